This design comes from an exercise in tuning for small area on the open sky130 flow, not from production work. In this exercise RTL edits were held to simulation tests only and were not proved equivalent to the original. Order is by start time. A run may have started before the one above it ended, and the first run may already hold edits. Not every run is shown, and edits may drop behaviour that the tests do not exercise. Power figures rest on the tool's default switching activity, not on a simulated workload.

`flow/config.mk`:
```
export PLATFORM = sky130hd
export DESIGN_NAME = monopix_core
export DESIGN_NICKNAME = monopix_core
export VERILOG_FILES = /design/flow/design.v
export SDC_FILE = /design/flow/constraint.sdc
export NUM_CORES = 4
export LEC_CHECK = 0
export CAP_MARGIN = 20
export CORE_MARGIN = 2
export CORE_UTILIZATION = 30
export PLACE_DENSITY = 0.5
export SLEW_MARGIN = 20
```
`flow/constraint.sdc`:
```
create_clock -name core_clock -period 8.0 [get_ports {CLK_BX_PAD}]
set_input_delay 1.6000 -clock core_clock [delete_from_list [all_inputs] [get_ports {CLK_BX_PAD}]]
set_output_delay 1.6000 -clock core_clock [all_outputs]
set_load 0.01 [all_outputs]
```
`flow/design.v`:
```
module monopix_core #(
  parameter int unsigned N_COL = 8,
  parameter int unsigned N_ROW = 16
) (
  input  logic                   CLK_BX_PAD,
  input  logic                   RESET_BCID_PAD,
  input  logic [N_COL*N_ROW-1:0] ANA_HIT,
  input  logic                   PULSE_PAD,
  input  logic [N_COL*N_ROW-1:0] INJ_EN,
  input  logic                   FREEZE_PAD,
  input  logic                   READ_PAD,
  output logic                   TOKEN_PAD,
  output logic                   OUT_PAD,
  output logic                   HIT_OR_PAD
);
  localparam int unsigned NPix = N_COL * N_ROW;
  typedef enum logic [1:0] {StIdle, StBusy, StDone, StPend} pix_state_e;
  logic [NPix-1:0] hit, hit_q, hit_rise, hit_fall;
  logic [NPix-1:0] pend, pend_first, pend_d, grant;
  logic            reset_q;
  logic [5:0]      bcid_q, ts;
  logic            read_q, read_edge;
  logic [26:0]     sr_q, word;
  logic            token_q, hit_or_q;
  logic [NPix:0][26:0] word_acc;
  assign hit       = ANA_HIT | ({NPix{PULSE_PAD}} & INJ_EN);
  assign hit_rise  = hit & ~hit_q & {NPix{~reset_q}};
  assign hit_fall  = ~hit & hit_q;
  assign read_edge = READ_PAD & ~read_q;
  assign ts = bcid_q;
  assign pend_first  = pend & (~pend + NPix'(1));
  assign word_acc[0] = '0;
  assign word        = word_acc[NPix];
  for (genvar g = 0; g < int'(NPix); g++) begin : g_pix
    localparam logic [5:0] Col = 6'(g / int'(N_ROW));
    localparam logic [8:0] Row = 9'(g % int'(N_ROW));
    pix_state_e state_q;
    logic [5:0] le_q, te_q;
    assign pend[g]  = (state_q == StPend);
    assign grant[g] = read_edge & pend_first[g];
    assign pend_d[g] = (pend[g] & ~grant[g]) | ((state_q == StDone) & ~FREEZE_PAD);
    assign word_acc[g+1] = word_acc[g] | (pend_first[g] ? {Col, te_q, le_q, Row} : 27'd0);
    always_ff @(posedge CLK_BX_PAD) begin
      if (RESET_BCID_PAD) begin
        state_q <= StIdle;
        le_q    <= '0;
        te_q    <= '0;
      end else begin
        case (state_q)
          StIdle: if (hit_rise[g]) begin
            le_q    <= ts;
            state_q <= StBusy;
          end
          StBusy: if (hit_fall[g]) begin
            te_q    <= ts;
            state_q <= StDone;
          end
          StDone: if (!FREEZE_PAD) state_q <= StPend;
          StPend: if (grant[g]) state_q <= StIdle;
          default: state_q <= StIdle;
        endcase
      end
    end
  end
  always_ff @(posedge CLK_BX_PAD) begin
    if (RESET_BCID_PAD) begin
      bcid_q   <= '0;
      hit_q    <= '0;
      reset_q  <= 1'b1;
      read_q   <= 1'b0;
      token_q  <= 1'b0;
      hit_or_q <= 1'b0;
    end else begin
      bcid_q   <= bcid_q + 6'd1;
      hit_q    <= hit;
      reset_q  <= 1'b0;
      read_q   <= READ_PAD;
      token_q  <= |pend_d;
      hit_or_q <= |hit;
    end
  end
  always_ff @(posedge CLK_BX_PAD) begin
    if (RESET_BCID_PAD) begin
      sr_q <= '0;
    end else if (read_edge) begin
      sr_q <= word;
    end else begin
      sr_q <= {sr_q[25:0], 1'b0};
    end
  end
  assign TOKEN_PAD  = token_q;
  assign OUT_PAD    = sr_q[26];
  assign HIT_OR_PAD = hit_or_q;
endmodule
```
`flow/run.sh`:
```
#!/bin/bash
# synth_recipe.tcl (not shown) runs the flow's synth.tcl, then flattens the netlist and writes it again
# the make line also repeats each setting of config.mk as NAME=value (left out here)
make -C /OpenROAD-flow-scripts/flow DESIGN_CONFIG=/design/flow/config.mk WORK_HOME=/design/flow/orfs CLKGATE_MAP_FILE= SYNTH_SCRIPT=/design/flow/synth_recipe.tcl finish
```
==> results of run 1 <==
-- cell usage after synthesis (94+ instances only) --
master    number  share of area (%)
a22oi_1      259                2.0
nor3_1       380                2.0
nor4_1       227                1.5
a222oi_1      94               0.97
a22o_1       108               0.97
a221oi_1     137                1.2
clkbuf_1     755                2.9
a211oi_1     128               0.99
nand2_1      553                2.1
nand3_1      263                1.4
a21oi_1      317                1.6
inv_1        419                1.6
and3_1       228                1.5
ha_1         516                6.6
dfxtp_1     1957                 40
nor2_1      2096                8.1
nand4_1      201                1.3
mux2i_1     1539                 16
-- flip-flops by register name, indices dropped and copies added (netlist names) --
name           cells
g_pix.le_q       768
hit_or_q           1
g_pix.te_q       768
bcid_q             6
read_q             1
hit_q            128
sr_q              27
g_pix.state_q    256
reset_q            1
token_q            1
-- final cells by class --
cell class	instances	area [um^2]	area share (%)
diodes	47	118	0.104
clock buffers	325	6600	5.82
clock inverters	76	1030	0.908
inverters	419	1570	1.39
multi-input cells	7847	53900	47.5
flip-flops and latches	1957	39200	34.5
well taps	4325	5410	4.77
repair buffers	640	5650	4.98
-- critical path, cell delays in order, from the launching register on --
cell	delay [ns]
dfxtp_1	0.35
ha_1	0.36
or4_1	0.87
nor4_1	0.99
nand4_1	0.72
o31a_1	0.57
a2111oi_0	0.69
nand4_1	0.49
a2111oi_2	0.66
nand4_1	0.15
o41a_1	0.35
-- per-layer routing --
layer / GRT usage [%] / vias to the layer above / part of all wire, %
li1: - / 39484 / -
met1: 45.3 / 47358 / 41
met2: 49.5 / 6061 / 41
met3: 8.16 / 1241 / 11
met4: 22.1 / 20 / 7.6
met5: 0.247 / - / 0.043
-- metrics by stage --
step	instance area [um^2]	hold slack, ns	worst slack (ns)
2_1_floorplan	97200	0.432	4.02
3_3_place_gp	106000	0.442	1.45
3_5_place_dp	106000	0.448	1.56
4_1_cts	113000	0.456	1.75
5_1_grt	113000	0.472	1.65
6_report	113000	0.456	1.62
-- how the worst max path moves through the flow --
stage | startpoint | to | slack (ns) | cells past startpoint
after floorplan | READ_PAD | token_q | 4.02 | 10
after global placement | READ_PAD | token_q | 1.45 | 11
after detailed placement | READ_PAD | token_q | 1.56 | 11
after CTS | g_pix[22].state_q[0] | token_q | 1.75 | 10
after global routing | g_pix[22].state_q[0] | token_q | 1.65 | 10
final | g_pix[24].state_q[0] | token_q | 1.62 | 10
-- cell families (layout without fill, tap and decap cells) --
logic type	after synthesis	in the layout	share of synthesized area [%]
xor+xnor	4	4	0.0360
flops	1957	1957	40.3
simple gates	4294	4294	20.7
compound gates	1494	1494	11.5
buf+inv	1248	1460	4.90
other cells	0	47	0
mux	1539	1539	15.8
fa+ha+maj	516	516	6.64
-- power by group through the flow --
| stage | logic, mW | registers, mW | clock network (mW) |
|---|---|---|---|
| 5_1_grt | 17.7 | 11.2 | 11.3 |
| 2_1_floorplan | 8.62 | 11.1 | 0 |
| 3_5_place_dp | 16.6 | 11.3 | 0 |
| 3_3_place_gp | 16.3 | 11.2 | 0 |
| 6_report | 17.4 | 11.1 | 10.9 |
| 4_1_cts | 16.6 | 11.1 | 10.9 |
==> summary.md, run 1 <==
| Metric | Value |
|---|---|
| Status | `complete, no violations` |
| WL/cell | `37.7 um` |
| Max Fanout on Critical Path | `8` |
| Reg-to-Reg Start | `g_pix[24].state_q[0]` |
| CTS root buf | `clkbuf_16` |
| Post-Syn Instances | `11052` |
| R2R setup slack | `1.62 ns` |
| Tot GR Track Use | `34.2%` |
| Worst Hold Depth | `2` |
| #FFs+latches synth | `1957` |
| DR vias/cell | `6.02` |
| DRC Markers | `0` |
| Mapped Nets | `11829` |
| Pwr per Cell Area | `347 mW/mm^2` |
| Antenna Violating Nets Remaining | `0` |
| Predominant post-synthesis flop cell | `dfxtp_1` |
| Post CTS Setup Buffer Count | `0` |
| Most frequent cells in the layout | `nor2_1 (2094), dfxtp_1 (1950), mux2i_1 (1539)` |
| Worst-Margin Slew | `1.37 ns` |
| Iteration-0 DRC Markers | `14589` |
| Final-report hold violation count | `0` |
| CP Class | `reg -> reg` |
| Initial core utilization | `30.1%` |
| Nets | `11863` |
| Seq/Total Area, Yosys | `40.3%` |
| Worst Path Required | `8.78 ns` |
| Reg2reg end | `token_q` |
| Number of flops mapped to enable cells by yosys | `0` |
| Switching power | `17.9 mW` |
| Cell Count Post-Placement | `15188` |
| I/O pins | `264` |
| LEAKAGE | `46.6 nW` |
| DR pass1 iterations | `8` |
| HPWL after DPL | `454 mm` |
| Hold_sp | `g_pix[124].le_q[3]` |
| Gp weighted congestion | `1.05` |
| Chip height | `573 um` |
| GRT overflow | `0` |
| Avg Cell Area, Syn | `8.79 um^2` |
| Final Util | `35.1%` |
| Yosys warns | `1` |
| Die Area | `0.329 mm^2` |
| Crit path capture type | `register` |
| Skew-Pair Late Insertion Delay | `0.95 ns` |
| Clock network power share | `27.6%` |
| Fin Clk Skew | `0.106 ns` |
| Quantity of gates resized following cts | `0` |
| CTS sink cnt | `1957` |
| Setup TNS | `0 ns` |
| Type of element launching the critical path | `register` |
| Vias in the first global route | `86368` |
| Port buffer count | `263` |
| Share of power burned in registers | `28.2%` |
| Fin cells | `15636` |
| Critical Path AT | `7.16 ns` |
| Via count | `94164` |
| Core area | `0.323 mm^2` |
| Final Slew Violations | `0` |
| Filler Cell Count | `32932` |
| Post-Synthesis Cell Area | `0.0972 mm^2` |
| F_max | `0.157 GHz` |
| Sw Ratio | `45.4%` |
| Clk pin slew, worst setup/hold paths | `0.06 ns` |
| Synth cell types | `89` |
| Die width | `573 um` |
| Minimum clock period | `6.38 ns` |
| Setup Viol. Count Final | `0` |
| Gate power share | `44.2%` |
| Routed WL | `590 mm` |
| TritonCTS clock tree | `built` |
| Final period util | `79.8%` |
| Internal | `21.5 mW` |
| First-pass GRT wire length | `775 mm` |
| H-Tree Level Count | `4` |
| MaxCap Viol Count | `0` |
| Worst IR Drop VDD | `237 uV` |
| Relative slew slack | `8.44%` |
| Final Power | `39.4 mW` |
| R2R depth | `10` |
| # rows | `209` |
| Initial antenna violation count | `57` |
| Fraction of registers with async set/reset | `0%` |
| TritonCTS Buffers | `221` |
| Maximum buffer depth of the clock tree | `4` |
| Layout cell share with drive strength beyond 1 | `8.19%` |
| Area grow syn2layout | `16.8%` |
| RSZ-0062 raised after global routing | `false` |
| Tightest Hold Check Type | `reg -> reg` |
| Hold buffers post-CTS | `0` |
| Leading cell type in the layout, fill and taps excluded | `nor2_1` |
| Hold-critical path endpoint | `g_pix[124].le_q[3]` |
| Largest net degree at the start of global routing | `228` |
==> run 2, diff against run 1 <==
==> flow/design.v (replaced) <==
module monopix_core #(
  parameter int unsigned N_COL = 8,
  parameter int unsigned N_ROW = 16
) (
  input  logic                   CLK_BX_PAD,
  input  logic                   RESET_BCID_PAD,
  input  logic [N_COL*N_ROW-1:0] ANA_HIT,
  input  logic                   PULSE_PAD,
  input  logic [N_COL*N_ROW-1:0] INJ_EN,
  input  logic                   FREEZE_PAD,
  input  logic                   READ_PAD,
  output logic                   TOKEN_PAD,
  output logic                   OUT_PAD,
  output logic                   HIT_OR_PAD
);
  localparam int unsigned NPix = N_COL * N_ROW;
  logic [NPix-1:0] hit, hit_q;
  logic [NPix-1:0] st_an, st_b;
  logic [NPix-1:0] pend, first;
  logic [5:0]      bcid_q;
  logic            read_q, read_edge;
  logic [26:0]     sr_q, word;
  logic            hit_or_q;
  assign hit       = ANA_HIT | ({NPix{PULSE_PAD}} & INJ_EN);
  assign read_edge = READ_PAD & ~read_q;
  assign pend      = ~st_an & ~st_b;
  logic [N_COL-1:0]            col_any, col_first;
  logic [N_COL-1:0][N_ROW-1:0] row_first;
  logic [N_COL-1:0][11:0]      col_ts;
  logic [N_COL-1:0][3:0]       col_row;
  logic [NPix-1:0][11:0]       pix_ts;
  logic [11:0]                 sel_ts;
  logic [3:0]                  sel_row;
  logic [2:0]                  sel_col;
  always_comb begin
    logic seen;
    for (int c = 0; c < int'(N_COL); c++) begin
      seen       = 1'b0;
      col_ts[c]  = '0;
      col_row[c] = '0;
      for (int r = 0; r < int'(N_ROW); r++) begin
        row_first[c][r] = pend[c*N_ROW+r] & ~seen;
        seen            = seen | pend[c*N_ROW+r];
        col_ts[c]  |= row_first[c][r] ? pix_ts[c*N_ROW+r] : 12'd0;
        col_row[c] |= row_first[c][r] ? 4'(r) : 4'd0;
      end
      col_any[c] = seen;
    end
    seen    = 1'b0;
    sel_ts  = '0;
    sel_row = '0;
    sel_col = '0;
    for (int c = 0; c < int'(N_COL); c++) begin
      col_first[c] = col_any[c] & ~seen;
      seen         = seen | col_any[c];
      sel_ts  |= col_first[c] ? col_ts[c] : 12'd0;
      sel_row |= col_first[c] ? col_row[c] : 4'd0;
      sel_col |= col_first[c] ? 3'(c) : 3'd0;
    end
  end
  assign word = {3'd0, sel_col, sel_ts, 5'd0, sel_row};
  for (genvar g = 0; g < int'(NPix); g++) begin : g_pix
    logic [5:0] le_q, te_q;
    logic       grant;
    assign first[g]  = col_first[g / int'(N_ROW)] & row_first[g / int'(N_ROW)][g % int'(N_ROW)];
    assign grant     = read_edge & first[g];
    assign pix_ts[g] = {te_q, le_q};
    always_ff @(posedge CLK_BX_PAD) begin
      if (st_an[g] & ~st_b[g]) le_q <= bcid_q;
      if (st_an[g]) te_q <= bcid_q;
    end
    always_ff @(posedge CLK_BX_PAD) begin
      hit_q[g] <= RESET_BCID_PAD | hit[g];
      if (RESET_BCID_PAD) begin
        st_an[g] <= 1'b1;
        st_b[g]  <= 1'b0;
      end else if (st_an[g]) begin
        st_an[g] <= ~st_b[g] | hit[g];
        st_b[g]  <= st_b[g] | (hit[g] & ~hit_q[g]);
      end else begin
        st_an[g] <= ~st_b[g] & grant;
        st_b[g]  <= st_b[g] & FREEZE_PAD;
      end
    end
  end
  always_ff @(posedge CLK_BX_PAD) begin
    if (RESET_BCID_PAD) begin
      bcid_q   <= '0;
      read_q   <= 1'b0;
      hit_or_q <= 1'b0;
      sr_q     <= '0;
    end else begin
      bcid_q   <= bcid_q + 6'd1;
      read_q   <= READ_PAD;
      hit_or_q <= |hit;
      sr_q     <= read_edge ? word : {sr_q[25:0], 1'b0};
    end
  end
  assign TOKEN_PAD  = |pend;
  assign OUT_PAD    = sr_q[26];
  assign HIT_OR_PAD = hit_or_q;
endmodule
--- a/flow/config.mk
+++ b/flow/config.mk
@@ -9,4 +9,6 @@
 export CORE_MARGIN = 2
-export CORE_UTILIZATION = 30
-export PLACE_DENSITY = 0.5
+export CORE_UTILIZATION = 40
+export CTS_CLUSTER_DIAMETER = 100
+export CTS_CLUSTER_SIZE = 30
+export PLACE_DENSITY = 0.55
 export SLEW_MARGIN = 20
==> summary.md, run 2 <==
| Metric | Value |
|---|---|
| Mapped Nets | `5765 (-51%)` |
| Area grow syn2layout | `11.4%` |
| Internal | `14.7 mW (-32%)` |
| Pre-CTS setup slack | `2.79 ns (+1.23 ns)` |
| Skew-Pair Late Insertion Delay | `0.77 ns (-0.18 ns)` |
| Type of element launching the critical path | `register` |
| Die Area | `0.191 mm^2 (-42%)` |
| Crit path capture type | `output pin` |
| Post-Syn Instances | `5503 (-50%)` |
| Final period util | `74.6% (-5.2 points)` |
| Die width | `437 um (-24%)` |
| Setup ws final | `2.04 ns (+0.416 ns)` |
| Multiplexer share of the synthesized area | `0% (-16 points)` |
| Nets | `5996 (-49%)` |
| Area of placed instances | `0.0809 mm^2 (-23%)` |
| Final Power | `20.0 mW (-49%)` |
| Top post-synthesis cells by area | `edfxtp_1 (62%), dfxtp_1 (11%), a21oi_1 (3.2%)` |
| Most frequent cells in the layout | `edfxtp_1 (1536), a21oi_1 (474), nand2_1 (452)` |
| Relative slew slack | `15.7% (+7.3 points)` |
| Vias in the first global route | `47011 (-46%)` |
| Post-synthesis share of cell area spent on xor and xnor gates | `0.0468% (+0.011 points)` |
| HPWL after DPL | `157 mm (-65%)` |
| I/O pins | `264 (unchanged)` |
| Setup Viol. Count Final | `0 (unchanged)` |
| Avg Cell Area, Syn | `13.6 um^2 (+55%)` |
| Switching power | `5.27 mW (-71%)` |
| Setup TNS | `0 ns (unchanged)` |
| Tightest Hold Check Type | `reg -> reg` |
| Number of flops mapped to enable cells by yosys | `1536 (+1536)` |
| Via count | `49566 (-47%)` |
| Maximum buffer depth of the clock tree | `3 (-1)` |
| Worst-Margin Slew | `1.25 ns (-0.121 ns)` |
| DR pass1 iterations | `9 (+1)` |
| Seq/Total Area, Yosys | `72.8% (+32 points)` |
| Synth cell types | `85 (-4.5%)` |
| Port buffer count | `263 (unchanged)` |
| CTS sink cnt | `1955 (-0.10%)` |
| Fraction of the mapped netlist area in simple logic gates | `10.7% (-10 points)` |
| Worst Path Required | `6.40 ns (-2.38 ns)` |
| CTS root buf | `clkbuf_16` |
| Max Fanout on Critical Path | `14 (+6)` |
| Core area | `0.186 mm^2 (-43%)` |
| GRT overflow | `0 (unchanged)` |
| Gp weighted congestion | `0.912 (-13%)` |
| DRC Markers | `0 (unchanged)` |
| MaxCap Viol Count | `0 (unchanged)` |
| H-Tree Level Count | `3 (-1)` |
| Compound-Gate Fraction of Synth Area | `15.0% (+3.5 points)` |
| Yosys warns | `1 (unchanged)` |
| R2R setup slack | `3.36 ns (+1.74 ns)` |
| Layout cell share with drive strength beyond 1 | `6.07% (-2.1 points)` |
| Post CTS Setup Buffer Count | `0 (unchanged)` |
| Pwr per Cell Area | `240 mW/mm^2 (-31%)` |
| Gate power share | `11.0% (-33 points)` |
| WL/cell | `27.7 um (-26%)` |
| Sw Ratio | `26.4% (-19 points)` |
| Status | `complete, no violations` |
| # rows | `158 (-24%)` |
| Tot GR Track Use | `23.4% (-11 points)` |
| Initial antenna violation count | `7 (-88%)` |
| Design area | `0.0834 mm^2 (-27%)` |
| Antenna Violating Nets Remaining | `0 (unchanged)` |
| Adder-cell share of the synthesized area | `0.0167% (-6.6 points)` |
| TritonCTS clock tree | `built` |
| Largest net degree at the start of global routing | `192 (-16%)` |
| Final Slew Violations | `0 (unchanged)` |
| Quantity of gates resized following cts | `0 (unchanged)` |
| Post-synth top cells | `edfxtp_1 (1536), a21oi_1 (475), nand2_1 (452)` |
| Final-report hold violation count | `0 (unchanged)` |
| Worst IR Drop VDD | `175 uV (-26%)` |
| Leading cell type in the layout, fill and taps excluded | `edfxtp_1` |
| Chip height | `437 um (-24%)` |
| First-pass GRT wire length | `332 mm (-57%)` |
| Area share of the largest cell type after synthesis | `61.6% (+21 points)` |
| CP Class | `reg -> out` |
| Hold buffers post-CTS | `0 (unchanged)` |
| Routed WL | `230 mm (-61%)` |
| Post-Synthesis Cell Area | `0.0749 mm^2 (-23%)` |
| TritonCTS Buffers | `78 (-65%)` |
| #FFs+latches synth | `1955 (-0.10%)` |
| Clk pin slew, worst setup/hold paths | `0.12 ns (+0.06 ns)` |
| Clock network power share | `26.0% (-1.6 points)` |
| RSZ-0062 raised after global routing | `false` |
| Iteration-0 DRC Markers | `6791 (-53%)` |
| Most common cell in the synthesized netlist | `edfxtp_1` |
| Synth area leader | `edfxtp_1` |
| Hold_ws | `0.443 ns (-0.0127 ns)` |
| Biggest registers after layout | `g_pix.le_q: 768 flops, g_pix.te_q: 768 flops` |
| Minimum clock period | `5.96 ns (-0.416 ns)` |
| DR vias/cell | `5.99 (-0.59%)` |
| F_max | `0.168 GHz (+7.0%)` |
| LEAKAGE | `29.5 nW (-37%)` |
| Fin Clk Skew | `0.0526 ns (-0.0530 ns)` |
| Main combinational cell family by area after synthesis | `compound AO/OA/AOI/OAI gates` |
| Critical Path AT | `4.36 ns (-2.80 ns)` |
| Initial core utilization | `40.3% (+10 points)` |
| Fraction of registers with async set/reset | `0% (unchanged)` |
| Share of power burned in registers | `63.0% (+35 points)` |
| Predominant post-synthesis flop cell | `edfxtp_1` |
run 2: changes by cell type after synthesis, moves of 172 or more:
cell      change
o21ai_0     +172
mux2i_1    -1539
clkbuf_1    -515
edfxtp_1   +1536
ha_1        -515
nor2_1     -1679
inv_1       -398
nor3_1      -260
dfxtp_1    -1538
nand3_1     -184
and3_1      -198
run 2: cell type report:
cell class / instances / area, um^2
Timing Repair Buffer: 407 / 3790
Sequential cell: 1955 / 54500
Antenna cell: 3 / 7.51
Clock inverter: 14 / 204
Clock buffer: 128 / 2220
Fill cell: 16819 / 102000
Multi-Input combinational cell: 3271 / 19500
Tap cell: 2480 / 3100
Inverter: 21 / 78.8
run 2: worst paths after layout:
| kind | depth (start not counted) | end | from |
|---|---|---|---|
| max | 7 | TOKEN_PAD | st_an[81] |
| min | 1 | sr_q[6] | sr_q[5] |
| max reg2reg | 9 | st_an[124] | st_an[26] |
| min reg2reg | 1 | sr_q[6] | sr_q[5] |
run 2: cell families after synthesis:
group,after synthesis
fa+ha+maj,1
flops,1955
compound gates,1629
xor+xnor,4
buf+inv,277
simple gates,1637
run 2: routing by layer:
layer | track usage [%] | part of all wire, %
met3 | 2.64 | 6.4
met5 | 0 | 0.024
met2 | 38.0 | 47
met4 | 6.75 | 3.1
met1 | 33.1 | 43
run 2: power by group through the flow:
stage	combinational, mW	sequential [mW]	clock [mW]
floorplan	1.16	12.7	0
global placement	2.17	12.8	0
detailed placement	2.18	12.8	0
CTS	2.19	12.6	5.28
global route	2.34	12.7	5.57
finish	2.20	12.6	5.20
run 2: critical path: stages, from the launching register on:
cell             delay (ns)
dfxtp_1                0.59
o22ai_1                0.31
or4_1                  0.89
nor2_1                 0.51
nand3_1                0.30
nor3_1                 0.27
nand2_1                0.21
clkdlybuf4s50_1        0.55
run 2: through the flow:
stage	util, %	std cells
after global routing	44.9	8277
after floorplan	-	5503
after detailed placement	43.6	8132
after CTS	44.9	8274
final	44.9	8279
after global placement	43.6	8131
==> run 3, diff against run 2 <==
--- a/flow/design.v
+++ b/flow/design.v
@@ -38,3 +38,2 @@
       seen       = 1'b0;
-      col_ts[c]  = '0;
       col_row[c] = '0;
@@ -43,3 +42,2 @@
         seen            = seen | pend[c*N_ROW+r];
-        col_ts[c]  |= row_first[c][r] ? pix_ts[c*N_ROW+r] : 12'd0;
         col_row[c] |= row_first[c][r] ? 4'(r) : 4'd0;
@@ -49,3 +47,2 @@
     seen    = 1'b0;
-    sel_ts  = '0;
     sel_row = '0;
@@ -55,3 +52,2 @@
       seen         = seen | col_any[c];
-      sel_ts  |= col_first[c] ? col_ts[c] : 12'd0;
       sel_row |= col_first[c] ? col_row[c] : 4'd0;
@@ -60,2 +56,10 @@
   end
+  for (genvar c = 0; c < int'(N_COL); c++) begin : g_colmux
+    monopix_andor #(.N(N_ROW), .W(12)) u_mux (
+      .sel(row_first[c]),
+      .d  (pix_ts[c*N_ROW +: N_ROW]),
+      .y  (col_ts[c])
+    );
+  end
+  monopix_andor #(.N(N_COL), .W(12)) u_colmux (.sel(col_first), .d(col_ts), .y(sel_ts));
   assign word = {3'd0, sel_col, sel_ts, 5'd0, sel_row};
@@ -67,5 +71,8 @@
     assign pix_ts[g] = {te_q, le_q};
+    logic [5:0] le_d, te_d;
+    monopix_hold u_le (.load(st_an[g] & ~st_b[g]), .d(bcid_q), .q(le_q), .y(le_d));
+    monopix_hold u_te (.load(st_an[g]), .d(bcid_q), .q(te_q), .y(te_d));
     always_ff @(posedge CLK_BX_PAD) begin
-      if (st_an[g] & ~st_b[g]) le_q <= bcid_q;
-      if (st_an[g]) te_q <= bcid_q;
+      le_q <= le_d;
+      te_q <= te_d;
     end
@@ -98,3 +105,3 @@
   end
-  assign TOKEN_PAD  = |pend;
+  monopix_or #(.N(NPix)) u_token (.a(pend), .y(TOKEN_PAD));
   assign OUT_PAD    = sr_q[26];
@@ -102 +109,30 @@
 endmodule
+module monopix_andor #(
+  parameter int unsigned N = 16,
+  parameter int unsigned W = 12
+) (
+  input  logic [N-1:0]        sel,
+  input  logic [N-1:0][W-1:0] d,
+  output logic [W-1:0]        y
+);
+  always_comb begin
+    y = '0;
+    for (int i = 0; i < int'(N); i++) y |= sel[i] ? d[i] : W'(0);
+  end
+endmodule
+module monopix_hold (
+  input  logic       load,
+  input  logic [5:0] d,
+  input  logic [5:0] q,
+  output logic [5:0] y
+);
+  assign y = load ? d : q;
+endmodule
+module monopix_or #(
+  parameter int unsigned N = 128
+) (
+  input  logic [N-1:0] a,
+  output logic         y
+);
+  assign y = |a;
+endmodule
==> flow/flow/run.sh (new file) <==
#!/bin/bash
# Standard ORFS layout with three changes:
#  * abc maps the combinational logic with an area-oriented script
#    (flow/abc_area.script) in place of ORFS's delay-oriented one; the
#    flip-flops are mapped before abc runs, so they are the standard ones
#  * a leaner clock tree: no dummy loads, larger sink clusters
#  * minimum-size port buffers
set -euo pipefail
rm -rf myscripts
cp -r "$FLOW_HOME/scripts" myscripts
cp flow/abc_area.script myscripts/abc_speed.script
export CTS_ARGS="-sink_clustering_enable -repair_clock_nets -dont_use_dummy_load -sink_clustering_size 25 -sink_clustering_max_diameter 100 -buf_list {sky130_fd_sc_hd__clkbuf_16}"
export BUFFER_PORTS_ARGS="-buffer_cell sky130_fd_sc_hd__buf_1"
bash standard.sh SCRIPTS_DIR="$PWD/myscripts" finish > standard.log 2>&1
==> flow/flow/abc_area.script (new file) <==
strash
ifraig
dc2
dch -f
amap
strash
dch -f
amap
==> flow/standard.sh (new file) <==
#!/bin/bash
# synth_recipe.tcl (not shown) runs the flow's synth.tcl, then flattens the netlist and writes it again
# the make line also repeats each setting of config.mk as NAME=value (left out here)
make -C /OpenROAD-flow-scripts/flow DESIGN_CONFIG=/design/flow/config.mk WORK_HOME=/design/flow/orfs CLKGATE_MAP_FILE= SYNTH_SCRIPT=/design/flow/synth_recipe.tcl "${@:-finish}"
--- a/flow/config.mk
+++ b/flow/config.mk
@@ -9,6 +9,6 @@
 export CORE_MARGIN = 2
-export CORE_UTILIZATION = 40
-export CTS_CLUSTER_DIAMETER = 100
-export CTS_CLUSTER_SIZE = 30
-export PLACE_DENSITY = 0.55
+export CORE_UTILIZATION = 35
+export PLACE_DENSITY = 0.5
 export SLEW_MARGIN = 20
+export SYNTH_HIERARCHICAL = 1
+export SYNTH_MINIMUM_KEEP_SIZE = 0
removed: flow/run.sh
==> summary.md, run 3 <==
| Metric | Value |
|---|---|
| Status | `complete, no violations` |
| Biggest registers after layout | `g_pix.le_q: 768 flops, g_pix.te_q: 768 flops` |
| Area grow syn2layout | `12.3%` |
| Via count | `60381 (+22%)` |
| Fin cells | `9859 (+19%)` |
| First-pass GRT wire length | `394 mm (+18%)` |
| Most frequent cells in the layout | `dfxtp_1 (1949), o22a_1 (1536), nor2_1 (566)` |
| F_max | `0.135 GHz (-20%)` |
| CP Class | `reg -> reg` |
| TritonCTS clock tree | `built` |
| Die Area | `0.207 mm^2 (+8.5%)` |
| DR pass1 iterations | `10 (+1)` |
| RSZ-0062 raised after global routing | `false` |
| Nets | `7448 (+24%)` |
| DR vias/cell | `6.12 (+2.3%)` |
| GRT overflow | `0 (unchanged)` |
| Tightest Hold Check Type | `reg -> reg` |
| # rows | `165 (+4.4%)` |
| Largest net degree at the start of global routing | `137 (-29%)` |
| MaxCap Viol Count | `0 (unchanged)` |
| Antenna Violating Nets Remaining | `0 (unchanged)` |
| DR WL met2 | `124 mm (+14%)` |
| Yosys warns | `9 (+8)` |
| Skew-Pair Late Insertion Delay | `0.75 ns (-0.02 ns)` |
| Worst Hold Depth | `1 (unchanged)` |
| Synth cell types | `43 (-49%)` |
| Most common cell in the synthesized netlist | `dfxtp_1` |
| Tot GR Track Use | `25.3% (+1.9 points)` |
| Port buffer count | `263 (unchanged)` |
| H-Tree Level Count | `3 (unchanged)` |
| Crit path capture type | `register` |
| Seq. cell area | `0.0392 mm^2 (-28%)` |
| Max Used Layer | `met5` |
| Setup Viol. Count Final | `0 (unchanged)` |
| Area share of the largest cell type after synthesis | `55.0% (-6.6 points)` |
| #FFs+latches synth | `1955 (unchanged)` |
| Type of element launching the critical path | `register` |
| Final-report hold violation count | `0 (unchanged)` |
| Critical Path AT | `8.05 ns (+3.69 ns)` |
| TritonCTS Buffers | `91 (+17%)` |
| Post-Syn Instances | `6624 (+20%)` |
| Mapped Nets | `6886 (+19%)` |
| Layout cell share with drive strength beyond 1 | `5.41% (-0.66 points)` |
| Pwr per Cell Area | `229 mW/mm^2 (-4.6%)` |
| Post CTS Setup Buffer Count | `0 (unchanged)` |
| Worst Path Required | `8.62 ns (+2.22 ns)` |
| HPWL after DPL | `194 mm (+24%)` |
| Worst IR Drop VDD | `162 uV (-7.6%)` |
| Synth area leader | `dfxtp_1` |
| Clk pin slew, worst setup/hold paths | `0.10 ns (-0.02 ns)` |
| Final Slew Violations | `0 (unchanged)` |
| Gp weighted congestion | `0.903 (-0.95%)` |
| Fin Clk Skew | `0.0558 ns (+0.00327 ns)` |
| DRC Markers | `0 (unchanged)` |
| Post-synth top cells | `dfxtp_1 (1955), o22a_1 (1536), nor2_1 (573)` |
| CTS sink cnt | `1955 (unchanged)` |
| Minimum clock period | `7.43 ns (+1.46 ns)` |
| LEAKAGE | `30.0 nW (+2.0%)` |
| Iteration-0 DRC Markers | `6213 (-8.5%)` |
| Routed WL | `271 mm (+18%)` |
| Filler Cell Count | `19800 (+18%)` |
| I/O pins | `264 (unchanged)` |
| Worst-Margin Slew | `1.15 ns (-0.104 ns)` |
| Relative slew slack | `22.8% (+7.1 points)` |
| Cell Count Post-Placement | `9764 (+20%)` |
| CTS root buf | `clkbuf_16` |
| Seq/Total Area, Yosys | `55.0% (-18 points)` |
| Max Fanout on Critical Path | `15 (+1)` |
| Initial core utilization | `35.2% (-5.2 points)` |
| Top post-synthesis cells by area | `dfxtp_1 (55%), o22a_1 (19%), a22o_1 (3.9%)` |
| Predominant post-synthesis flop cell | `dfxtp_1` |
| Core area | `0.202 mm^2 (+8.9%)` |
| Hold buffers post-CTS | `0 (unchanged)` |
| R2R setup slack | `0.57 ns (-2.79 ns)` |
| Post-Synthesis Cell Area | `0.0711 mm^2 (-5.0%)` |
| WL/cell | `27.5 um (-0.75%)` |
| Avg Cell Area, Syn | `10.7 um^2 (-21%)` |
| Final Util | `39.5% (-5.4 points)` |
| Die width | `455 um (+4.1%)` |
| Vias in the first global route | `56568 (+20%)` |
| Setup TNS | `0 ns (unchanged)` |
| Maximum buffer depth of the clock tree | `3 (unchanged)` |
| Multi-input logic area | `0.0305 mm^2 (+57%)` |
| R2R depth | `20 (+11)` |
| Leading cell type in the layout, fill and taps excluded | `dfxtp_1` |
| M1 WL | `121 mm (+23%)` |
| Final period util | `92.8% (+18 points)` |
| Initial antenna violation count | `6 (-1)` |
| Met3 routed WL | `15.5 mm (+5.5%)` |
| Chip height | `455 um (+4.1%)` |
| Number of flops mapped to enable cells by yosys | `0 (-100%)` |
| Fraction of registers with async set/reset | `0% (unchanged)` |
## run 3: final timing paths
kind	start	to
worst min register to register	sr_q[12]	sr_q[13]
worst max-delay path	st_an[3]	st_an[118]
worst max register to register	st_an[3]	st_an[118]
worst min-delay path	sr_q[12]	sr_q[13]
## run 3: cell type report
| cell class | count | area share (%) |
|---|---|---|
| Sequential cell | 1955 | 49.0 |
| Multi-Input combinational cell | 4153 | 38.2 |
| Tap cell | 2672 | 4.19 |
| Timing Repair Buffer | 469 | 3.25 |
| Clock buffer | 91 | 2.85 |
| Inverter | 516 | 2.43 |
| Antenna cell | 3 | 0.00940 |
## run 3: kinds of logic after synthesis
family / after synthesis / synth area share (%)
compound gates: 2808 / 33.4
flops: 1955 / 55.0
simple gates: 1344 / 8.85
buf+inv: 516 / 2.72
fa+ha+maj: 1 / 0.0176
## run 3: through the flow
stage	total power [mW]	cell area [um^2]	worst slack [ns]	hold slack [ns]
3_5_place_dp	13.3	77500	-0.146	0.420
5_1_grt	18.9	79900	0.198	0.449
6_report	18.3	79900	0.574	0.421
3_3_place_gp	13.2	77500	0.0699	0.417
4_1_cts	18.4	79800	0.0400	0.420
2_1_floorplan	12.4	71100	0.167	0.401
## run 3: power breakdown
part / leakage [nW] / switching [mW] / internal, mW / total, mW
registers: 16.1 / 0.539 / 10.5 / 11.1
logic: 12.8 / 1.27 / 0.749 / 2.02
clock network: 1.12 / 3.15 / 2.04 / 5.20
total: 30.0 / 4.96 / 13.3 / 18.3
## run 3: worst max-delay path, cell delays in order, from the launching register on
cell	delay [ns]
dfxtp_1	0.56
nor2_1	0.10
buf_4	0.16
clkinv_1	0.06
nand4_1	0.13
or2_0	0.25
or2_0	0.23
or2_0	0.23
or2_0	0.30
or2_0	0.27
or2_0	0.32
or3_1	0.46
or3_1	0.46
or3_1	0.75
or3_1	0.51
or3_1	0.44
nor3_2	0.37
nand3_1	0.33
nor3_4	0.53
nand2_2	0.48
o221ai_1	0.30
## run 3: per-layer routing
layer	track usage, %	vias to the layer above
li1	-	27634
met1	34.7	30440
met2	40.8	1937
met3	3.14	364
met4	8.92	6
met5	0	-
## run 3: per-module statistics from Yosys (local to each module, per instance), excerpt
module	copies in the design	cell area, um^2	flops+latches	cells inside
monopix_core	1	48800	1955	3881
monopix_hold	256	56.3	0	7
## run 3: timing repair
item                                   4_1_cts  5_1_grt
gates resized for setup                      1        4
setup endpoints to repair                   15       36
endpoints found under the hold margin        0        0
==> run 4, diff against run 3 <==
==> flow/flow/abc_area.script (replaced) <==
strash
ifraig
dc2
dch -f
amap
strash
dch -f
amap
mfs2 -a
strash
dch -f
amap
--- a/flow/config.mk
+++ b/flow/config.mk
@@ -7,3 +7,3 @@
 export LEC_CHECK = 0
-export CAP_MARGIN = 20
+export CAP_MARGIN = 5
 export CORE_MARGIN = 2
@@ -11,3 +11,3 @@
 export PLACE_DENSITY = 0.5
-export SLEW_MARGIN = 20
+export SLEW_MARGIN = 10
 export SYNTH_HIERARCHICAL = 1
==> summary.md, run 4 <==
| Metric | Value |
|---|---|
| DR vias/cell | `6.16 (+0.58%)` |
| Skew-Pair Late Insertion Delay | `0.78 ns (+0.03 ns)` |
| Iteration-0 DRC Markers | `6872 (+11%)` |
| Gp weighted congestion | `0.884 (-2.2%)` |
| #FFs+latches synth | `1955 (unchanged)` |
| Hold_ws | `0.441 ns (+0.0206 ns)` |
| Top post-synthesis cells by area | `dfxtp_1 (55%), a22o_1 (23%), a222oi_1 (3.3%)` |
| Avg Cell Area, Syn | `10.8 um^2 (+0.53%)` |
| Synth area leader | `dfxtp_1` |
| Multi-input logic area | `0.0304 mm^2 (-0.58%)` |
| Number of flops mapped to enable cells by yosys | `0 (unchanged)` |
| Type of element launching the critical path | `register` |
| Seq/Total Area, Yosys | `55.2% (+0.17 points)` |
| Post-Syn Instances | `6569 (-0.83%)` |
| Most common cell in the synthesized netlist | `dfxtp_1` |
| Yosys warns | `9 (unchanged)` |
| Initial core utilization | `35.2% (about the same)` |
| Mapped Nets | `6831 (-0.80%)` |
| Area of placed instances | `0.0773 mm^2 (-0.31%)` |
| F_max | `0.137 GHz (+2.1%)` |
| Largest net degree at the start of global routing | `141 (+2.9%)` |
| Chip height | `454 um (-0.15%)` |
| Port buffer count | `263 (unchanged)` |
| Fraction of registers with async set/reset | `0% (unchanged)` |
| Final-report hold violation count | `0 (unchanged)` |
| DRC Markers | `0 (unchanged)` |
| Routed WL | `275 mm (+1.3%)` |
| RSZ-0062 raised after global routing | `false` |
| Die width | `454 um (-0.15%)` |
| Predominant post-synthesis flop cell | `dfxtp_1` |
| Layout cell share with drive strength beyond 1 | `5.40% (-0.012 points)` |
| Tot GR Track Use | `25.7% (+0.37 points)` |
| Maximum buffer depth of the clock tree | `3 (unchanged)` |
| Die Area | `0.206 mm^2 (-0.30%)` |
| CTS root buf | `clkbuf_16` |
| # rows | `165 (unchanged)` |
| Synth cell types | `38 (-12%)` |
| HPWL after DPL | `193 mm (-0.54%)` |
| Fin Clk Skew | `0.0870 ns (+0.0311 ns)` |
| Worst IR Drop VDD | `156 uV (-3.3%)` |
| Final Util | `39.5% (-0.049 points)` |
| Minimum clock period | `7.27 ns (-0.152 ns)` |
| Hold buffers post-CTS | `0 (unchanged)` |
| Biggest registers after layout | `g_pix.le_q: 768 flops, g_pix.te_q: 768 flops` |
| TritonCTS Buffers | `92 (+1.1%)` |
| Setup TNS | `0 ns (unchanged)` |
| Crit path capture type | `register` |
| Via count | `60366 (-0.025%)` |
| Status | `complete, no violations` |
| DR pass1 iterations | `13 (+3)` |
| Core area | `0.202 mm^2 (-0.20%)` |
| Post CTS Setup Buffer Count | `0 (unchanged)` |
| Quantity of gates resized following cts | `0 (-1)` |
| Area grow syn2layout | `12.3% (about the same)` |
| CTS sink cnt | `1955 (unchanged)` |
| Final period util | `90.9% (-1.9 points)` |
| Post-Synthesis Cell Area | `0.0709 mm^2 (-0.30%)` |
| MaxCap Viol Count | `0 (unchanged)` |
| Final Slew Violations | `0 (unchanged)` |
| H-Tree Level Count | `3 (unchanged)` |
| Post-synth top cells | `dfxtp_1 (1955), a22o_1 (1840), nor2_1 (510)` |
| Relative slew slack | `10.2% (-13 points)` |
| Vias in the first global route | `55725 (-1.5%)` |
| Setup Viol. Count Final | `0 (unchanged)` |
| Pwr per Cell Area | `221 mW/mm^2 (-3.2%)` |
| CP Class | `reg -> reg` |
| Tightest Hold Check Type | `reg -> reg` |
| Filler Cell Count | `19690 (-0.56%)` |
| Worst-Margin Slew | `1.34 ns (+0.187 ns)` |
| Most frequent cells in the layout | `dfxtp_1 (1949), a22o_1 (1840), nor2_1 (506)` |
| Initial antenna violation count | `6 (unchanged)` |
| GRT overflow | `0 (unchanged)` |
| Leading cell type in the layout, fill and taps excluded | `dfxtp_1` |
| TritonCTS clock tree | `built` |
| Nets | `7390 (-0.78%)` |
| Clk pin slew, worst setup/hold paths | `0.11 ns (about the same)` |
| Design area | `0.0796 mm^2 (-0.33%)` |
| WL/cell | `28.1 um (+1.9%)` |
| First-pass GRT wire length | `399 mm (+1.4%)` |
| Antenna Violating Nets Remaining | `0 (unchanged)` |
| I/O pins | `264 (unchanged)` |
| Max Fanout on Critical Path | `15 (unchanged)` |
| Worst Path Required | `8.65 ns (+0.03 ns)` |
| Critical Path AT | `7.92 ns (-0.13 ns)` |
| Area share of the largest cell type after synthesis | `55.2% (+0.17 points)` |
| LEAKAGE | `29.7 nW (-1.0%)` |
| Seq. cell area | `0.0392 mm^2 (unchanged)` |
[run 4: changes by cell type in the layout (fill, tap and decap cells not counted), sizes merged, moves of 16 or more]
cell / before / now
o21ai: 108 / 148
clkinv: 515 / 495
o22a: 1536 / 0
nand2: 172 / 194
a211o: 16 / 0
or2: 73 / 47
o211ai: 7 / 26
nor2: 573 / 510
o31a: 75 / 105
a22o: 320 / 1840
a21oi: 141 / 160
nor3: 185 / 144
o21a: 53 / 22
[run 4: per-stage QoR]
step / worst slack (ns) / power [mW] / instances
4_1_cts: 0.885 / 17.7 / 9798
3_5_place_dp: 0.908 / 12.6 / 9706
2_1_floorplan: 1.21 / 11.8 / 6569
5_1_grt: 0.440 / 18.2 / 9798
3_3_place_gp: 0.975 / 12.5 / 9705
6_report: 0.726 / 17.6 / 9800
[run 4: final cells by class]
| type | count | area share [%] |
|---|---|---|
| Antenna cell | 2 | 0.00629 |
| Clock buffer | 92 | 2.89 |
| Inverter | 496 | 2.35 |
| Multi-Input combinational cell | 4118 | 38.1 |
| Sequential cell | 1955 | 49.2 |
| Tap cell | 2672 | 4.20 |
| Timing Repair Buffer | 465 | 3.22 |
[run 4: logic make-up (layout without fill, tap and decap cells)]
group | count (synthesis) | in the layout | synth area share [%]
AOI/OAI and AO/OA | 2846 | 2846 | 33.7
adders and majority gates | 1 | 1 | 0.0176
buffers and inverters | 496 | 1053 | 2.63
DFF | 1955 | 1955 | 55.2
other | 0 | 2 | 0
and+or+nand+nor | 1271 | 1271 | 8.47
[run 4: per-module statistics from Yosys, one instance, submodules excluded, excerpt]
module	flops+latches	cells	copies in the design
monopix_hold	0	7	256
monopix_core	1955	3794	1
[run 4: layer usage]
metal  GRT usage, %  share of wire [%]
met5              0             0.0098
met4           7.81                3.4
met3           2.78                6.3
met2           40.6                 45
met1           36.7                 46
[run 4: worst max-delay path: stages, from the launching register on]
cell and delay [ns]:
dfxtp_1 0.52, nor2_1 0.22, clkinv_1 0.10, nand4_1 0.23
or2_0 0.31, or2_0 0.23, or2_0 0.23, or2_0 0.24
or2_0 0.23, or2_0 0.28, or3_1 0.43, or3_1 0.43
or3_1 0.72, nor3_1 0.31, buf_4 0.21, clkinv_1 0.09
nor3_1 0.13, buf_4 0.16, nand2_1 0.11, nor2_1 0.66
buf_4 0.29, nand2_1 0.54, o311ai_0 0.50
[run 4: final timing paths]
| check | startpoint | endpoint | slack (ns) | cells after the start |
|---|---|---|---|---|
| worst max-delay path | st_an[1] | st_an[65] | 0.73 | 22 |
| worst min-delay path | sr_q[12] | sr_q[13] | 0.44 | 1 |
| worst max register to register | st_an[1] | st_an[65] | 0.73 | 22 |
| worst min register to register | sr_q[12] | sr_q[13] | 0.44 | 1 |
[run 4: where the power goes]
group	leakage, nW	switching [mW]	total [mW]	internal [mW]
clock network	1.13	3.18	5.24	2.06
logic	12.6	1.18	1.80	0.622
registers	16.0	0.363	10.6	10.2
total	29.7	4.72	17.6	12.9
==> run 5, diff against run 4 <==
--- a/flow/flow/run.sh
+++ b/flow/flow/run.sh
@@ -11,3 +11,3 @@
 cp flow/abc_area.script myscripts/abc_speed.script
-export CTS_ARGS="-sink_clustering_enable -repair_clock_nets -dont_use_dummy_load -sink_clustering_size 25 -sink_clustering_max_diameter 100 -buf_list {sky130_fd_sc_hd__clkbuf_16}"
+export CTS_ARGS="-sink_clustering_enable -repair_clock_nets -dont_use_dummy_load -sink_clustering_size 25 -sink_clustering_max_diameter 150 -buf_list {sky130_fd_sc_hd__clkbuf_16}"
 export BUFFER_PORTS_ARGS="-buffer_cell sky130_fd_sc_hd__buf_1"
==> flow/flow/abc_area.script (replaced) <==
strash
ifraig
dc2
&get -n
&deepsyn -T 40
&put
dch -f
amap
strash
dch -f
amap
mfs2 -a
strash
dch -f
amap
==> summary.md, run 5 <==
| Metric | Value |
|---|---|
| Fraction of registers with async set/reset | `0% (unchanged)` |
| Mapped Nets | `6829 (-0.029%)` |
| Core area | `0.201 mm^2 (-0.10%)` |
| Slowest CP cell | `nor3_1` |
| RSZ-0062 raised after global routing | `false` |
| Fin cells | `9796 (-0.041%)` |
| Seq/Total Area, Yosys | `55.3% (+0.14 points)` |
| Reg-to-Reg Start | `st_an[1]` |
| Post CTS Setup Buffer Count | `0 (unchanged)` |
| # rows | `165 (unchanged)` |
| Family with the most delay on the worst path | `simple AND/OR/NAND/NOR gates` |
| Status | `complete, no violations` |
| DR pass1 iterations | `9 (-4)` |
| Yosys warns | `9 (unchanged)` |
| DR vias/cell | `6.10 (-0.91%)` |
| Largest net degree at the start of global routing | `173 (+23%)` |
| Post-Syn Instances | `6567 (-0.030%)` |
| Worst-Margin Slew | `1.32 ns (-0.0159 ns)` |
| TritonCTS clock tree | `built` |
| I/O pins | `264 (unchanged)` |
| R2R setup slack | `0.35 ns (-0.37 ns)` |
| Port buffer count | `263 (unchanged)` |
| Final period util | `95.6% (+4.6 points)` |
| First-pass GRT wire length | `395 mm (-1.1%)` |
| Biggest registers after layout | `g_pix.le_q: 768 flops, g_pix.te_q: 768 flops` |
| Avg Cell Area, Syn | `10.8 um^2 (-0.22%)` |
| F_max | `0.131 GHz (-4.9%)` |
| Synth cell types | `35 (-7.9%)` |
| Crit path capture type | `register` |
| Predominant post-synthesis flop cell | `dfxtp_1` |
| Cell mode on critical path | `nor2_1` |
| Worst Hold Depth | `1 (unchanged)` |
| TritonCTS Buffers | `88 (-4.3%)` |
| Type of element launching the critical path | `register` |
| HPWL after DPL | `190 mm (-1.5%)` |
| Hold_sp | `hit_q[0]` |
| Initial antenna violation count | `9 (+3)` |
| Most frequent cells in the layout | `dfxtp_1 (1949), a22o_1 (1840), nor2_1 (541)` |
| Area share of the largest cell type after synthesis | `55.3% (+0.14 points)` |
| Multi-input logic area | `0.0302 mm^2 (-0.62%)` |
| Leading cell type in the layout, fill and taps excluded | `dfxtp_1` |
| Worst Path Required | `8.66 ns (about the same)` |
| Relative slew slack | `11.8% (+1.5 points)` |
| Clk pin slew, worst setup/hold paths | `0.10 ns (about the same)` |
| Layout cell share with drive strength beyond 1 | `5.11% (-0.29 points)` |
| Reg2reg end | `sr_q[0]` |
| Pwr per Cell Area | `221 mW/mm^2 (-0.14%)` |
| Critical Path AT | `8.30 ns (+0.38 ns)` |
| Cell Count Post-Placement | `9707 (+0.010%)` |
| Hold-critical path endpoint | `st_b[0]` |
| Area grow syn2layout | `12.1%` |
| Hold buffers post-CTS | `0 (unchanged)` |
| Iteration-0 DRC Markers | `6412 (-6.7%)` |
| Max Fanout on Critical Path | `15 (unchanged)` |
| Vias in the first global route | `55644 (-0.15%)` |
| Tot GR Track Use | `25.4% (-0.32 points)` |
| CP Class | `reg -> reg` |
| Post-synth top cells | `dfxtp_1 (1955), a22o_1 (1840), nor2_1 (544)` |
| Crit-path cells | `nor2_1 > clkinv_1 > o21ai_0 > or3_1 > or2_0 > or3_1 > nor2_1 > o21ai_0 > or2_0 > or3_1 > or2_0 > or3_1 > nor2_1 > clkinv_1 > nor3_1 > nor2_1 > clkinv_1 > a31oi_1 > or4_1 > a21oi_1 > o21ai_0 > nor3_1 > nor2_1` |
| Setup TNS | `0 ns (unchanged)` |
| Initial core utilization | `35.1% (-0.051 points)` |
| Final-report hold violation count | `0 (unchanged)` |
| Gp weighted congestion | `0.904 (+2.3%)` |
| Routed WL | `271 mm (-1.4%)` |
| Synth area leader | `dfxtp_1` |
| Number of flops mapped to enable cells by yosys | `0 (unchanged)` |
| Post-Synthesis Cell Area | `0.0707 mm^2 (-0.25%)` |
| Die Area | `0.206 mm^2 (-0.24%)` |
| R2R depth | `23 (+4.5%)` |
| CTS sink cnt | `1955 (unchanged)` |
| Fin Clk Skew | `0.0497 ns (-0.0373 ns)` |
| Seq. cell area | `0.0392 mm^2 (unchanged)` |
| LEAKAGE | `29.6 nW (-0.47%)` |
| Final Util | `39.3% (-0.12 points)` |
| Final Slew Violations | `0 (unchanged)` |
| Most common cell in the synthesized netlist | `dfxtp_1` |
| H-Tree Level Count | `3 (unchanged)` |
| Minimum clock period | `7.65 ns (+0.372 ns)` |
| Top post-synthesis cells by area | `dfxtp_1 (55%), a22o_1 (23%), a222oi_1 (3.3%)` |
| GRT overflow | `0 (unchanged)` |
| Antenna Violating Nets Remaining | `0 (unchanged)` |
| Via count | `59793 (-0.95%)` |
| WL/cell | `27.7 um (-1.3%)` |
| Quantity of gates resized following cts | `0 (unchanged)` |
| Slowest stage delay, CP | `0.67 ns (-0.05 ns)` |
| Worst IR Drop VDD | `157 uV (+0.46%)` |
| Die width | `454 um (-0.12%)` |
| Setup Viol. Count Final | `0 (unchanged)` |
| Maximum buffer depth of the clock tree | `3 (unchanged)` |
| CTS root buf | `clkbuf_16` |
| DRC Markers | `0 (unchanged)` |
| Filler Cell Count | `19548 (-0.72%)` |
| Tightest Hold Check Type | `reg -> reg` |
| MaxCap Viol Count | `0 (unchanged)` |
| CP bufs+invs | `3 (-2)` |
| Skew-Pair Late Insertion Delay | `0.76 ns (-0.02 ns)` |
| Chip height | `454 um (-0.12%)` |
| Hold_ws | `0.439 ns (-0.00186 ns)` |
| Nets | `7387 (-0.041%)` |
| #FFs+latches synth | `1955 (unchanged)` |
-- run 5: cell families after synthesis --
logic type / count (synthesis) / synth area share, %
compound gates: 2826 / 33.5
flops: 1955 / 55.3
fa+ha+maj: 1 / 0.0177
buf+inv: 478 / 2.54
simple gates: 1307 / 8.60
-- run 5: report_power, final --
group | internal (mW) | total, mW | leakage, nW | switching, mW
Combinational | 0.627 | 1.82 | 12.5 | 1.19
Sequential | 10.2 | 10.6 | 16.0 | 0.370
Clock | 1.98 | 5.11 | 1.08 | 3.14
-- run 5: per-module statistics from Yosys (local to each module, per instance), a selection --
module	area (um^2)	flip-flops and latches	cells
monopix_hold	56.3	0	7
monopix_core	48400	1955	3792
-- run 5: worst max-delay path by stage --
stage,slack [ns],depth (start not counted),start,endpoint
after floorplan,0.59,22,st_an[1],sr_q[1]
after global placement,0.68,19,st_an[1],st_an[49]
after detailed placement,0.55,21,st_an[1],st_an[113]
after CTS,0.52,19,st_an[1],st_an[49]
after global routing,0.11,19,st_an[1],st_an[49]
final,0.35,23,st_an[1],sr_q[0]
-- run 5: cell type report --
class / count / share of cell area, %
inverter: 478 / 2.27
clock buffer: 88 / 2.78
tap: 2672 / 4.22
timing repair buffer: 468 / 3.28
antenna: 1 / 0.00316
multi-input combinational: 4134 / 38.1
sequential: 1955 / 49.4
-- run 5: through the flow --
| stage | setup WS (ns) | total power [mW] | instance area [um^2] |
|---|---|---|---|
| after floorplan | 0.594 | 11.8 | 70700 |
| after global placement | 0.684 | 12.6 | 77100 |
| after detailed placement | 0.546 | 12.6 | 77100 |
| after CTS | 0.518 | 17.6 | 79300 |
| after global routing | 0.113 | 18.1 | 79300 |
| final | 0.354 | 17.5 | 79300 |
-- run 5: layer usage --
metal	global-route usage [%]	share of wire, %	vias up
met1	35.4	45	29922
met4	7.00	3.1	10
met3	3.38	6.1	330
met2	40.9	46	2172
li1	-	-	27359
met5	0	0.024	-
-- run 5: worst reg2reg max path, stage by stage (launching register included) --
cell,delay [ns]
dfxtp_1,0.53
nor2_1,0.16
clkinv_1,0.09
o21ai_0,0.14
or3_1,0.57
or2_0,0.34
or3_1,0.34
nor2_1,0.54
o21ai_0,0.22
or2_0,0.31
or3_1,0.41
or2_0,0.29
or3_1,0.40
nor2_1,0.16
clkinv_1,0.55
nor3_1,0.69
nor2_1,0.43
clkinv_1,0.24
a31oi_1,0.06
or4_1,0.43
a21oi_1,0.13
o21ai_0,0.20
nor3_1,0.30
nor2_1,0.06
==> run 6, diff against run 5 <==
--- a/flow/config.mk
+++ b/flow/config.mk
@@ -9,4 +9,4 @@
 export CORE_MARGIN = 2
-export CORE_UTILIZATION = 35
-export PLACE_DENSITY = 0.5
+export CORE_UTILIZATION = 40
+export PLACE_DENSITY = 0.55
 export SLEW_MARGIN = 10
==> summary.md, run 6 <==
| Metric | Value |
|---|---|
| Routed WL | `266 mm (-1.9%)` |
| I/O pins | `264 (unchanged)` |
| Area grow syn2layout | `11.4%` |
| Top post-synthesis cells by area | `dfxtp_1 (55%), a22o_1 (23%), a222oi_1 (3.3%)` |
| Largest net degree at the start of global routing | `162 (-6.4%)` |
| Most common cell in the synthesized netlist | `dfxtp_1` |
| Final Power | `17.5 mW (-0.24%)` |
| Synth cell types | `35 (unchanged)` |
| Area of placed instances | `0.0766 mm^2 (-0.64%)` |
| Vias in the first global route | `55667 (+0.041%)` |
| Max Fanout on Critical Path | `17 (+2)` |
| RSZ-0062 raised after global routing | `false` |
| Layout cell share with drive strength beyond 1 | `4.90% (-0.21 points)` |
| H-Tree Level Count | `3 (unchanged)` |
| Final period util | `91.9% (-3.7 points)` |
| Cell Count Post-Placement | `9369 (-3.5%)` |
| Ant. Diodes | `0 (-1)` |
| Mapped Nets | `6829 (unchanged)` |
| Synth area leader | `dfxtp_1` |
| Critical Path AT | `8.02 ns (-0.28 ns)` |
| F_max | `0.136 GHz (+4.0%)` |
| Most frequent cells in the layout | `dfxtp_1 (1949), a22o_1 (1840), nor2_1 (543)` |
| Die Area | `0.180 mm^2 (-12%)` |
| Gp weighted congestion | `0.924 (+2.3%)` |
| Biggest registers after layout | `g_pix.le_q: 768 flops, g_pix.te_q: 768 flops` |
| Final Slew Violations | `0 (unchanged)` |
| TritonCTS Buffers | `88 (unchanged)` |
| # rows | `154 (-6.7%)` |
| Pre-CTS setup slack | `0.770 ns (+0.224 ns)` |
| Seq/Total Area, Yosys | `55.3% (unchanged)` |
| CTS sink cnt | `1955 (unchanged)` |
| Number of flops mapped to enable cells by yosys | `0 (unchanged)` |
| DRC Markers | `0 (unchanged)` |
| Fin Clk Skew | `0.111 ns (+0.0610 ns)` |
| Setup Viol. Count Final | `0 (unchanged)` |
| CP Class | `reg -> reg` |
| Initial core utilization | `40.2% (+5.1 points)` |
| Final Util | `44.8% (+5.4 points)` |
| Quantity of gates resized following cts | `0 (unchanged)` |
| Hold_ws | `0.422 ns (-0.0178 ns)` |
| Post-synth top cells | `dfxtp_1 (1955), a22o_1 (1840), nor2_1 (544)` |
| Nets | `7381 (-0.081%)` |
| Design area | `0.0788 mm^2 (-0.63%)` |
| Crit path capture type | `register` |
| First-pass GRT wire length | `390 mm (-1.2%)` |
| Post-Synthesis Cell Area | `0.0707 mm^2 (unchanged)` |
| Predominant post-synthesis flop cell | `dfxtp_1` |
| Via count | `60190 (+0.66%)` |
| Leading cell type in the layout, fill and taps excluded | `dfxtp_1` |
| Worst IR Drop VDD | `168 uV (+6.9%)` |
| Setup ws final | `0.648 ns (+0.294 ns)` |
| Worst-Margin Slew | `1.26 ns (-0.0647 ns)` |
| Tightest Hold Check Type | `reg -> reg` |
| Yosys warns | `9 (unchanged)` |
| Port buffer count | `263 (unchanged)` |
| Hold buffers post-CTS | `0 (unchanged)` |
| Initial antenna violation count | `4 (-5)` |
| #FFs+latches synth | `1955 (unchanged)` |
| Pwr per Cell Area | `222 mW/mm^2 (+0.39%)` |
| WL/cell | `28.1 um (+1.6%)` |
| GRT overflow | `0 (unchanged)` |
| TritonCTS clock tree | `built` |
| Setup TNS | `0 ns (unchanged)` |
| Core area | `0.176 mm^2 (-13%)` |
| Skew-Pair Late Insertion Delay | `0.77 ns (about the same)` |
| Minimum clock period | `7.35 ns (-0.294 ns)` |
| Iteration-0 DRC Markers | `7099 (+11%)` |
| Fin cells | `9457 (-3.5%)` |
| Post CTS Setup Buffer Count | `0 (unchanged)` |
| Avg Cell Area, Syn | `10.8 um^2 (unchanged)` |
| Status | `complete, no violations` |
| Worst Path Required | `8.66 ns (about the same)` |
| Type of element launching the critical path | `register` |
| Tot GR Track Use | `28.4% (+3.1 points)` |
| Maximum buffer depth of the clock tree | `3 (unchanged)` |
| LEAKAGE | `29.6 nW (-0.11%)` |
| Chip height | `425 um (-6.4%)` |
| MaxCap Viol Count | `0 (unchanged)` |
| Area share of the largest cell type after synthesis | `55.3% (unchanged)` |
| DR vias/cell | `6.36 (+4.3%)` |
| Final-report hold violation count | `0 (unchanged)` |
| Relative slew slack | `15.5% (+3.8 points)` |
| Clk pin slew, worst setup/hold paths | `0.11 ns (about the same)` |
| Antenna Violating Nets Remaining | `0 (unchanged)` |
| Post-Syn Instances | `6567 (unchanged)` |
| HPWL after DPL | `187 mm (-1.6%)` |
| DR pass1 iterations | `13 (+4)` |
| Fraction of registers with async set/reset | `0% (unchanged)` |
| Die width | `425 um (-6.4%)` |
| CTS root buf | `clkbuf_16` |
run 6: cell types whose count changed in the layout (fill, tap and decap cells not counted), sizes merged:
cell,delta
diode,-1
buf,-6
run 6: kinds of logic after synthesis:
kind of cell	after synthesis	synth area share (%)
DFF	1955	55.3
AOI/OAI and AO/OA	2826	33.5
buffers and inverters	478	2.54
and+or+nand+nor	1307	8.60
adders and majority gates	1	0.0177
run 6: worst paths after layout:
check	start	to	slack [ns]	cells past startpoint
setup / recovery	st_an[1]	st_an[97]	0.65	22
hold / removal	hit_q[49]	st_b[49]	0.42	2
setup reg to reg	st_an[1]	st_an[97]	0.65	22
hold reg to reg	hit_q[49]	st_b[49]	0.42	2
run 6: final cells by class:
| cell class | instances | area [um^2] |
|---|---|---|
| Fill cell | 16623 | 97100 |
| Sequential cell | 1955 | 39200 |
| Clock buffer | 88 | 2200 |
| Multi-Input combinational cell | 4134 | 30200 |
| Timing Repair Buffer | 462 | 2540 |
| Tap cell | 2340 | 2930 |
| Inverter | 478 | 1800 |
run 6: report_power, final:
group	switching, mW	internal (mW)	leakage [nW]
Sequential	0.382	10.2	16.0
Clock	3.11	1.98	1.08
Combinational	1.17	0.624	12.5
Total	4.66	12.8	29.6
run 6: routing by layer:
layer | vias to the layer above | part of all wire (%) | GRT usage [%]
li1 | 27391 | - | -
met5 | - | 0.0098 | 0
met4 | 4 | 4.0 | 10.1
met3 | 401 | 6.9 | 4.29
met2 | 2404 | 45 | 44.2
met1 | 29990 | 45 | 39.9
run 6: worst max-delay path, stage by stage (launching register included):
cell and delay (ns):
dfxtp_1 0.53, nor2_1 0.13, clkinv_1 0.11, o21ai_0 0.19, or3_1 0.49, or2_0 0.30
or3_1 0.34, nor2_1 0.23, o21ai_0 0.16, or2_0 0.28, or3_1 0.41, or2_0 0.28
or3_1 0.42, nor2_1 0.18, clkinv_1 0.09, buf_4 0.20, nor3_1 0.60, nand4_1 0.42
or3_1 0.46, nor2_1 0.13, buf_4 0.24, nand2_1 0.54, o311ai_0 0.51
run 6: modules after synthesis (local to each module, per instance), excerpt:
| module | copies in the design | cells |
|---|---|---|
| monopix_hold | 256 | 7 |
| monopix_core | 1 | 3792 |
==> run 7, diff against run 6 <==
--- a/flow/design.v
+++ b/flow/design.v
@@ -44,3 +44,2 @@
       end
-      col_any[c] = seen;
     end
@@ -55,2 +54,5 @@
     end
+  end
+  for (genvar c = 0; c < int'(N_COL); c++) begin : g_colany
+    monopix_or #(.N(N_ROW)) u_any (.a(pend[c*N_ROW +: N_ROW]), .y(col_any[c]));
   end
--- a/flow/config.mk
+++ b/flow/config.mk
@@ -9,4 +9,4 @@
 export CORE_MARGIN = 2
-export CORE_UTILIZATION = 40
-export PLACE_DENSITY = 0.55
+export CORE_UTILIZATION = 35
+export PLACE_DENSITY = 0.5
 export SLEW_MARGIN = 10
==> summary.md, run 7 <==
| Metric | Value |
|---|---|
| Die width | `454 um (+7.0%)` |
| Hold buffers post-CTS | `0 (unchanged)` |
| Status | `complete, no violations` |
| Routed WL | `283 mm (+6.5%)` |
| MaxCap Viol Count | `0 (unchanged)` |
| Crit-path cells | `nor2_1 > clkinv_1 > o21ai_0 > or3_1 > or2_0 > or3_1 > nor2_1 > clkinv_1 > or3_1 > or2_0 > or3_1 > nor2_1 > o211ai_1 > clkinv_1 > a222oi_1 > a21boi_0 > nand4_1 > a21oi_1 > nand3_1 > a22o_1 > or4_1 > a32o_1` |
| Skew-Pair Late Insertion Delay | `0.78 ns (about the same)` |
| Cell Count Post-Placement | `9700 (+3.5%)` |
| Sw Ratio | `27.0% (+0.31 points)` |
| Vias in the first global route | `56247 (+1.0%)` |
| Max Fanout on Critical Path | `13 (-4)` |
| Core area | `0.202 mm^2 (+15%)` |
| Top post-synthesis cells by area | `dfxtp_1 (55%), a22o_1 (23%), a222oi_1 (3.3%)` |
| Initial antenna violation count | `11 (+7)` |
| Tot GR Track Use | `26.3% (-2.1 points)` |
| Critical Path AT | `7.49 ns (-0.53 ns)` |
| Port buffer count | `263 (unchanged)` |
| Post CTS Setup Buffer Count | `0 (unchanged)` |
| WL/cell | `28.9 um (+2.8%)` |
| Biggest registers after layout | `g_pix.le_q: 768 flops, g_pix.te_q: 768 flops` |
| DR pass1 iterations | `10 (-3)` |
| Worst IR Drop VDD | `175 uV (+4.6%)` |
| Predominant post-synthesis flop cell | `dfxtp_1` |
| Yosys warns | `9 (unchanged)` |
| Number of flops mapped to enable cells by yosys | `0 (unchanged)` |
| Tightest Hold Check Type | `reg -> reg` |
| Clock network power share | `29.4% (+0.3 points)` |
| Gate power share | `10.2% (about the same)` |
| Worst-Margin Slew | `1.41 ns (+0.157 ns)` |
| CTS root buf | `clkbuf_16` |
| Post-Synthesis Cell Area | `0.0709 mm^2 (+0.28%)` |
| Family with the most delay on the worst path | `simple AND/OR/NAND/NOR gates` |
| Avg Cell Area, Syn | `10.8 um^2 (about the same)` |
| Area grow syn2layout | `11.9%` |
| Quantity of gates resized following cts | `0 (unchanged)` |
| Minimum clock period | `6.84 ns (-0.510 ns)` |
| Setup TNS | `0 ns (unchanged)` |
| Type of element launching the critical path | `register` |
| TritonCTS clock tree | `built` |
| Leading cell type in the layout, fill and taps excluded | `dfxtp_1` |
| GRT overflow | `0 (unchanged)` |
| Filler Cell Count | `19530 (+17%)` |
| Crit path capture type | `register` |
| F_max | `0.146 GHz (+7.5%)` |
| Seq. cell area | `0.0392 mm^2 (unchanged)` |
| Clk pin slew, worst setup/hold paths | `0.10 ns (about the same)` |
| CTS sink cnt | `1955 (unchanged)` |
| Post-Syn Instances | `6580 (+0.20%)` |
| Fin Clk Skew | `0.0739 ns (-0.0367 ns)` |
| Die Area | `0.206 mm^2 (+14%)` |
| Nets | `7380 (-0.014%)` |
| Gp weighted congestion | `0.974 (+5.4%)` |
| CP Class | `reg -> reg` |
| Synth cell types | `36 (+2.9%)` |
| H-Tree Level Count | `3 (unchanged)` |
| Synth area leader | `dfxtp_1` |
| TritonCTS Buffers | `88 (unchanged)` |
| Final Slew Violations | `0 (unchanged)` |
| Post-synth top cells | `dfxtp_1 (1955), a22o_1 (1841), nor2_1 (520)` |
| Maximum buffer depth of the clock tree | `3 (unchanged)` |
| DR vias/cell | `6.22 (-2.3%)` |
| Initial core utilization | `35.2% (-5.0 points)` |
| Pwr per Cell Area | `221 mW/mm^2 (-0.43%)` |
| CP bufs+invs | `3 (-1)` |
| I/O pins | `264 (unchanged)` |
| Slowest stage delay, CP | `0.65 ns (+0.05 ns)` |
| Final period util | `85.5% (-6.4 points)` |
| Relative slew slack | `4.99% (-11 points)` |
| First-pass GRT wire length | `407 mm (+4.4%)` |
| # rows | `165 (+7.1%)` |
| Chip height | `454 um (+7.0%)` |
| Antenna Violating Nets Remaining | `0 (unchanged)` |
| Most frequent cells in the layout | `dfxtp_1 (1949), a22o_1 (1841), nor2_1 (518)` |
| Switching power | `4.73 mW (+1.4%)` |
| Slowest CP cell | `nor2_1` |
| RSZ-0062 raised after global routing | `false` |
| Multi-input logic area | `0.0303 mm^2 (+0.53%)` |
| Cell mode on critical path | `or3_1` |
| Iteration-0 DRC Markers | `7765 (+9.4%)` |
| HPWL after DPL | `200 mm (+6.8%)` |
| DRC Markers | `0 (unchanged)` |
| #FFs+latches synth | `1955 (unchanged)` |
| Layout cell share with drive strength beyond 1 | `4.90% (about the same)` |
| Fin cells | `9792 (+3.5%)` |
| Worst Path Required | `8.65 ns (about the same)` |
| Fraction of registers with async set/reset | `0% (unchanged)` |
| Mapped Nets | `6842 (+0.19%)` |
| Internal | `12.8 mW (-0.14%)` |
| Final-report hold violation count | `0 (unchanged)` |
| Seq/Total Area, Yosys | `55.2% (-0.15 points)` |
| Area share of the largest cell type after synthesis | `55.2% (-0.15 points)` |
| Most common cell in the synthesized netlist | `dfxtp_1` |
| LEAKAGE | `29.5 nW (about the same)` |
| Largest net degree at the start of global routing | `153 (-5.6%)` |
| Via count | `60913 (+1.2%)` |
| Share of power burned in registers | `60.4% (-0.2 points)` |
| Setup Viol. Count Final | `0 (unchanged)` |
-- run 7: modules after synthesis (local to each module, per instance), a selection --
module        copies in the design  cells  area (um^2)
monopix_core                     1   3765        48300
monopix_hold                   256      7         56.3
-- run 7: layout make-up --
cell class              instances  share of cell area (%)
diodes                          4                  0.0126
well taps                    2672                    4.21
multi-input cells            4132                    38.2
inverters                     493                    2.34
flip-flops and latches       1955                    49.4
clock buffers                  88                    2.78
repair buffers                448                    3.10
-- run 7: worst register-to-register path, delay by kind of cell, from the launching register on --
family / cells / cell delay, ns
flops: 1 / 0.42
simple gates: 12 / 3.28
compound gates: 7 / 2.25
buf+inv: 3 / 0.80
-- run 7: logic make-up (layout without fill, tap and decap cells) --
kind of cell    count (synthesis)  in the layout  share of synthesized area, %
compound gates               2887           2887                          34.0
flops                        1955           1955                          55.2
simple gates                 1244           1244                          8.20
buf+inv                       493           1029                          2.61
fa+ha+maj                       1              1                        0.0176
other cells                     0              4                             0
-- run 7: per-layer routing --
| metal | up-vias | track usage (%) | share of wire [%] |
|---|---|---|---|
| li1 | 27522 | - | - |
| met1 | 30347 | 36.9 | 45 |
| met2 | 2629 | 41.4 | 45 |
| met3 | 413 | 3.05 | 6.7 |
| met4 | 2 | 9.68 | 4.1 |
| met5 | - | 0 | 0.0046 |
-- run 7: worst paths after layout --
check        cells after the start       end      start  slack [ns]
max                             22  sr_q[18]  st_an[33]        1.16
min                              2   sr_q[2]    sr_q[1]        0.46
max reg2reg                     22  sr_q[18]  st_an[33]        1.16
min reg2reg                      2   sr_q[2]    sr_q[1]        0.46
-- run 7: per-stage QoR --
step / util (%) / setup slack [ns] / total power, mW / hold slack (ns) / instance area (um^2)
2_1_floorplan: - / 1.90 / 11.8 / 0.424 / 70900
3_3_place_gp: 38.2 / 1.24 / 12.5 / 0.443 / 77100
3_5_place_dp: 38.2 / 1.25 / 12.6 / 0.445 / 77100
4_1_cts: 39.3 / 1.21 / 17.6 / 0.463 / 79300
5_1_grt: 39.3 / 0.896 / 18.1 / 0.488 / 79300
6_report: 39.3 / 1.16 / 17.5 / 0.462 / 79300
-- run 7: power groups by stage --
stage,sequential (mW),clock (mW),combinational (mW)
finish,10.6,5.15,1.78
global placement,10.8,0,1.74
floorplan,10.7,0,1.05
CTS,10.6,5.26,1.77
global route,10.6,5.57,1.90
detailed placement,10.8,0,1.76
==> run 8, diff against run 7 <==
--- a/flow/config.mk
+++ b/flow/config.mk
@@ -9,4 +9,4 @@
 export CORE_MARGIN = 2
-export CORE_UTILIZATION = 35
-export PLACE_DENSITY = 0.5
+export CORE_UTILIZATION = 40
+export PLACE_DENSITY = 0.55
 export SLEW_MARGIN = 10
==> summary.md, run 8 <==
| Metric | Value |
|---|---|
| Status | `complete, no violations` |
| R2R setup slack | `1.67 ns (+0.52 ns)` |
| Routed WL | `271 mm (-4.4%)` |
| Max Fanout on Critical Path | `13 (unchanged)` |
| WL/cell | `28.6 um (-1.1%)` |
| Crit-path cells | `nor2_1 > clkinv_1 > o21ai_0 > or3_1 > or2_0 > or3_1 > nor2_1 > clkinv_1 > or3_1 > or2_0 > or3_1 > nor2_1 > o211ai_1 > clkinv_1 > a222oi_1 > a21boi_0 > nand4_1 > a21oi_1 > nand3_1 > a22o_1 > or4_1 > a32o_1` |
| Most frequent cells in the layout | `dfxtp_1 (1949), a22o_1 (1841), nor2_1 (518)` |
| Clock network power share | `29.3% (about the same)` |
| Gate power share | `10.1% (about the same)` |
| Worst Hold Depth | `2 (unchanged)` |
| MaxCap Viol Count | `0 (unchanged)` |
| Worst IR Drop VDD | `164 uV (-6.4%)` |
| Top post-synthesis cells by area | `dfxtp_1 (55%), a22o_1 (23%), a222oi_1 (3.3%)` |
| # rows | `154 (-6.7%)` |
| DR pass1 iterations | `10 (unchanged)` |
| Setup Viol. Count Final | `0 (unchanged)` |
| Seq/Total Area, Yosys | `55.2% (unchanged)` |
| Initial antenna violation count | `11 (unchanged)` |
| Seq. cell area | `0.0392 mm^2 (unchanged)` |
| Port buffer count | `263 (unchanged)` |
| CTS root buf | `clkbuf_16` |
| RSZ-0062 raised after global routing | `false` |
| Reg-to-Reg Start | `st_an[33]` |
| Minimum clock period | `6.33 ns (-0.516 ns)` |
| Avg Cell Area, Syn | `10.8 um^2 (unchanged)` |
| Area share of the largest cell type after synthesis | `55.2% (unchanged)` |
| Mapped Nets | `6842 (unchanged)` |
| Predominant post-synthesis flop cell | `dfxtp_1` |
| LEAKAGE | `29.5 nW (about the same)` |
| GRT overflow | `0 (unchanged)` |
| Final Util | `44.8% (+5.5 points)` |
| CP bufs+invs | `3 (unchanged)` |
| Most common cell in the synthesized netlist | `dfxtp_1` |
| Skew-Pair Late Insertion Delay | `0.78 ns (about the same)` |
| Reg2reg end | `sr_q[18]` |
| Crit path capture type | `register` |
| Synth cell types | `36 (unchanged)` |
| Clk pin slew, worst setup/hold paths | `0.10 ns (about the same)` |
| Quantity of gates resized following cts | `0 (unchanged)` |
| #FFs+latches synth | `1955 (unchanged)` |
| Core area | `0.176 mm^2 (-13%)` |
| Setup TNS | `0 ns (unchanged)` |
| Final period util | `79.1% (-6.4 points)` |
| Fraction of registers with async set/reset | `0% (unchanged)` |
| CP Class | `reg -> reg` |
| Final-report hold violation count | `0 (unchanged)` |
| H-Tree Level Count | `3 (unchanged)` |
| Area grow syn2layout | `11.2%` |
| Met3 usage | `3.60% (+0.55 points)` |
| Hold-critical path endpoint | `st_b[68]` |
| Die Area | `0.181 mm^2 (-12%)` |
| Type of element launching the critical path | `register` |
| Worst-Margin Slew | `1.30 ns (-0.113 ns)` |
| Pwr per Cell Area | `222 mW/mm^2 (+0.29%)` |
| Yosys warns | `9 (unchanged)` |
| Gp weighted congestion | `0.922 (-5.3%)` |
| Tightest Hold Check Type | `reg -> reg` |
| F_max | `0.158 GHz (+8.2%)` |
| Multi-input logic area | `0.0303 mm^2 (about the same)` |
| GR Layer Usage met1 | `40.1% (+3.2 points)` |
| Nets | `7380 (unchanged)` |
| Via count | `60891 (-0.036%)` |
| Critical Path AT | `7.00 ns (-0.49 ns)` |
| Largest net degree at the start of global routing | `145 (-5.2%)` |
| I/O pins | `264 (unchanged)` |
| DRC Markers | `0 (unchanged)` |
| Post CTS Setup Buffer Count | `0 (unchanged)` |
| Iteration-0 DRC Markers | `7732 (-0.42%)` |
| Hold buffers post-CTS | `0 (unchanged)` |
| First-pass GRT wire length | `395 mm (-2.9%)` |
| Initial core utilization | `40.3% (+5.1 points)` |
| Share of power burned in registers | `60.6% (+0.2 points)` |
| Post-synth top cells | `dfxtp_1 (1955), a22o_1 (1841), nor2_1 (520)` |
| Internal | `12.8 mW (about the same)` |
| Final Slew Violations | `0 (unchanged)` |
| Die width | `425 um (-6.4%)` |
| Number of flops mapped to enable cells by yosys | `0 (unchanged)` |
| Hold_sp | `hit_q[68]` |
| Most used routing layer | `met2` |
| Antenna Violating Nets Remaining | `0 (unchanged)` |
| Maximum buffer depth of the clock tree | `3 (unchanged)` |
| Relative slew slack | `12.7% (+7.7 points)` |
| Fin Clk Skew | `0.0761 ns (+0.00216 ns)` |
| Biggest registers after layout | `g_pix.le_q: 768 flops, g_pix.te_q: 768 flops` |
| DR vias/cell | `6.44 (+3.5%)` |
| R2R depth | `22 (unchanged)` |
| Filler Cell Count | `16778 (-14%)` |
| Switching power | `4.68 mW (-1.1%)` |
| Post-Syn Instances | `6580 (unchanged)` |
| Worst Path Required | `8.67 ns (+0.02 ns)` |
| Family with the most delay on the worst path | `simple AND/OR/NAND/NOR gates` |
| Slowest CP cell | `nor2_1` |
| Synth area leader | `dfxtp_1` |
| Layout cell share with drive strength beyond 1 | `4.88% (-0.028 points)` |
| Tot GR Track Use | `28.8% (+2.5 points)` |
| HPWL after DPL | `190 mm (-5.0%)` |
| CTS sink cnt | `1955 (unchanged)` |
| Post-Synthesis Cell Area | `0.0709 mm^2 (unchanged)` |
| Sw Ratio | `26.8% (-0.23 points)` |
| TritonCTS clock tree | `built` |
| Met2 GRT Util | `45.6% (+4.2 points)` |
| Vias in the first global route | `56726 (+0.85%)` |
| Slowest stage delay, CP | `0.74 ns (+0.09 ns)` |
| Leading cell type in the layout, fill and taps excluded | `dfxtp_1` |
| TritonCTS Buffers | `88 (unchanged)` |
| Chip height | `425 um (-6.4%)` |
| Cell mode on critical path | `or3_1` |
run 8: cell counts after synthesis:
Identical to the previous run, type by type.
run 8: stage by stage:
step                cell area [um^2]  hold slack (ns)  cells  power [mW]  setup slack (ns)
global route                   78900            0.460   9456        18.1              1.45
floorplan                      70900            0.424   6580        11.8              1.90
finish                         78900            0.428   9459        17.5              1.67
CTS                            78900            0.433   9456        17.5              1.70
detailed placement             76700            0.443   9368        12.5              1.72
global placement               76700            0.447   9368        12.5              1.80
run 8: worst max path at each step:
stage | startpoint | to | cells past startpoint
after floorplan | bcid_q[3] | bcid_q[5] | 4
after global placement | st_an[33] | sr_q[18] | 22
after detailed placement | st_an[33] | sr_q[18] | 22
after CTS | st_an[33] | sr_q[18] | 22
after global routing | st_an[33] | sr_q[18] | 22
final | st_an[33] | sr_q[18] | 22
run 8: logic make-up (layout without fill, tap and decap cells):
| logic type | after synthesis | count (layout) | synth area share, % |
|---|---|---|---|
| compound gates | 2887 | 2887 | 34.0 |
| fa+ha+maj | 1 | 1 | 0.0176 |
| buf+inv | 493 | 1029 | 2.61 |
| flops | 1955 | 1955 | 55.2 |
| other cells | 0 | 3 | 0 |
| simple gates | 1244 | 1244 | 8.20 |
run 8: final cells by class:
class / instances / share of cell area (%)
Antenna cell: 3 / 0.00952
Clock buffer: 88 / 2.79
Inverter: 493 / 2.36
Multi-Input combinational cell: 4132 / 38.4
Sequential cell: 1955 / 49.6
Tap cell: 2340 / 3.71
Timing Repair Buffer: 448 / 3.09
run 8: worst min-delay path: cells and delay by family (launching register included):
family,cells,cell delay [ns]
AND/OR/NAND/NOR,1,0.04
flip-flops,1,0.32
AO/OA/AOI/OAI,1,0.11
run 8: power by group through the flow:
stage | sequential (mW) | combinational (mW) | clock [mW]
2_1_floorplan | 10.7 | 1.05 | 0
4_1_cts | 10.6 | 1.74 | 5.22
3_3_place_gp | 10.8 | 1.71 | 0
3_5_place_dp | 10.8 | 1.73 | 0
6_report | 10.6 | 1.76 | 5.12
5_1_grt | 10.7 | 1.88 | 5.55
run 8: metal layers:
metal	wire, um	part of all wire (%)	up-vias
met3	18200	6.7	401
met5	43	0.016	-
met2	122000	45	2518
li1	-	-	27523
met1	119000	44	30443
met4	11100	4.1	6
run 8: per-module statistics from Yosys, one instance, submodules excluded, excerpt:
module | copies in the design | cells inside | flip-flops and latches | cell area (um^2)
monopix_hold | 256 | 7 | 0 | 56.3
monopix_core | 1 | 3765 | 1955 | 48300

port drivers added, routing unchanged:
In the flow no input, the clock included, has a driving cell. The finished layouts below were timed again as built, in two steps. Step 1: set_driving_cell puts a clkbuf_16 on CLK_BX_PAD and a buf_2 on each other input, an assumption about the parent block. Step 2 times the ports against the registers' clock, not the clock port: input delays grow and output delays shrink by t, the midpoint of the rising clock arrivals with the driver on. Slacks: ideal / step 1 / step 2; pairs: ideal / step 1.
run	t (ns)	setup slack, ns	worst setup path at the end	latest minus earliest clock arrival (ns)	worst slew at a driven data input, ns
run 1	1.011	1.619 / 1.619 / 1.415	input to register	0.130 / 0.130	0.17
run 2	0.822	2.035 / 1.952 / 2.774	register to output	0.058 / 0.058	0.07
run 3	0.819	0.574 / 0.574 / 0.574	register to register	0.070 / 0.069	0.04
run 4	0.825	0.726 / 0.726 / 0.726	register to register	0.089 / 0.089	0.03
run 5	0.831	0.354 / 0.354 / 0.354	register to register	0.051 / 0.052	0.04
run 6	0.811	0.648 / 0.648 / 0.648	register to register	0.130 / 0.130	0.07
run 7	0.835	1.158 / 1.158 / 1.158	register to register	0.079 / 0.079	0.06
run 8	0.826	1.674 / 1.674 / 1.674	register to register	0.076 / 0.076	0.08
After both steps setup and hold are still met in every run listed. For run 1, which loses most, drivers alone change the setup slack by 0.000 ns; drivers and shift together by -0.204 ns.
